This design comes from an exercise in tuning for small area and a short achievable clock period on the open sky130 flow, not from production work. At most, simulation tests tie the RTL to the original design; equivalence was not proved. The runs stand in the order in which they began. Some may have run side by side, so a run need not build on the results above it, and the first need not be the original design. Some runs may be left out. An edit can pass the tests and still lose a function that they never use. Function not checked in run 1: the RTL went through the layout flow alone.

<file path="run.sh">
#!/bin/bash
# synth_recipe.tcl (not shown) runs the flow's synth.tcl, then flattens the netlist and writes it again
# the make line also repeats each setting of config.mk as NAME=value (left out here)
make -C /OpenROAD-flow-scripts/flow DESIGN_CONFIG=/design/flow/config.mk WORK_HOME=/design/flow/orfs CLKGATE_MAP_FILE= SYNTH_SCRIPT=/design/flow/synth_recipe.tcl finish
</file>
<file path="config.mk">
export PLATFORM = sky130hd
export DESIGN_NAME = ts_packet_fifo
export DESIGN_NICKNAME = ts_packet_fifo
export VERILOG_FILES = /design/flow/design.v
export SDC_FILE = /design/flow/constraint.sdc
export NUM_CORES = 4
export LEC_CHECK = 0
export CAP_MARGIN = 20
export CORE_MARGIN = 2
export CORE_UTILIZATION = 50
export SLEW_MARGIN = 20
</file>
<file path="constraint.sdc">
create_clock -name core_clock -period 8.0 [get_ports {clk}]
set_input_delay 1.6000 -clock core_clock [delete_from_list [all_inputs] [get_ports {clk}]]
set_output_delay 1.6000 -clock core_clock [all_outputs]
set_load 0.01 [all_outputs]
</file>
<file path="design.v">
module ts_packet_fifo #(
  parameter int DATA_WIDTH = 8,
  parameter int ADDR_WIDTH = 9,
  parameter int PKT_LEN = 188,
  parameter logic [DATA_WIDTH-1:0] SYNC_WORD = 8'h47
) (
  input  logic                  clk,
  input  logic                  rst_n,
  input  logic [DATA_WIDTH-1:0] in_data,
  input  logic                  in_valid,
  input  logic                  in_sop,
  output logic [DATA_WIDTH-1:0] out_data,
  output logic                  out_valid,
  input  logic                  out_ready,
  output logic                  out_sop,
  output logic                  out_eop,
  output logic [ADDR_WIDTH:0]   pkt_count,
  output logic                  drop_pulse
);
  localparam int DEPTH = 1 << ADDR_WIDTH;
  localparam int PW = ADDR_WIDTH + 1;
  localparam int CW = $clog2(PKT_LEN + 1);
  typedef enum logic [1:0] {
    W_IDLE,
    W_PKT,
    W_DROP
  } wst_t;
  logic [DATA_WIDTH-1:0] r_mem [DEPTH];
  logic [PW-1:0]         r_wr_ptr;
  logic [PW-1:0]         r_wr_commit;
  logic [PW-1:0]         r_rd_ptr;
  logic [PW-1:0]         r_pkt_cnt;
  logic [CW-1:0]         r_wcnt;
  logic [CW-1:0]         r_rcnt;
  wst_t                  r_wst;
  logic                  r_drop;
  logic                  r_ov;
  logic [DATA_WIDTH-1:0] r_odata;
  logic          w_start;
  logic          w_good;
  logic [PW-1:0] w_base;
  logic [PW-1:0] w_occ;
  logic          w_full;
  logic [CW-1:0] w_idx;
  logic          w_last;
  logic          w_pkt_word;
  logic          w_we;
  logic          w_commit;
  logic          w_xfer;
  logic          w_eop_x;
  logic [PW-1:0] w_fetch;
  logic          w_avail;
  logic          w_load;
  assign w_start    = in_valid & in_sop;
  assign w_good     = w_start & (in_data == SYNC_WORD);
  assign w_base     = w_start ? r_wr_commit : r_wr_ptr;
  assign w_occ      = w_base - r_rd_ptr;
  assign w_full     = (w_occ == PW'(DEPTH));
  assign w_idx      = w_start ? '0 : r_wcnt;
  assign w_last     = (w_idx == CW'(PKT_LEN - 1));
  assign w_pkt_word = in_valid & (r_wst == W_PKT);
  assign w_we       = !w_full & (w_start ? w_good : w_pkt_word);
  assign w_commit   = w_we & w_last;
  assign w_xfer  = r_ov & out_ready;
  assign w_eop_x = w_xfer & (r_rcnt == CW'(PKT_LEN - 1));
  assign w_fetch = r_rd_ptr + PW'(w_xfer);
  assign w_avail = (w_fetch != r_wr_commit);
  assign w_load  = !r_ov | w_xfer;
  always_ff @(posedge clk) begin
    if (w_we) begin
      r_mem[w_base[ADDR_WIDTH-1:0]] <= in_data;
    end
  end
  always_ff @(posedge clk or negedge rst_n) begin
    if (!rst_n) begin
      r_wst       <= W_IDLE;
      r_wr_ptr    <= '0;
      r_wr_commit <= '0;
      r_wcnt      <= '0;
      r_drop      <= 1'b0;
    end else begin
      r_drop <= 1'b0;
      if (w_we) begin
        r_drop   <= w_start & (r_wst == W_PKT);
        r_wr_ptr <= w_base + 1'b1;
        if (w_last) begin
          r_wr_commit <= w_base + 1'b1;
          r_wcnt      <= '0;
          r_wst       <= W_IDLE;
        end else begin
          r_wcnt <= w_idx + 1'b1;
          r_wst  <= W_PKT;
        end
      end else if (w_start | w_pkt_word) begin
        r_drop   <= 1'b1;
        r_wr_ptr <= r_wr_commit;
        r_wcnt   <= '0;
        r_wst    <= W_DROP;
      end
    end
  end
  always_ff @(posedge clk or negedge rst_n) begin
    if (!rst_n) begin
      r_rd_ptr  <= '0;
      r_ov      <= 1'b0;
      r_odata   <= '0;
      r_rcnt    <= '0;
      r_pkt_cnt <= '0;
    end else begin
      r_rd_ptr  <= w_fetch;
      r_pkt_cnt <= r_pkt_cnt + PW'(w_commit) - PW'(w_eop_x);
      if (w_xfer) begin
        r_rcnt <= w_eop_x ? '0 : r_rcnt + 1'b1;
      end
      if (w_load) begin
        r_ov <= w_avail;
        if (w_avail) begin
          r_odata <= r_mem[w_fetch[ADDR_WIDTH-1:0]];
        end
      end
    end
  end
  assign out_data   = r_odata;
  assign out_valid  = r_ov;
  assign out_sop    = r_ov & (r_rcnt == '0);
  assign out_eop    = r_ov & (r_rcnt == CW'(PKT_LEN - 1));
  assign pkt_count  = r_pkt_cnt;
  assign drop_pulse = r_drop;
endmodule
</file>
==> results.txt, run 1 <==
status=finished clean; hpwl dp=around 250000 um; gp weighted congestion=0.9377; Port Buffer Count=34; Max-slew headroom=20.22%; FF-to-FF setup slack=about 2.6 ns; first-pass GRT wire length=roughly 590000 um; Worst Setup EP=r_mem[403][7]$_DFFE_PP_; Top Ports=35; area of the core=0.3235 sq mm; CTS buffer count=421; routed wire length=a little over 400000 um; Setup Buffers After CTS=0; Async SR Flop Fraction=about 1.6%; startpoint type of the worst setup path=primary input; root buffer cell=clkbuf_16; H-Tree Depth=5; Routed WL per cell=between 30 and 40 um; top cell type's share of synthesized area=between 70% and 80%; final setup vio count=0; crit end category=flip-flop; Synth cell types=between 60 and 70; Final ANT Viol Nets=0; FF-to-FF Start=r_ov$_DFFE_PN0N_; clk sinks=4164; worst-skew pair later-pin latency=~0.97 ns; Final Hold Viols=0; Pins Over Slew Limit=0; type of the most critical hold path=in2async; DR iter-0 viols=~9800; fmax=around 160 MHz; worst-case reg-to-reg path depth=15; Clock Skews=~0.041 ns; GRT Overall Usage=around a quarter; max-cap violations=0; Vias=77159; crit path max fanout=17; Rows=between 200 and 250; initial antenna violation count=22; drt drc=0; drt pass-1 iters=5; worst setup path class=in2reg; setup TNS=0 ns; Worst-Margin Slew=between 1 and 1.5 ns; layout cell share with drive strength beyond 1=27.84%; Mapped Area=around 0.16 sq mm; starting density of the core=50.15%; Post-CTS Hold Buffers=0; CTS resizes=0; global route overflow=0; register area share after synthesis=76.87%; Die Area=between 0.3 and 0.4 sq mm; CTS tree=done; Die H=between 500 and 600 um; yosys warns=1; Reg clk slew, reported paths=0.06 ns; Main synth FF type=edfxtp_1; Tcrit/Tclk final=between 80% and 90%; Final Critical Period=around 6.4 ns; Area contributors post-synth=edfxtp_1 76%, mux4_2 17%, nor2_1 1.3%, dfrtp_1 1.0%, clkbuf_1 0.52%; FF-to-FF End=r_odata[3]$_DFFE_PN0P_; Cells after Synth=7235; Critical Path AT=approximately 7 ns; syn_area_per_cell=approximately 22 sq um; die width=573.6 um; RSZ-0062 raised after global routing=false; largest area contributor in the netlist=edfxtp_1; syn_nets=a little over 7000; final layout net count=between 7000 and 8000; CTS Buffer Depth=4; largest net degree at the start of global routing=around 180; number of synthesized flops with an enable pin=4096; Crit. Startpoint=in_valid; vias in the first global route=between 70000 and 80000; CP Data Required Time=8.58 ns; average vias per placed instance=roughly 6.3; Seq cells post-synth=roughly 4200; P&R area growth vs syn=12.84%
[per-stage QoR]
| step | setup WS (ns) | instances | area, sq um | hold WS, ns | utilization, % |
|---|---|---|---|---|---|
| after floorplan | 1.420 | 7235 | 162200 | 0.4496 | - |
| after global placement | 0.6423 | 11397 | 168800 | 0.4760 | 52.18 |
| after detailed placement | 0.6825 | 11398 | 168800 | 0.4884 | 52.19 |
| after CTS | 1.728 | 12180 | 183000 | 0.3782 | 56.57 |
| after global routing | 1.179 | 12182 | 183000 | 0.4276 | 56.58 |
| final | 1.560 | 12188 | 183000 | 0.4574 | 56.58 |
[synthesized netlist by cell type (all sizes together), types with 3 or more instances]
cell type and count:
buf 200, o22ai 6, a211oi 23, mux2i 38, and2 9, o21ai 52
a31oi 18, a22oi 49, nor3 36, a32oi 3, o21a 5, mux2 17
xor2 9, clkbuf 224, nand2 174, ha 28, o2111ai 8, or3 9
a21o 5, xnor2 30, nand3 103, nand4 27, o211ai 12, nand2b 5
inv 49, mux4 1260, nor4 7, a21boi 4, dfrtp 68, nor2 564
a221oi 9, edfxtp 4096, a311oi 4, and3 13, a21oi 40
[layer usage]
metal  track usage (%)  routed length [um]  up-vias  share of wire [%]
met5                 0                  24        -             0.0058
met4             6.894               11560        4                2.8
met3             3.996               33640      586                8.2
met2             39.26              197700     3600                 48
met1             36.58              168500    41907                 41
li1                  -                   -    31062                  -
[worst min-delay path by stage]
stage / startpoint / end / slack, ns
global route: rst_n / r_pkt_cnt[1]$_DFF_PN0_ / 0.43
global placement: r_wr_ptr[8]$_DFFE_PN0P_ / r_wr_ptr[8]$_DFFE_PN0P_ / 0.48
floorplan: r_wr_ptr[1]$_DFFE_PN0P_ / r_wr_ptr[1]$_DFFE_PN0P_ / 0.45
detailed placement: r_rcnt[6]$_DFFE_PN0P_ / r_rcnt[6]$_DFFE_PN0P_ / 0.49
CTS: rst_n / r_pkt_cnt[2]$_DFF_PN0_ / 0.38
finish: rst_n / r_pkt_cnt[4]$_DFF_PN0_ / 0.46
[kinds of logic (layout without fill, tap and decap cells)]
group / count (synthesis) / in the layout / share of synthesized area (%)
XOR/XNOR: 39 / 39 / 0.2152
AND/OR/NAND/NOR: 960 / 960 / 2.471
AO/OA/AOI/OAI: 255 / 255 / 1.061
multiplexers: 1315 / 1315 / 17.85
adder cells (fa/ha/maj): 29 / 29 / 0.2283
buffers and inverters: 473 / 1094 / 1.304
other: 0 / 7 / 0
flip-flops: 4164 / 4164 / 76.87
[cell usage in the layout (no fill, tap or decap), types with 11 or more instances in the layout]
cell	Yosys	layout
mux4_2	1260	1260
buf_4	19	168
dfrtp_1	68	68
clkinvlp_4	0	20
buf_12	0	58
and3_1	13	13
nand3_4	0	13
inv_6	0	11
xnor2_1	29	26
clkinv_1	0	75
a211oi_1	23	21
clkdlybuf4s50_1	0	25
inv_1	46	44
clkbuf_1	224	75
o211ai_1	12	12
nand2_1	174	174
a31oi_1	18	18
clkinv_2	0	82
clkinv_4	0	12
bufinv_16	0	58
mux2_2	17	17
mux2i_1	38	38
a22oi_1	49	48
nor3_1	36	33
a21oi_1	39	37
o21ai_0	49	49
ha_1	28	26
edfxtp_1	4096	4096
nand3_1	103	90
nor2_1	564	559
nand4_1	27	27
clkbuf_16	0	424
[worst max-delay path: stages]
cell and delay (ns):
clkdlybuf4s50_1 0.50, nand2_1 0.47, mux2i_1 0.53, inv_1 0.21, ha_1 0.42, a21oi_1 0.23, a21oi_1 0.13, o2111a_1 0.28
o22ai_1 0.28, o21ai_2 0.11, buf_4 0.22, nor3_1 0.16, buf_4 0.21, nand3_4 0.46, buf_4 0.48, nor2_1 0.62
[cell type report]
class                           count  area, sq um
Antenna cell                        7        17.52
Clock buffer                      506        10990
Clock inverter                    276         3172
Fill cell                       23442       140400
Inverter                           49        198.9
Multi-Input combinational cell   2598        35690
Sequential cell                  4164       124700
Tap cell                         4325         5411
Timing Repair Buffer              263         2854
[flip-flops by register name, indices dropped and copies added (netlist names), 2 cells and up]
signal	count
r_mem	4096
r_odata	8
r_pkt_cnt	10
r_rcnt	8
r_rd_ptr	10
r_wcnt	8
r_wr_commit	10
r_wr_ptr	10
r_wst	2
Power of run 1 is not shown: the default activity estimate is doubtful for this run.
==> run 2: changes to the inputs <==
==> design.v (replaced) <==
module ts_packet_fifo_aoi222 (
  input  logic d0,
  input  logic d1,
  input  logic d2,
  input  logic s0,
  input  logic s1,
  input  logic s2,
  output logic y_n
);
  assign y_n = ~((d0 & s0) | (d1 & s1) | (d2 & s2));
endmodule
module ts_packet_fifo_aoi22 (
  input  logic d0,
  input  logic d1,
  input  logic s0,
  input  logic s1,
  output logic y_n
);
  assign y_n = ~((d0 & s0) | (d1 & s1));
endmodule
module ts_packet_fifo_nor2 (
  input  logic a,
  input  logic b,
  output logic y
);
  assign y = ~(a | b);
endmodule
module ts_packet_fifo_nand2 (
  input  logic a,
  input  logic b,
  output logic y
);
  assign y = ~(a & b);
endmodule
module ts_packet_fifo_dec #(
  parameter int NLO = 8,
  parameter int NHI = 64
) (
  input  logic [NLO-1:0]     lo_n,
  input  logic [NHI-1:0]     hi_n,
  output logic [NLO*NHI-1:0] row
);
  for (genvar j = 0; j < NHI; j++) begin : g_j
    for (genvar i = 0; i < NLO; i++) begin : g_i
      ts_packet_fifo_nor2 u_nor (.a(lo_n[i]), .b(hi_n[j]), .y(row[NLO*j+i]));
    end
  end
endmodule
module ts_packet_fifo_pdec #(
  parameter int NLO = 8,
  parameter int NHI = 8
) (
  input  logic [NLO-1:0]     lo,
  input  logic [NHI-1:0]     hi,
  output logic [NLO*NHI-1:0] y_n
);
  for (genvar j = 0; j < NHI; j++) begin : g_j
    for (genvar i = 0; i < NLO; i++) begin : g_i
      ts_packet_fifo_nand2 u_nand (.a(lo[i]), .b(hi[j]), .y(y_n[NLO*j+i]));
    end
  end
endmodule
module ts_packet_fifo_oh8 (
  input  logic [2:0] a,
  output logic [7:0] y
);
  always_comb begin
    for (int i = 0; i < 8; i++) begin
      y[i] = (a == 3'(i));
    end
  end
endmodule
module ts_packet_fifo #(
  parameter int DATA_WIDTH = 8,
  parameter int ADDR_WIDTH = 9,
  parameter int PKT_LEN = 188,
  parameter logic [DATA_WIDTH-1:0] SYNC_WORD = 8'h47
) (
  input  logic                  clk,
  input  logic                  rst_n,
  input  logic [DATA_WIDTH-1:0] in_data,
  input  logic                  in_valid,
  input  logic                  in_sop,
  output logic [DATA_WIDTH-1:0] out_data,
  output logic                  out_valid,
  input  logic                  out_ready,
  output logic                  out_sop,
  output logic                  out_eop,
  output logic [ADDR_WIDTH:0]   pkt_count,
  output logic                  drop_pulse
);
  localparam int DEPTH = 1 << ADDR_WIDTH;
  localparam int PW = ADDR_WIDTH + 1;
  localparam int CW = $clog2(PKT_LEN + 1);
  localparam int NG3 = DEPTH / 3;           
  localparam int NRD = NG3 + 1;             
  logic [DEPTH-1:0][DATA_WIDTH-1:0] r_mem;
  logic [PW-1:0]         r_wr_ptr;
  logic [PW-1:0]         r_wr_commit;
  logic [PW-1:0]         r_rd_ptr;
  logic [PW-1:0]         r_pkt_cnt;
  logic [CW-1:0]         r_wcnt;
  logic [CW-1:0]         r_rcnt;
  logic                  r_inpkt;
  logic                  r_drop;
  logic                  r_ov;
  logic                  r_sop;
  logic                  r_eop;
  logic [DATA_WIDTH-1:0] r_odata;
  logic [7:0]            r_ra_lo_n;
  logic [7:0]            r_ra_mid;
  logic [7:0]            r_ra_hi;
  logic [7:0]            r_wa_lo_n;
  logic [7:0]            r_wa_mid;
  logic [7:0]            r_wa_hi;
  logic [DATA_WIDTH-1:0] r_mwd;
  logic          w_start, w_good, w_full_c, w_full_w, w_last;
  logic          w_pkt_word, w_we, w_commit;
  logic [PW-1:0] w_base;
  assign w_start    = in_valid & in_sop;
  assign w_good     = (in_data == SYNC_WORD);
  assign w_base     = w_start ? r_wr_commit : r_wr_ptr;
  assign w_full_c   = ((r_wr_commit - r_rd_ptr) == PW'(DEPTH));
  assign w_full_w   = ((r_wr_ptr - r_rd_ptr) == PW'(DEPTH));
  assign w_last     = !w_start & (r_wcnt == CW'(PKT_LEN - 1));
  assign w_pkt_word = in_valid & r_inpkt;
  assign w_we       = w_start ? (w_good & !w_full_c) : (w_pkt_word & !w_full_w);
  assign w_commit   = w_we & w_last;
  always_ff @(posedge clk or negedge rst_n) begin
    if (!rst_n) begin
      r_inpkt     <= 1'b0;
      r_wr_ptr    <= '0;
      r_wr_commit <= '0;
      r_wcnt      <= '0;
      r_drop      <= 1'b0;
    end else begin
      r_drop <= 1'b0;
      if (w_we) begin
        r_drop   <= w_start & r_inpkt;
        r_wr_ptr <= w_base + 1'b1;
        if (w_last) begin
          r_wr_commit <= r_wr_ptr + 1'b1;
          r_wcnt      <= '0;
          r_inpkt     <= 1'b0;
        end else begin
          r_wcnt  <= w_start ? CW'(1) : r_wcnt + 1'b1;
          r_inpkt <= 1'b1;
        end
      end else if (w_start | w_pkt_word) begin
        r_drop   <= 1'b1;
        r_wr_ptr <= r_wr_commit;
        r_wcnt   <= '0;
        r_inpkt  <= 1'b0;
      end
    end
  end
  logic [7:0] w_wa_lo, w_wa_mid, w_wa_hi;
  ts_packet_fifo_oh8 u_wdec_lo  (.a(w_base[2:0]), .y(w_wa_lo));
  ts_packet_fifo_oh8 u_wdec_mid (.a(w_base[5:3]), .y(w_wa_mid));
  ts_packet_fifo_oh8 u_wdec_hi  (.a(w_base[8:6]), .y(w_wa_hi));
  always_ff @(posedge clk or negedge rst_n) begin
    if (!rst_n) begin
      r_wa_lo_n <= '1;
    end else begin
      r_wa_lo_n <= ~(w_wa_lo & {8{w_we}});
    end
  end
  always_ff @(posedge clk) begin
    r_wa_mid <= w_wa_mid;
    r_wa_hi  <= w_wa_hi;
    r_mwd    <= in_data;
  end
  logic [63:0]    w_wa_mh_n;
  logic [DEPTH-1:0] w_wrow;
  ts_packet_fifo_pdec #(.NLO(8), .NHI(8)) u_wdec_mh  (.lo(r_wa_mid), .hi(r_wa_hi), .y_n(w_wa_mh_n));
  ts_packet_fifo_dec #(.NLO(8), .NHI(64)) u_wdec_row (.lo_n(r_wa_lo_n), .hi_n(w_wa_mh_n), .row(w_wrow));
  always_ff @(posedge clk) begin
    for (int i = 0; i < DEPTH; i++) begin
      if (w_wrow[i]) begin
        r_mem[i] <= r_mwd;
      end
    end
  end
  logic [63:0]      w_ra_mh_n;
  logic [DEPTH-1:0] w_rrow;
  ts_packet_fifo_pdec #(.NLO(8), .NHI(8)) u_rdec_mh  (.lo(r_ra_mid), .hi(r_ra_hi), .y_n(w_ra_mh_n));
  ts_packet_fifo_dec #(.NLO(8), .NHI(64)) u_rdec_row (.lo_n(r_ra_lo_n), .hi_n(w_ra_mh_n), .row(w_rrow));
  logic [NRD-1:0][DATA_WIDTH-1:0] w_grp_n;
  for (genvar b = 0; b < DATA_WIDTH; b++) begin : g_bit
    for (genvar g = 0; g < NG3; g++) begin : g_rd3
      ts_packet_fifo_aoi222 u_rd (
        .d0(r_mem[3*g][b]), .d1(r_mem[3*g+1][b]), .d2(r_mem[3*g+2][b]),
        .s0(w_rrow[3*g]), .s1(w_rrow[3*g+1]), .s2(w_rrow[3*g+2]),
        .y_n(w_grp_n[g][b])
      );
    end
    ts_packet_fifo_aoi22 u_rd_last (
      .d0(r_mem[3*NG3][b]), .d1(r_mem[3*NG3+1][b]),
      .s0(w_rrow[3*NG3]), .s1(w_rrow[3*NG3+1]),
      .y_n(w_grp_n[NG3][b])
    );
  end
  logic [DATA_WIDTH-1:0] w_rdata;
  always_comb begin
    w_rdata = '0;
    for (int g = 0; g < NRD; g++) begin
      w_rdata = w_rdata | ~w_grp_n[g];
    end
  end
  logic          w_xfer, w_is_last, w_eop_x, w_avail0, w_avail1, w_avail, w_load;
  logic          w_nov, w_nsop, w_neop;
  logic [PW-1:0] w_rd1, w_rd2, w_nrd;
  logic [ADDR_WIDTH-1:0] w_nra;
  logic [7:0]    w_nra_lo, w_nra_mid, w_nra_hi;
  assign w_rd1     = r_rd_ptr + 1'b1;
  assign w_rd2     = r_rd_ptr + 2'd2;
  assign w_is_last = (r_rcnt == CW'(PKT_LEN - 1));
  assign w_xfer    = r_ov & out_ready;
  assign w_eop_x   = w_xfer & w_is_last;
  assign w_avail0  = (r_rd_ptr != r_wr_commit);
  assign w_avail1  = (w_rd1 != r_wr_commit);
  assign w_avail   = w_xfer ? w_avail1 : w_avail0;
  assign w_load    = !r_ov | w_xfer;
  assign w_nov     = w_load ? w_avail : r_ov;
  assign w_nrd     = w_xfer ? w_rd1 : r_rd_ptr;
  assign w_nsop    = w_nov & (w_xfer ? w_is_last : (r_rcnt == '0));
  assign w_neop    = w_nov & (w_xfer ? (r_rcnt == CW'(PKT_LEN - 2)) : w_is_last);
  assign w_nra     = w_xfer ? (w_avail1 ? w_rd2[ADDR_WIDTH-1:0] : w_rd1[ADDR_WIDTH-1:0])
                            : (w_nov ? w_rd1[ADDR_WIDTH-1:0] : r_rd_ptr[ADDR_WIDTH-1:0]);
  ts_packet_fifo_oh8 u_rdec_lo  (.a(w_nra[2:0]), .y(w_nra_lo));
  ts_packet_fifo_oh8 u_rdec_mid (.a(w_nra[5:3]), .y(w_nra_mid));
  ts_packet_fifo_oh8 u_rdec_hi  (.a(w_nra[8:6]), .y(w_nra_hi));
  always_ff @(posedge clk or negedge rst_n) begin
    if (!rst_n) begin
      r_rd_ptr  <= '0;
      r_ra_lo_n <= ~8'd1;
      r_ra_mid  <= 8'd1;
      r_ra_hi   <= 8'd1;
      r_ov      <= 1'b0;
      r_sop     <= 1'b0;
      r_eop     <= 1'b0;
      r_odata   <= '0;
      r_rcnt    <= '0;
      r_pkt_cnt <= '0;
    end else begin
      r_rd_ptr  <= w_nrd;
      r_ra_lo_n <= ~w_nra_lo;
      r_ra_mid  <= w_nra_mid;
      r_ra_hi   <= w_nra_hi;
      r_ov      <= w_nov;
      r_sop     <= w_nsop;
      r_eop     <= w_neop;
      r_pkt_cnt <= r_pkt_cnt + PW'(w_commit) - PW'(w_eop_x);
      if (w_xfer) begin
        r_rcnt <= w_is_last ? '0 : r_rcnt + 1'b1;
      end
      if (w_load & w_avail) begin
        r_odata <= w_rdata;
      end
    end
  end
  assign out_data   = r_odata;
  assign out_valid  = r_ov;
  assign out_sop    = r_sop;
  assign out_eop    = r_eop;
  assign pkt_count  = r_pkt_cnt;
  assign drop_pulse = r_drop;
endmodule
--- a/config.mk
+++ b/config.mk
@@ -11 +11,2 @@
 export SLEW_MARGIN = 20
+export SYNTH_HIERARCHICAL = 1
==> run 2 against run 1 <==
  * Critical path type is now reg2reg
  * Largest cell class unchanged
  * Fmax is 19% higher
  * Non-clock buffer count is 117 lower
  * Cell area is 6.8% lower
  * Flip-flop and latch count is 57 higher
  * Clock skew is 0.030 ns higher
  * First-iteration DRC count is 87% higher
==> results.txt, run 2 <==
status=finished clean; GRT Overall Usage=between 20 and 30%; Async SR Flop Fraction=2.393%; number of synthesized flops with an enable pin=4096; Tcrit/Tclk final=approximately two thirds; startpoint type of the worst setup path=flip-flop; layout cell share with drive strength beyond 1=under 10%; Top Ports=35; Slowest cell on crit path=a2111oi_0; Rows=around 200; CTS tree=done; CTS Buffer Depth=4; global route overflow=0; worst setup path class=reg2reg; CTS resizes=0; drt drc=0; Critical Path AT=around 6.3 ns; setup TNS=0 ns; Final ANT Viol Nets=0; average vias per placed instance=~7.0; hold path start=r_wcnt[6]$_DFFE_PN0P_; crit-path max cell delay=approximately 0.60 ns; syn_nets=7864; DR iter-0 viols=18288; crit path max fanout=15; worst-case reg-to-reg path depth=22; Mapped Area=around 0.15 sq mm; area of the core=between 0.3 and 0.4 sq mm; worst path cell trace=inv_1, ha_1, a21oi_1, nand2b_1, nand3_1, a2111oi_0, o2111ai_2, nand3_2, or3_4, ha_1, inv_1, ha_1, inv_1, fa_1, nor2b_1, o21ai_0, a21boi_0, o21ai_0, nand2b_1, a21o_1, a21oi_1, xnor2_1; Port Buffer Count=34; P&R area growth vs syn=13.03%; Worst-Margin Slew=about 1.2 ns; RSZ-0062 raised after global routing=false; CTS buffer count=just over 400; final setup vio count=0; fmax=184.6 MHz; CP Data Required Time=between 8 and 9 ns; Die Area=0.3062 sq mm; drt pass-1 iters=15; Pins Over Slew Limit=0; Hold Crit Depth=1; first-pass GRT wire length=roughly 610000 um; register area share after synthesis=between 80% and 90%; H-Tree Depth=5; Main synth FF type=edfxtp_1; final layout net count=8398; Crit. Startpoint=r_rd_ptr[3]$_DFFE_PN0P_; type of the most critical hold path=reg2reg; vias in the first global route=84615; Synth cell types=74; syn_area_per_cell=between 15 and 20 sq um; Setup Buffers After CTS=0; gp weighted congestion=roughly 0.9; uppermost layer routed=met5; routed wire length=approximately 430000 um; most common cell after layout, fill and taps aside=edfxtp_1; root buffer cell=clkbuf_16; crit end category=flip-flop; Fill cells=around 22000; Post-synth top cells=4096 x edfxtp_1, 1360 x a222oi_1, 1060 x nor2_1, 364 x nand4_1, 200 x nand2_1; yosys warns=8; Cells after Synth=between 7000 and 8000; most frequent cells in the layout=4096 x edfxtp_1, 1360 x a222oi_1, 1060 x nor2_1, 423 x clkbuf_16, 364 x nand4_1; top cell type's share of synthesized area=81.51%; Reg clk slew, reported paths=~0.060 ns; Area contributors post-synth=edfxtp_1 82%, a222oi_1 9.0%, nor2_1 2.6%, nand4_1 1.5%, dfrtp_1 1.4%; Largest register FFs=4096; starting density of the core=between 50 and 60%; most common cell in the synthesized netlist=edfxtp_1; worst-skew pair later-pin latency=between 0.9 and 1 ns; initial antenna violation count=16; Met1 Routed Length=167800 um; Routed WL per cell=34.32 um; Vias=88074; Final Hold Viols=0; Final Critical Period=5.417 ns; Post-CTS Hold Buffers=0; max-cap violations=0; largest area contributor in the netlist=edfxtp_1; Seq cells post-synth=between 4000 and 5000; FF-to-FF Start=r_rd_ptr[3]$_DFFE_PN0P_; Die H=approximately 550 um; largest net degree at the start of global routing=~180; DR WL met3=just over 50000 um; clk sinks=4221; Clock Skews=a little over 0.07 ns; Max-slew headroom=about 18%; metal2 WL=198700 um; hpwl dp=263300 um; die width=between 500 and 600 um
run 2: area by class of cell:
type	instances	area (sq um)	area share, %
multi-input cells	3513	24630	14.44
clock inverters	233	2273	1.333
flip-flops and latches	4221	126100	73.94
well taps	3958	4952	2.903
clock buffers	520	11000	6.449
inverters	51	191.4	0.1122
repair buffers	146	1391	0.8157
diodes	2	5.005	0.002934
run 2: per-stage QoR:
step	utilization (%)	std cells	area, sq um	worst slack, ns	hold WS, ns
finish	56.85	12644	170600	2.583	0.5064
global route	56.85	12643	170600	2.219	0.5166
global placement	52.39	11887	157200	1.546	0.4814
floorplan	-	7814	150900	2.872	0.4508
detailed placement	52.41	11889	157300	1.708	0.4954
CTS	56.84	12642	170500	2.633	0.5085
run 2: per-module statistics from Yosys (local to each module, per instance), a selection:
module	area [sq um]	copies in the design	cells
ts_packet_fifo	132500	1	5246
ts_packet_fifo_oh8	65.06	6	8
ts_packet_fifo_aoi22	12.51	8	1
ts_packet_fifo_aoi222	10.01	1360	1
ts_packet_fifo_nand2	3.754	128	1
ts_packet_fifo_nor2	3.754	1024	1
run 2: critical path: cells and delay by family (launching register included):
family,cells,cell delay [ns]
buffers and inverters,3,0.42
flip-flops,1,0.46
XOR/XNOR,1,0.13
AND/OR/NAND/NOR,6,1.28
adder cells (fa/ha/maj),4,1.21
AO/OA/AOI/OAI,8,1.82
run 2: kinds of logic after synthesis:
logic type	count (synthesis)	share of synthesized area, %
AOI/OAI and AO/OA	1512	9.710
and+or+nand+nor	1891	5.777
buffers and inverters	80	0.2114
muxes	20	0.1534
xor gates and xnor gates	53	0.3225
DFF	4221	83.51
adders and majority gates	37	0.3118
run 2: final timing paths:
path / end / slack [ns]
worst max-delay path: r_pkt_cnt[8]$_DFF_PN0_ / 2.58
worst min-delay path: r_wcnt[6]$_DFFE_PN0P_ / 0.51
worst max register to register: r_pkt_cnt[8]$_DFF_PN0_ / 2.58
worst min register to register: r_wcnt[6]$_DFFE_PN0P_ / 0.51
max in group asynchronous: r_ra_lo_n[0]$_DFF_PN0_ / 5.95
min in group asynchronous: r_drop$_DFF_PN0_ / 0.67
run 2: layer usage:
metal / GRT usage (%) / vias up
met5: 0 / -
li1: - / 36016
met4: 9.513 / 6
met1: 39.53 / 45351
met2: 42.33 / 5967
met3: 5.609 / 734
Power of run 2 is not shown: the default activity estimate is doubtful for this run.
==> run 3: changes to the inputs <==
--- a/design.v
+++ b/design.v
@@ -19,2 +19,17 @@
   assign y_n = ~((d0 & s0) | (d1 & s1));
+endmodule
+module ts_packet_fifo_a22o (
+  input  logic q,
+  input  logic hold,
+  input  logic d,
+  input  logic we,
+  output logic y
+);
+  assign y = (q & hold) | (d & we);
+endmodule
+module ts_packet_fifo_inv (
+  input  logic a,
+  output logic y
+);
+  assign y = ~a;
 endmodule
@@ -92,2 +107,3 @@
   localparam int DEPTH = 1 << ADDR_WIDTH;
+  localparam int AW = ADDR_WIDTH;
   localparam int PW = ADDR_WIDTH + 1;
@@ -97,5 +113,7 @@
   logic [DEPTH-1:0][DATA_WIDTH-1:0] r_mem;
-  logic [PW-1:0]         r_wr_ptr;
-  logic [PW-1:0]         r_wr_commit;
-  logic [PW-1:0]         r_rd_ptr;
+  logic [AW-1:0]         r_wp;        
+  logic [AW-1:0]         r_cp;        
+  logic [AW-1:0]         r_rd;        
+  logic [PW-1:0]         r_dw;        
+  logic [PW-1:0]         r_dc;        
   logic [PW-1:0]         r_pkt_cnt;
@@ -116,11 +134,30 @@
   logic [DATA_WIDTH-1:0] r_mwd;
-  logic          w_start, w_good, w_full_c, w_full_w, w_last;
-  logic          w_pkt_word, w_we, w_commit;
-  logic [PW-1:0] w_base;
+  logic          w_start, w_good, w_full_c, w_full_w, w_last, w_wcnt_last;
+  logic          w_pkt_word, w_we, w_commit, w_drop_ev;
+  logic          w_xfer, w_is_last, w_eop_x, w_avail0, w_avail1, w_avail, w_load;
+  logic          w_nov, w_nsop, w_neop;
+  logic [AW-1:0] w_wp1, w_cp1, w_rd1, w_rd2;
+  logic [PW-1:0] w_dw_p1, w_dw_m1, w_dc_p1, w_dc_m1, w_pc_p1, w_pc_m1;
+  logic [CW-1:0] w_wcnt_p1, w_rcnt_p1;
+  assign w_wp1     = r_wp + 1'b1;
+  assign w_cp1     = r_cp + 1'b1;
+  assign w_rd1     = r_rd + 1'b1;
+  assign w_rd2     = r_rd + 2'd2;
+  assign w_dw_p1   = r_dw + 1'b1;
+  assign w_dw_m1   = r_dw - 1'b1;
+  assign w_dc_p1   = r_dc + 1'b1;
+  assign w_dc_m1   = r_dc - 1'b1;
+  assign w_pc_p1   = r_pkt_cnt + 1'b1;
+  assign w_pc_m1   = r_pkt_cnt - 1'b1;
+  assign w_wcnt_p1 = r_wcnt + 1'b1;
+  assign w_rcnt_p1 = r_rcnt + 1'b1;
+  assign w_full_c    = r_dc[AW];
+  assign w_full_w    = r_dw[AW];
+  assign w_wcnt_last = (r_wcnt == CW'(PKT_LEN - 1));
+  assign w_is_last   = (r_rcnt == CW'(PKT_LEN - 1));
+  assign w_avail0    = (r_dc != '0);
+  assign w_avail1    = (r_dc != PW'(1));
   assign w_start    = in_valid & in_sop;
   assign w_good     = (in_data == SYNC_WORD);
-  assign w_base     = w_start ? r_wr_commit : r_wr_ptr;
-  assign w_full_c   = ((r_wr_commit - r_rd_ptr) == PW'(DEPTH));
-  assign w_full_w   = ((r_wr_ptr - r_rd_ptr) == PW'(DEPTH));
-  assign w_last     = !w_start & (r_wcnt == CW'(PKT_LEN - 1));
+  assign w_last     = !w_start & w_wcnt_last;
   assign w_pkt_word = in_valid & r_inpkt;
@@ -128,34 +165,58 @@
   assign w_commit   = w_we & w_last;
+  assign w_drop_ev  = (w_start | w_pkt_word) & !w_we;
+  assign w_xfer    = r_ov & out_ready;
+  assign w_eop_x   = w_xfer & w_is_last;
+  assign w_avail   = w_xfer ? w_avail1 : w_avail0;
+  assign w_load    = !r_ov | w_xfer;
+  assign w_nov     = w_load ? w_avail : r_ov;
+  assign w_nsop    = w_nov & (w_xfer ? w_is_last : (r_rcnt == '0));
+  assign w_neop    = w_nov & (w_xfer ? (r_rcnt == CW'(PKT_LEN - 2)) : w_is_last);
+  logic [PW-1:0] w_ndw, w_ndc;
+  always_comb begin
+    if (w_we & w_start)     w_ndw = w_xfer ? r_dc    : w_dc_p1;
+    else if (w_we)          w_ndw = w_xfer ? r_dw    : w_dw_p1;
+    else if (w_drop_ev)     w_ndw = w_xfer ? w_dc_m1 : r_dc;
+    else                    w_ndw = w_xfer ? w_dw_m1 : r_dw;
+    if (w_commit)           w_ndc = w_xfer ? r_dw    : w_dw_p1;
+    else                    w_ndc = w_xfer ? w_dc_m1 : r_dc;
+  end
   always_ff @(posedge clk or negedge rst_n) begin
     if (!rst_n) begin
-      r_inpkt     <= 1'b0;
-      r_wr_ptr    <= '0;
-      r_wr_commit <= '0;
-      r_wcnt      <= '0;
-      r_drop      <= 1'b0;
+      r_inpkt   <= 1'b0;
+      r_wp      <= '0;
+      r_cp      <= '0;
+      r_dw      <= '0;
+      r_dc      <= '0;
+      r_wcnt    <= '0;
+      r_drop    <= 1'b0;
+      r_pkt_cnt <= '0;
     end else begin
-      r_drop <= 1'b0;
+      r_dw   <= w_ndw;
+      r_dc   <= w_ndc;
+      r_drop <= w_we ? (w_start & r_inpkt) : w_drop_ev;
       if (w_we) begin
-        r_drop   <= w_start & r_inpkt;
-        r_wr_ptr <= w_base + 1'b1;
-        if (w_last) begin
-          r_wr_commit <= r_wr_ptr + 1'b1;
-          r_wcnt      <= '0;
-          r_inpkt     <= 1'b0;
-        end else begin
-          r_wcnt  <= w_start ? CW'(1) : r_wcnt + 1'b1;
-          r_inpkt <= 1'b1;
-        end
-      end else if (w_start | w_pkt_word) begin
-        r_drop   <= 1'b1;
-        r_wr_ptr <= r_wr_commit;
-        r_wcnt   <= '0;
-        r_inpkt  <= 1'b0;
-      end
-    end
-  end
-  logic [7:0] w_wa_lo, w_wa_mid, w_wa_hi;
-  ts_packet_fifo_oh8 u_wdec_lo  (.a(w_base[2:0]), .y(w_wa_lo));
-  ts_packet_fifo_oh8 u_wdec_mid (.a(w_base[5:3]), .y(w_wa_mid));
-  ts_packet_fifo_oh8 u_wdec_hi  (.a(w_base[8:6]), .y(w_wa_hi));
+        r_wp    <= w_start ? w_cp1 : w_wp1;
+        r_wcnt  <= w_start ? CW'(1) : w_wcnt_p1;
+        r_inpkt <= !w_last;
+      end else if (w_drop_ev) begin
+        r_wp    <= r_cp;
+        r_inpkt <= 1'b0;
+      end
+      if (w_commit) begin
+        r_cp <= w_wp1;
+      end
+      if (w_commit & !w_eop_x) begin
+        r_pkt_cnt <= w_pc_p1;
+      end else if (!w_commit & w_eop_x) begin
+        r_pkt_cnt <= w_pc_m1;
+      end
+    end
+  end
+  logic [7:0] w_wpd_lo, w_wpd_mid, w_wpd_hi, w_cpd_lo, w_cpd_mid, w_cpd_hi;
+  ts_packet_fifo_oh8 u_wpd_lo  (.a(r_wp[2:0]), .y(w_wpd_lo));
+  ts_packet_fifo_oh8 u_wpd_mid (.a(r_wp[5:3]), .y(w_wpd_mid));
+  ts_packet_fifo_oh8 u_wpd_hi  (.a(r_wp[8:6]), .y(w_wpd_hi));
+  ts_packet_fifo_oh8 u_cpd_lo  (.a(r_cp[2:0]), .y(w_cpd_lo));
+  ts_packet_fifo_oh8 u_cpd_mid (.a(r_cp[5:3]), .y(w_cpd_mid));
+  ts_packet_fifo_oh8 u_cpd_hi  (.a(r_cp[8:6]), .y(w_cpd_hi));
   always_ff @(posedge clk or negedge rst_n) begin
@@ -164,3 +225,3 @@
     end else begin
-      r_wa_lo_n <= ~(w_wa_lo & {8{w_we}});
+      r_wa_lo_n <= ~((w_start ? w_cpd_lo : w_wpd_lo) & {8{w_we}});
     end
@@ -168,4 +229,4 @@
   always_ff @(posedge clk) begin
-    r_wa_mid <= w_wa_mid;
-    r_wa_hi  <= w_wa_hi;
+    r_wa_mid <= w_start ? w_cpd_mid : w_wpd_mid;
+    r_wa_hi  <= w_start ? w_cpd_hi : w_wpd_hi;
     r_mwd    <= in_data;
@@ -176,8 +237,15 @@
   ts_packet_fifo_dec #(.NLO(8), .NHI(64)) u_wdec_row (.lo_n(r_wa_lo_n), .hi_n(w_wa_mh_n), .row(w_wrow));
+  logic [DEPTH-1:0] w_wrow_n;
+  logic [DEPTH-1:0][DATA_WIDTH-1:0] w_mem_d;
+  for (genvar i = 0; i < DEPTH; i++) begin : g_row
+    ts_packet_fifo_inv u_inv (.a(w_wrow[i]), .y(w_wrow_n[i]));
+    for (genvar b = 0; b < DATA_WIDTH; b++) begin : g_b
+      ts_packet_fifo_a22o u_nx (
+        .q(r_mem[i][b]), .hold(w_wrow_n[i]), .d(r_mwd[b]), .we(w_wrow[i]),
+        .y(w_mem_d[i][b])
+      );
+    end
+  end
   always_ff @(posedge clk) begin
-    for (int i = 0; i < DEPTH; i++) begin
-      if (w_wrow[i]) begin
-        r_mem[i] <= r_mwd;
-      end
-    end
+    r_mem <= w_mem_d;
   end
@@ -209,31 +277,24 @@
   end
-  logic          w_xfer, w_is_last, w_eop_x, w_avail0, w_avail1, w_avail, w_load;
-  logic          w_nov, w_nsop, w_neop;
-  logic [PW-1:0] w_rd1, w_rd2, w_nrd;
-  logic [ADDR_WIDTH-1:0] w_nra;
-  logic [7:0]    w_nra_lo, w_nra_mid, w_nra_hi;
-  assign w_rd1     = r_rd_ptr + 1'b1;
-  assign w_rd2     = r_rd_ptr + 2'd2;
-  assign w_is_last = (r_rcnt == CW'(PKT_LEN - 1));
-  assign w_xfer    = r_ov & out_ready;
-  assign w_eop_x   = w_xfer & w_is_last;
-  assign w_avail0  = (r_rd_ptr != r_wr_commit);
-  assign w_avail1  = (w_rd1 != r_wr_commit);
-  assign w_avail   = w_xfer ? w_avail1 : w_avail0;
-  assign w_load    = !r_ov | w_xfer;
-  assign w_nov     = w_load ? w_avail : r_ov;
-  assign w_nrd     = w_xfer ? w_rd1 : r_rd_ptr;
-  assign w_nsop    = w_nov & (w_xfer ? w_is_last : (r_rcnt == '0));
-  assign w_neop    = w_nov & (w_xfer ? (r_rcnt == CW'(PKT_LEN - 2)) : w_is_last);
-  assign w_nra     = w_xfer ? (w_avail1 ? w_rd2[ADDR_WIDTH-1:0] : w_rd1[ADDR_WIDTH-1:0])
-                            : (w_nov ? w_rd1[ADDR_WIDTH-1:0] : r_rd_ptr[ADDR_WIDTH-1:0]);
-  ts_packet_fifo_oh8 u_rdec_lo  (.a(w_nra[2:0]), .y(w_nra_lo));
-  ts_packet_fifo_oh8 u_rdec_mid (.a(w_nra[5:3]), .y(w_nra_mid));
-  ts_packet_fifo_oh8 u_rdec_hi  (.a(w_nra[8:6]), .y(w_nra_hi));
+  logic [7:0] w_r0_lo, w_r0_mid, w_r0_hi, w_r1_lo, w_r1_mid, w_r1_hi;
+  logic [7:0] w_r2_lo, w_r2_mid, w_r2_hi;
+  logic       w_ra_s2, w_ra_s1;
+  ts_packet_fifo_oh8 u_r0_lo  (.a(r_rd[2:0]),  .y(w_r0_lo));
+  ts_packet_fifo_oh8 u_r0_mid (.a(r_rd[5:3]),  .y(w_r0_mid));
+  ts_packet_fifo_oh8 u_r0_hi  (.a(r_rd[8:6]),  .y(w_r0_hi));
+  ts_packet_fifo_oh8 u_r1_lo  (.a(w_rd1[2:0]), .y(w_r1_lo));
+  ts_packet_fifo_oh8 u_r1_mid (.a(w_rd1[5:3]), .y(w_r1_mid));
+  ts_packet_fifo_oh8 u_r1_hi  (.a(w_rd1[8:6]), .y(w_r1_hi));
+  ts_packet_fifo_oh8 u_r2_lo  (.a(w_rd2[2:0]), .y(w_r2_lo));
+  ts_packet_fifo_oh8 u_r2_mid (.a(w_rd2[5:3]), .y(w_r2_mid));
+  ts_packet_fifo_oh8 u_r2_hi  (.a(w_rd2[8:6]), .y(w_r2_hi));
+  assign w_ra_s2 = w_xfer & w_avail1;
+  assign w_ra_s1 = w_xfer ? !w_avail1 : w_nov;
+  always_ff @(posedge clk) begin
+    r_ra_lo_n <= ~(w_ra_s2 ? w_r2_lo : w_ra_s1 ? w_r1_lo : w_r0_lo);
+    r_ra_mid  <= w_ra_s2 ? w_r2_mid : w_ra_s1 ? w_r1_mid : w_r0_mid;
+    r_ra_hi   <= w_ra_s2 ? w_r2_hi : w_ra_s1 ? w_r1_hi : w_r0_hi;
+  end
   always_ff @(posedge clk or negedge rst_n) begin
     if (!rst_n) begin
-      r_rd_ptr  <= '0;
-      r_ra_lo_n <= ~8'd1;
-      r_ra_mid  <= 8'd1;
-      r_ra_hi   <= 8'd1;
+      r_rd      <= '0;
       r_ov      <= 1'b0;
@@ -243,8 +304,3 @@
       r_rcnt    <= '0;
-      r_pkt_cnt <= '0;
     end else begin
-      r_rd_ptr  <= w_nrd;
-      r_ra_lo_n <= ~w_nra_lo;
-      r_ra_mid  <= w_nra_mid;
-      r_ra_hi   <= w_nra_hi;
       r_ov      <= w_nov;
@@ -252,5 +308,5 @@
       r_eop     <= w_neop;
-      r_pkt_cnt <= r_pkt_cnt + PW'(w_commit) - PW'(w_eop_x);
       if (w_xfer) begin
-        r_rcnt <= w_is_last ? '0 : r_rcnt + 1'b1;
+        r_rd   <= w_rd1;
+        r_rcnt <= w_is_last ? '0 : w_rcnt_p1;
       end
--- a/config.mk
+++ b/config.mk
@@ -9,3 +9,6 @@
 export CORE_MARGIN = 2
-export CORE_UTILIZATION = 50
+export CORE_UTILIZATION = 55
+export CTS_CLUSTER_DIAMETER = 100
+export CTS_CLUSTER_SIZE = 30
+export SETUP_SLACK_MARGIN = 4.5
 export SLEW_MARGIN = 20
==> run 3 against run 2 <==
  * Worst hold slack got worse by 0.024 ns
  * Via count grew 42%
  * Clock-buffer cell count is 336 lower
  * Synthesized cell count up 62%
  * Cell area shrank 5.2%
  * Die area down 10%
  * Non-clock buffer count grew 90
  * Global-route usage increased by 9.3 points
  * Critical path type unchanged
  * Fmax increased by 42%
  * Setup slack gained 1.6 ns
==> results.txt, run 3 <==
status=finished clean; Final Critical Period=between 3 and 4 ns; type of the most critical hold path=reg2reg; final layout net count=~13000; worst setup margin=around 4.2 ns; Routed WL per cell=32.68 um; routed wire length=542700 um; Max-slew headroom=16.01%; layout cell share with drive strength beyond 1=approximately 5.2%; Pins Over Slew Limit=0; Vias=~130k; largest net degree at the start of global routing=154; Area contributors post-synth=dfxtp_1 56%, a22o_1 24%, a222oi_1 9.1%, nor2_1 2.8%, nand4_1 1.5%; yosys warns=8; Final ANT Viol Nets=0; H-Tree Depth=4; syn_area_per_cell=between 10 and 15 sq um; storage element area=around 0.085 sq mm; most frequent cells in the layout=4117 x dfxtp_1, 4098 x a22o_1, 1361 x a222oi_1, 1088 x nor2_1, 528 x inv_1; FF-to-FF Start=r_ra_lo_n[4]$_DFF_P_; fmax=roughly 260 MHz; worst-case reg-to-reg path depth=8; Worst Setup EP=r_odata[7]$_DFFE_PN0P_; Post-CTS Hold Buffers=0; root buffer cell=clkbuf_16; area of the core=0.2703 sq mm; CTS tree=done; most common cell in the synthesized netlist=dfxtp_1; clk sinks=~4200; average vias per placed instance=roughly 7.5; post-layout util=~60%; most common cell after layout, fill and taps aside=dfxtp_1; most frequent CP cell=nand4_1; vias in the first global route=between 100k and 150k; FF-to-FF End=r_odata[7]$_DFFE_PN0P_; final std cells w/o fill=around 17000; FF-to-FF setup slack=4.19 ns; worst setup path class=reg2reg; Port Buffer Count=34; Cells after Synth=12635; Worst-Margin Slew=between 1 and 1.5 ns; P&R area growth vs syn=8.520%; setup TNS=0 ns; crit-path max cell delay=0.69 ns; gp weighted congestion=between 0.9 and 1; RSZ-0062 raised after global routing=true; die width=roughly 520 um; Slowest cell on crit path=nor4_4; Top Ports=35; global route overflow=0; DR iter-0 viols=20866; startpoint type of the worst setup path=flip-flop; hpwl dp=344800 um; CP Data Required Time=just under 9 ns; number of synthesized flops with an enable pin=0; final setup vio count=0; first-pass GRT wire length=slightly below 800000 um; GRT Overall Usage=roughly 37%; area of the multi-input gates=0.06280 sq mm; max-cap violations=0; Reg clk slew, reported paths=0.12 ns; Fill cells=around 22000; worst path cell trace=buf_6, nor2_1, a222oi_1, nand4_1, nor4_4, nand4_1, nor3_1, a21oi_1; Final Hold Viols=0; Die H=~520 um; syn_nets=12672; top cell type's share of synthesized area=between 50% and 60%; Tcrit/Tclk final=between 40% and 50%; crit end category=flip-flop; cell count after placement=about 16000; Clock Skews=0.03645 ns; Largest register FFs=4096; Rows=approximately 190; largest area contributor in the netlist=dfxtp_1; Synth cell types=~70; Async SR Flop Fraction=2.218%; worst-skew pair later-pin latency=roughly 0.94 ns; drt pass-1 iters=17; Post-synth top cells=4144 x dfxtp_1, 4098 x a22o_1, 1361 x a222oi_1, 1095 x nor2_1, 529 x inv_1; Critical Path AT=approximately 4.6 ns; crit path max fanout=9; Die Area=approximately 0.28 sq mm; Seq cells post-synth=about 4200; Setup Slack @ Placement=2.113 ns; drt drc=0; starting density of the core=55.15%; Hold Crit Depth=1; Main synth FF type=dfxtp_1; register area share after synthesis=between 50% and 60%; CTS buffer count=164; Crit. Startpoint=r_ra_lo_n[4]$_DFF_P_; CTS Buffer Depth=4; Mapped Area=around 0.15 sq mm; initial antenna violation count=22
-- run 3: how the worst min path moves through the flow --
stage / start / end
finish: r_pkt_cnt[9]$_DFFE_PN0P_ / r_pkt_cnt[9]$_DFFE_PN0P_
global route: r_mem[1501]$_DFF_P_ / r_mem[1501]$_DFF_P_
floorplan: r_mem[0]$_DFF_P_ / r_mem[0]$_DFF_P_
detailed placement: r_pkt_cnt[9]$_DFFE_PN0P_ / r_pkt_cnt[9]$_DFFE_PN0P_
CTS: r_pkt_cnt[9]$_DFFE_PN0P_ / r_pkt_cnt[9]$_DFFE_PN0P_
global placement: r_mem[2280]$_DFF_P_ / r_mem[2280]$_DFF_P_
-- run 3: layout make-up --
| type | count | area share (%) |
|---|---|---|
| sequential | 4238 | 52.82 |
| multi-input combinational | 7817 | 38.82 |
| tap | 3570 | 2.761 |
| clock buffer | 184 | 2.715 |
| timing repair buffer | 236 | 1.569 |
| inverter | 529 | 1.232 |
| clock inverter | 9 | 0.05105 |
| antenna | 21 | 0.03249 |
| timing repair inverter | 1 | 0.002320 |
-- run 3: repair_timing --
item | CTS | global route
gates cloned | 7 | 3
resized for setup | 242 | 63
pin swaps | 46 | 65
setup endpoints to repair | 37 | 12
setup buffers | 44 | 13
-- run 3: logic make-up (layout without fill, tap and decap cells) --
family                     count (synthesis)  count (layout)  share of synthesized area (%)
other                                      0              21                              0
and+or+nand+nor                         2049            2049                          6.436
muxes                                     37              37                         0.2568
DFF                                     4238            4238                          57.24
adders and majority gates                 24              24                         0.2065
buffers and inverters                    580             959                          1.477
AOI/OAI and AO/OA                       5634            5634                          33.96
xor gates and xnor gates                  73              73                         0.4289
-- run 3: worst max-delay path: cells and delay by family (launching register included) --
kind	cells	cell delay [ns]
AO/OA/AOI/OAI	2	0.69
AND/OR/NAND/NOR	5	2.08
buffers and inverters	1	0.30
flip-flops	1	0.55
-- run 3: stage by stage --
stage	cell area [sq um]	hold WS (ns)
floorplan	149100	0.4553
global route	161700	0.5052
finish	161800	0.4825
CTS	161200	0.4887
detailed placement	155200	0.4618
global placement	155100	0.4654
-- run 3: per-module statistics from Yosys (local to each module, per instance), a selection --
module | flip-flops and latches | copies in the design | cells | area, sq um
ts_packet_fifo_a22o | 0 | 4096 | 1 | 8.758
ts_packet_fifo_aoi22 | 0 | 8 | 1 | 12.51
ts_packet_fifo_nor2 | 0 | 1024 | 1 | 3.754
ts_packet_fifo_nand2 | 0 | 128 | 1 | 3.754
ts_packet_fifo | 4238 | 1 | 5387 | 92260
ts_packet_fifo_oh8 | 0 | 15 | 8 | 65.06
ts_packet_fifo_inv | 0 | 512 | 1 | 3.754
ts_packet_fifo_aoi222 | 0 | 1360 | 1 | 10.01
-- run 3: per-layer routing --
layer / track usage (%) / share of wire [%] / vias up / wire length [um]
met2: 55.49 / 43 / 8211 / 232000
met4: 18.27 / 5.5 / 4 / 30090
met1: 50.55 / 40 / 62024 / 218100
li1: - / - / 53764 / -
met5: 0 / 0.0050 / - / 27
met3: 7.387 / 12 / 1364 / 62460
Power of run 3 is not shown: the default activity estimate is doubtful for this run.
==> run 4: changes to the inputs <==
--- a/design.v
+++ b/design.v
@@ -49,2 +49,64 @@
 endmodule
+module ts_packet_fifo_nand3 (
+  input  logic a,
+  input  logic b,
+  input  logic c,
+  output logic y
+);
+  assign y = ~(a & b & c);
+endmodule
+module ts_packet_fifo_nor3 (
+  input  logic a,
+  input  logic b,
+  input  logic c,
+  output logic y
+);
+  assign y = ~(a | b | c);
+endmodule
+module ts_packet_fifo_nand4 (
+  input  logic a,
+  input  logic b,
+  input  logic c,
+  input  logic d,
+  output logic y
+);
+  assign y = ~(a & b & c & d);
+endmodule
+module ts_packet_fifo_nor4 (
+  input  logic a,
+  input  logic b,
+  input  logic c,
+  input  logic d,
+  output logic y
+);
+  assign y = ~(a | b | c | d);
+endmodule
+module ts_packet_fifo_incdec #(
+  parameter int W = 10
+) (
+  input  logic [W-1:0] x,
+  output logic [W-1:0] p1,
+  output logic [W-1:0] m1
+);
+  assign p1 = x + 1'b1;
+  assign m1 = x - 1'b1;
+endmodule
+module ts_packet_fifo_inc #(
+  parameter int W = 9
+) (
+  input  logic [W-1:0] x,
+  output logic [W-1:0] p1
+);
+  assign p1 = x + 1'b1;
+endmodule
+module ts_packet_fifo_inc12 #(
+  parameter int W = 9
+) (
+  input  logic [W-1:0] x,
+  output logic [W-1:0] p1,
+  output logic [W-1:0] p2
+);
+  assign p1 = x + 1'b1;
+  assign p2 = x + 2'd2;
+endmodule
 module ts_packet_fifo_dec #(
@@ -127,6 +189,8 @@
   logic [DATA_WIDTH-1:0] r_odata;
-  logic [7:0]            r_ra_lo_n;
+  logic [7:0]            r_ra_lo_n;     
+  logic [7:0]            r_ra_lo_n2;    
   logic [7:0]            r_ra_mid;
   logic [7:0]            r_ra_hi;
-  logic [7:0]            r_wa_lo_n;
+  logic [7:0]            r_wa_lo_n;     
+  logic [7:0]            r_wa_lo_n2;    
   logic [7:0]            r_wa_mid;
@@ -141,14 +205,10 @@
   logic [CW-1:0] w_wcnt_p1, w_rcnt_p1;
-  assign w_wp1     = r_wp + 1'b1;
-  assign w_cp1     = r_cp + 1'b1;
-  assign w_rd1     = r_rd + 1'b1;
-  assign w_rd2     = r_rd + 2'd2;
-  assign w_dw_p1   = r_dw + 1'b1;
-  assign w_dw_m1   = r_dw - 1'b1;
-  assign w_dc_p1   = r_dc + 1'b1;
-  assign w_dc_m1   = r_dc - 1'b1;
-  assign w_pc_p1   = r_pkt_cnt + 1'b1;
-  assign w_pc_m1   = r_pkt_cnt - 1'b1;
-  assign w_wcnt_p1 = r_wcnt + 1'b1;
-  assign w_rcnt_p1 = r_rcnt + 1'b1;
+  ts_packet_fifo_inc    #(.W(AW)) u_wp_id   (.x(r_wp),      .p1(w_wp1));
+  ts_packet_fifo_inc    #(.W(AW)) u_cp_id   (.x(r_cp),      .p1(w_cp1));
+  ts_packet_fifo_inc12  #(.W(AW)) u_rd_id   (.x(r_rd),      .p1(w_rd1),     .p2(w_rd2));
+  ts_packet_fifo_incdec #(.W(PW)) u_dw_id   (.x(r_dw),      .p1(w_dw_p1),   .m1(w_dw_m1));
+  ts_packet_fifo_incdec #(.W(PW)) u_dc_id   (.x(r_dc),      .p1(w_dc_p1),   .m1(w_dc_m1));
+  ts_packet_fifo_incdec #(.W(PW)) u_pc_id   (.x(r_pkt_cnt), .p1(w_pc_p1),   .m1(w_pc_m1));
+  ts_packet_fifo_inc    #(.W(CW)) u_wcnt_id (.x(r_wcnt),    .p1(w_wcnt_p1));
+  ts_packet_fifo_inc    #(.W(CW)) u_rcnt_id (.x(r_rcnt),    .p1(w_rcnt_p1));
   assign w_full_c    = r_dc[AW];
@@ -164,3 +224,3 @@
   assign w_we       = w_start ? (w_good & !w_full_c) : (w_pkt_word & !w_full_w);
-  assign w_commit   = w_we & w_last;
+  assign w_commit   = in_valid & !in_sop & r_inpkt & !w_full_w & w_wcnt_last;
   assign w_drop_ev  = (w_start | w_pkt_word) & !w_we;
@@ -221,8 +281,5 @@
   ts_packet_fifo_oh8 u_cpd_hi  (.a(r_cp[8:6]), .y(w_cpd_hi));
-  always_ff @(posedge clk or negedge rst_n) begin
-    if (!rst_n) begin
-      r_wa_lo_n <= '1;
-    end else begin
-      r_wa_lo_n <= ~((w_start ? w_cpd_lo : w_wpd_lo) & {8{w_we}});
-    end
+  always_ff @(posedge clk) begin
+    r_wa_lo_n  <= ~((w_start ? w_cpd_lo : w_wpd_lo) & {8{w_we}});
+    r_wa_lo_n2 <= ~((w_start ? w_cpd_lo : w_wpd_lo) & {8{w_we}});
   end
@@ -236,3 +293,6 @@
   ts_packet_fifo_pdec #(.NLO(8), .NHI(8)) u_wdec_mh  (.lo(r_wa_mid), .hi(r_wa_hi), .y_n(w_wa_mh_n));
-  ts_packet_fifo_dec #(.NLO(8), .NHI(64)) u_wdec_row (.lo_n(r_wa_lo_n), .hi_n(w_wa_mh_n), .row(w_wrow));
+  ts_packet_fifo_dec #(.NLO(8), .NHI(32)) u_wdec_row (.lo_n(r_wa_lo_n), .hi_n(w_wa_mh_n[31:0]),
+                                                       .row(w_wrow[DEPTH/2-1:0]));
+  ts_packet_fifo_dec #(.NLO(8), .NHI(32)) u_wdec_row2 (.lo_n(r_wa_lo_n2), .hi_n(w_wa_mh_n[63:32]),
+                                                        .row(w_wrow[DEPTH-1:DEPTH/2]));
   logic [DEPTH-1:0] w_wrow_n;
@@ -254,3 +314,6 @@
   ts_packet_fifo_pdec #(.NLO(8), .NHI(8)) u_rdec_mh  (.lo(r_ra_mid), .hi(r_ra_hi), .y_n(w_ra_mh_n));
-  ts_packet_fifo_dec #(.NLO(8), .NHI(64)) u_rdec_row (.lo_n(r_ra_lo_n), .hi_n(w_ra_mh_n), .row(w_rrow));
+  ts_packet_fifo_dec #(.NLO(8), .NHI(32)) u_rdec_row (.lo_n(r_ra_lo_n), .hi_n(w_ra_mh_n[31:0]),
+                                                       .row(w_rrow[DEPTH/2-1:0]));
+  ts_packet_fifo_dec #(.NLO(8), .NHI(32)) u_rdec_row2 (.lo_n(r_ra_lo_n2), .hi_n(w_ra_mh_n[63:32]),
+                                                        .row(w_rrow[DEPTH-1:DEPTH/2]));
   logic [NRD-1:0][DATA_WIDTH-1:0] w_grp_n;
@@ -271,7 +334,87 @@
   logic [DATA_WIDTH-1:0] w_rdata;
-  always_comb begin
-    w_rdata = '0;
-    for (int g = 0; g < NRD; g++) begin
-      w_rdata = w_rdata | ~w_grp_n[g];
-    end
+  logic [42:0][DATA_WIDTH-1:0] w_or0;
+  logic [21:0][DATA_WIDTH-1:0] w_or1;
+  logic [7:0][DATA_WIDTH-1:0] w_or2;
+  logic [3:0][DATA_WIDTH-1:0] w_or3;
+  logic [0:0][DATA_WIDTH-1:0] w_or4;
+  for (genvar b = 0; b < DATA_WIDTH; b++) begin : g_or
+    ts_packet_fifo_nand4 u_l0_0 (.a(w_grp_n[0][b]), .b(w_grp_n[1][b]), .c(w_grp_n[2][b]), .d(w_grp_n[3][b]), .y(w_or0[0][b]));
+    ts_packet_fifo_nand4 u_l0_1 (.a(w_grp_n[4][b]), .b(w_grp_n[5][b]), .c(w_grp_n[6][b]), .d(w_grp_n[7][b]), .y(w_or0[1][b]));
+    ts_packet_fifo_nand4 u_l0_2 (.a(w_grp_n[8][b]), .b(w_grp_n[9][b]), .c(w_grp_n[10][b]), .d(w_grp_n[11][b]), .y(w_or0[2][b]));
+    ts_packet_fifo_nand4 u_l0_3 (.a(w_grp_n[12][b]), .b(w_grp_n[13][b]), .c(w_grp_n[14][b]), .d(w_grp_n[15][b]), .y(w_or0[3][b]));
+    ts_packet_fifo_nand4 u_l0_4 (.a(w_grp_n[16][b]), .b(w_grp_n[17][b]), .c(w_grp_n[18][b]), .d(w_grp_n[19][b]), .y(w_or0[4][b]));
+    ts_packet_fifo_nand4 u_l0_5 (.a(w_grp_n[20][b]), .b(w_grp_n[21][b]), .c(w_grp_n[22][b]), .d(w_grp_n[23][b]), .y(w_or0[5][b]));
+    ts_packet_fifo_nand4 u_l0_6 (.a(w_grp_n[24][b]), .b(w_grp_n[25][b]), .c(w_grp_n[26][b]), .d(w_grp_n[27][b]), .y(w_or0[6][b]));
+    ts_packet_fifo_nand4 u_l0_7 (.a(w_grp_n[28][b]), .b(w_grp_n[29][b]), .c(w_grp_n[30][b]), .d(w_grp_n[31][b]), .y(w_or0[7][b]));
+    ts_packet_fifo_nand4 u_l0_8 (.a(w_grp_n[32][b]), .b(w_grp_n[33][b]), .c(w_grp_n[34][b]), .d(w_grp_n[35][b]), .y(w_or0[8][b]));
+    ts_packet_fifo_nand4 u_l0_9 (.a(w_grp_n[36][b]), .b(w_grp_n[37][b]), .c(w_grp_n[38][b]), .d(w_grp_n[39][b]), .y(w_or0[9][b]));
+    ts_packet_fifo_nand4 u_l0_10 (.a(w_grp_n[40][b]), .b(w_grp_n[41][b]), .c(w_grp_n[42][b]), .d(w_grp_n[43][b]), .y(w_or0[10][b]));
+    ts_packet_fifo_nand4 u_l0_11 (.a(w_grp_n[44][b]), .b(w_grp_n[45][b]), .c(w_grp_n[46][b]), .d(w_grp_n[47][b]), .y(w_or0[11][b]));
+    ts_packet_fifo_nand4 u_l0_12 (.a(w_grp_n[48][b]), .b(w_grp_n[49][b]), .c(w_grp_n[50][b]), .d(w_grp_n[51][b]), .y(w_or0[12][b]));
+    ts_packet_fifo_nand4 u_l0_13 (.a(w_grp_n[52][b]), .b(w_grp_n[53][b]), .c(w_grp_n[54][b]), .d(w_grp_n[55][b]), .y(w_or0[13][b]));
+    ts_packet_fifo_nand4 u_l0_14 (.a(w_grp_n[56][b]), .b(w_grp_n[57][b]), .c(w_grp_n[58][b]), .d(w_grp_n[59][b]), .y(w_or0[14][b]));
+    ts_packet_fifo_nand4 u_l0_15 (.a(w_grp_n[60][b]), .b(w_grp_n[61][b]), .c(w_grp_n[62][b]), .d(w_grp_n[63][b]), .y(w_or0[15][b]));
+    ts_packet_fifo_nand4 u_l0_16 (.a(w_grp_n[64][b]), .b(w_grp_n[65][b]), .c(w_grp_n[66][b]), .d(w_grp_n[67][b]), .y(w_or0[16][b]));
+    ts_packet_fifo_nand4 u_l0_17 (.a(w_grp_n[68][b]), .b(w_grp_n[69][b]), .c(w_grp_n[70][b]), .d(w_grp_n[71][b]), .y(w_or0[17][b]));
+    ts_packet_fifo_nand4 u_l0_18 (.a(w_grp_n[72][b]), .b(w_grp_n[73][b]), .c(w_grp_n[74][b]), .d(w_grp_n[75][b]), .y(w_or0[18][b]));
+    ts_packet_fifo_nand4 u_l0_19 (.a(w_grp_n[76][b]), .b(w_grp_n[77][b]), .c(w_grp_n[78][b]), .d(w_grp_n[79][b]), .y(w_or0[19][b]));
+    ts_packet_fifo_nand4 u_l0_20 (.a(w_grp_n[80][b]), .b(w_grp_n[81][b]), .c(w_grp_n[82][b]), .d(w_grp_n[83][b]), .y(w_or0[20][b]));
+    ts_packet_fifo_nand4 u_l0_21 (.a(w_grp_n[84][b]), .b(w_grp_n[85][b]), .c(w_grp_n[86][b]), .d(w_grp_n[87][b]), .y(w_or0[21][b]));
+    ts_packet_fifo_nand4 u_l0_22 (.a(w_grp_n[88][b]), .b(w_grp_n[89][b]), .c(w_grp_n[90][b]), .d(w_grp_n[91][b]), .y(w_or0[22][b]));
+    ts_packet_fifo_nand4 u_l0_23 (.a(w_grp_n[92][b]), .b(w_grp_n[93][b]), .c(w_grp_n[94][b]), .d(w_grp_n[95][b]), .y(w_or0[23][b]));
+    ts_packet_fifo_nand4 u_l0_24 (.a(w_grp_n[96][b]), .b(w_grp_n[97][b]), .c(w_grp_n[98][b]), .d(w_grp_n[99][b]), .y(w_or0[24][b]));
+    ts_packet_fifo_nand4 u_l0_25 (.a(w_grp_n[100][b]), .b(w_grp_n[101][b]), .c(w_grp_n[102][b]), .d(w_grp_n[103][b]), .y(w_or0[25][b]));
+    ts_packet_fifo_nand4 u_l0_26 (.a(w_grp_n[104][b]), .b(w_grp_n[105][b]), .c(w_grp_n[106][b]), .d(w_grp_n[107][b]), .y(w_or0[26][b]));
+    ts_packet_fifo_nand4 u_l0_27 (.a(w_grp_n[108][b]), .b(w_grp_n[109][b]), .c(w_grp_n[110][b]), .d(w_grp_n[111][b]), .y(w_or0[27][b]));
+    ts_packet_fifo_nand4 u_l0_28 (.a(w_grp_n[112][b]), .b(w_grp_n[113][b]), .c(w_grp_n[114][b]), .d(w_grp_n[115][b]), .y(w_or0[28][b]));
+    ts_packet_fifo_nand4 u_l0_29 (.a(w_grp_n[116][b]), .b(w_grp_n[117][b]), .c(w_grp_n[118][b]), .d(w_grp_n[119][b]), .y(w_or0[29][b]));
+    ts_packet_fifo_nand4 u_l0_30 (.a(w_grp_n[120][b]), .b(w_grp_n[121][b]), .c(w_grp_n[122][b]), .d(w_grp_n[123][b]), .y(w_or0[30][b]));
+    ts_packet_fifo_nand4 u_l0_31 (.a(w_grp_n[124][b]), .b(w_grp_n[125][b]), .c(w_grp_n[126][b]), .d(w_grp_n[127][b]), .y(w_or0[31][b]));
+    ts_packet_fifo_nand4 u_l0_32 (.a(w_grp_n[128][b]), .b(w_grp_n[129][b]), .c(w_grp_n[130][b]), .d(w_grp_n[131][b]), .y(w_or0[32][b]));
+    ts_packet_fifo_nand4 u_l0_33 (.a(w_grp_n[132][b]), .b(w_grp_n[133][b]), .c(w_grp_n[134][b]), .d(w_grp_n[135][b]), .y(w_or0[33][b]));
+    ts_packet_fifo_nand4 u_l0_34 (.a(w_grp_n[136][b]), .b(w_grp_n[137][b]), .c(w_grp_n[138][b]), .d(w_grp_n[139][b]), .y(w_or0[34][b]));
+    ts_packet_fifo_nand4 u_l0_35 (.a(w_grp_n[140][b]), .b(w_grp_n[141][b]), .c(w_grp_n[142][b]), .d(w_grp_n[143][b]), .y(w_or0[35][b]));
+    ts_packet_fifo_nand4 u_l0_36 (.a(w_grp_n[144][b]), .b(w_grp_n[145][b]), .c(w_grp_n[146][b]), .d(w_grp_n[147][b]), .y(w_or0[36][b]));
+    ts_packet_fifo_nand4 u_l0_37 (.a(w_grp_n[148][b]), .b(w_grp_n[149][b]), .c(w_grp_n[150][b]), .d(w_grp_n[151][b]), .y(w_or0[37][b]));
+    ts_packet_fifo_nand4 u_l0_38 (.a(w_grp_n[152][b]), .b(w_grp_n[153][b]), .c(w_grp_n[154][b]), .d(w_grp_n[155][b]), .y(w_or0[38][b]));
+    ts_packet_fifo_nand4 u_l0_39 (.a(w_grp_n[156][b]), .b(w_grp_n[157][b]), .c(w_grp_n[158][b]), .d(w_grp_n[159][b]), .y(w_or0[39][b]));
+    ts_packet_fifo_nand4 u_l0_40 (.a(w_grp_n[160][b]), .b(w_grp_n[161][b]), .c(w_grp_n[162][b]), .d(w_grp_n[163][b]), .y(w_or0[40][b]));
+    ts_packet_fifo_nand4 u_l0_41 (.a(w_grp_n[164][b]), .b(w_grp_n[165][b]), .c(w_grp_n[166][b]), .d(w_grp_n[167][b]), .y(w_or0[41][b]));
+    ts_packet_fifo_nand3 u_l0_42 (.a(w_grp_n[168][b]), .b(w_grp_n[169][b]), .c(w_grp_n[170][b]), .y(w_or0[42][b]));
+    ts_packet_fifo_nor2 u_l1_0 (.a(w_or0[0][b]), .b(w_or0[1][b]), .y(w_or1[0][b]));
+    ts_packet_fifo_nor2 u_l1_1 (.a(w_or0[2][b]), .b(w_or0[3][b]), .y(w_or1[1][b]));
+    ts_packet_fifo_nor2 u_l1_2 (.a(w_or0[4][b]), .b(w_or0[5][b]), .y(w_or1[2][b]));
+    ts_packet_fifo_nor2 u_l1_3 (.a(w_or0[6][b]), .b(w_or0[7][b]), .y(w_or1[3][b]));
+    ts_packet_fifo_nor2 u_l1_4 (.a(w_or0[8][b]), .b(w_or0[9][b]), .y(w_or1[4][b]));
+    ts_packet_fifo_nor2 u_l1_5 (.a(w_or0[10][b]), .b(w_or0[11][b]), .y(w_or1[5][b]));
+    ts_packet_fifo_nor2 u_l1_6 (.a(w_or0[12][b]), .b(w_or0[13][b]), .y(w_or1[6][b]));
+    ts_packet_fifo_nor2 u_l1_7 (.a(w_or0[14][b]), .b(w_or0[15][b]), .y(w_or1[7][b]));
+    ts_packet_fifo_nor2 u_l1_8 (.a(w_or0[16][b]), .b(w_or0[17][b]), .y(w_or1[8][b]));
+    ts_packet_fifo_nor2 u_l1_9 (.a(w_or0[18][b]), .b(w_or0[19][b]), .y(w_or1[9][b]));
+    ts_packet_fifo_nor2 u_l1_10 (.a(w_or0[20][b]), .b(w_or0[21][b]), .y(w_or1[10][b]));
+    ts_packet_fifo_nor2 u_l1_11 (.a(w_or0[22][b]), .b(w_or0[23][b]), .y(w_or1[11][b]));
+    ts_packet_fifo_nor2 u_l1_12 (.a(w_or0[24][b]), .b(w_or0[25][b]), .y(w_or1[12][b]));
+    ts_packet_fifo_nor2 u_l1_13 (.a(w_or0[26][b]), .b(w_or0[27][b]), .y(w_or1[13][b]));
+    ts_packet_fifo_nor2 u_l1_14 (.a(w_or0[28][b]), .b(w_or0[29][b]), .y(w_or1[14][b]));
+    ts_packet_fifo_nor2 u_l1_15 (.a(w_or0[30][b]), .b(w_or0[31][b]), .y(w_or1[15][b]));
+    ts_packet_fifo_nor2 u_l1_16 (.a(w_or0[32][b]), .b(w_or0[33][b]), .y(w_or1[16][b]));
+    ts_packet_fifo_nor2 u_l1_17 (.a(w_or0[34][b]), .b(w_or0[35][b]), .y(w_or1[17][b]));
+    ts_packet_fifo_nor2 u_l1_18 (.a(w_or0[36][b]), .b(w_or0[37][b]), .y(w_or1[18][b]));
+    ts_packet_fifo_nor2 u_l1_19 (.a(w_or0[38][b]), .b(w_or0[39][b]), .y(w_or1[19][b]));
+    ts_packet_fifo_nor2 u_l1_20 (.a(w_or0[40][b]), .b(w_or0[41][b]), .y(w_or1[20][b]));
+    ts_packet_fifo_inv u_l1_21 (.a(w_or0[42][b]), .y(w_or1[21][b]));
+    ts_packet_fifo_nand3 u_l2_0 (.a(w_or1[0][b]), .b(w_or1[1][b]), .c(w_or1[2][b]), .y(w_or2[0][b]));
+    ts_packet_fifo_nand3 u_l2_1 (.a(w_or1[3][b]), .b(w_or1[4][b]), .c(w_or1[5][b]), .y(w_or2[1][b]));
+    ts_packet_fifo_nand3 u_l2_2 (.a(w_or1[6][b]), .b(w_or1[7][b]), .c(w_or1[8][b]), .y(w_or2[2][b]));
+    ts_packet_fifo_nand3 u_l2_3 (.a(w_or1[9][b]), .b(w_or1[10][b]), .c(w_or1[11][b]), .y(w_or2[3][b]));
+    ts_packet_fifo_nand3 u_l2_4 (.a(w_or1[12][b]), .b(w_or1[13][b]), .c(w_or1[14][b]), .y(w_or2[4][b]));
+    ts_packet_fifo_nand3 u_l2_5 (.a(w_or1[15][b]), .b(w_or1[16][b]), .c(w_or1[17][b]), .y(w_or2[5][b]));
+    ts_packet_fifo_nand3 u_l2_6 (.a(w_or1[18][b]), .b(w_or1[19][b]), .c(w_or1[20][b]), .y(w_or2[6][b]));
+    ts_packet_fifo_inv u_l2_7 (.a(w_or1[21][b]), .y(w_or2[7][b]));
+    ts_packet_fifo_nor2 u_l3_0 (.a(w_or2[0][b]), .b(w_or2[1][b]), .y(w_or3[0][b]));
+    ts_packet_fifo_nor2 u_l3_1 (.a(w_or2[2][b]), .b(w_or2[3][b]), .y(w_or3[1][b]));
+    ts_packet_fifo_nor2 u_l3_2 (.a(w_or2[4][b]), .b(w_or2[5][b]), .y(w_or3[2][b]));
+    ts_packet_fifo_nor2 u_l3_3 (.a(w_or2[6][b]), .b(w_or2[7][b]), .y(w_or3[3][b]));
+    ts_packet_fifo_nand4 u_l4_0 (.a(w_or3[0][b]), .b(w_or3[1][b]), .c(w_or3[2][b]), .d(w_or3[3][b]), .y(w_or4[0][b]));
+    assign w_rdata[b] = w_or4[0][b];
   end
@@ -292,3 +435,4 @@
   always_ff @(posedge clk) begin
-    r_ra_lo_n <= ~(w_ra_s2 ? w_r2_lo : w_ra_s1 ? w_r1_lo : w_r0_lo);
+    r_ra_lo_n  <= ~(w_ra_s2 ? w_r2_lo : w_ra_s1 ? w_r1_lo : w_r0_lo);
+    r_ra_lo_n2 <= ~(w_ra_s2 ? w_r2_lo : w_ra_s1 ? w_r1_lo : w_r0_lo);
     r_ra_mid  <= w_ra_s2 ? w_r2_mid : w_ra_s1 ? w_r1_mid : w_r0_mid;
--- a/config.mk
+++ b/config.mk
@@ -9,6 +9,6 @@
 export CORE_MARGIN = 2
-export CORE_UTILIZATION = 55
+export CORE_UTILIZATION = 50
 export CTS_CLUSTER_DIAMETER = 100
-export CTS_CLUSTER_SIZE = 30
-export SETUP_SLACK_MARGIN = 4.5
+export CTS_CLUSTER_SIZE = 25
+export SETUP_SLACK_MARGIN = 5
 export SLEW_MARGIN = 20
==> run 4 against run 3 <==
  * Die area is 11% higher
  * First-iteration DRC count is 5.0% higher
  * Highest routed layer unchanged
  * Largest cell class unchanged
  * Setup slack improved by 0.58 ns
  * The layout now fails its checks (max-slew violations)
==> results.txt, run 4 <==
Top Ports=35; starting density of the core=50.21%; first-pass GRT wire length=slightly below 800000 um; Final Critical Period=3.232 ns; DR iter-0 viols=between 20000 and 25000; FF-to-FF End=r_odata[6]$_DFFE_PN0P_; Post-synth top cells=4152 x dfxtp_1, 4106 x a22o_1, 1360 x a222oi_1, 1258 x nor2_1, 550 x inv_1; Die H=around 550 um; hold path start=r_mem[419]$_DFF_P_; vias in the first global route=118544; Largest register FFs=a little over 4000; worst-case reg-to-reg path depth=10; status=complete, but fails checks; Design Area, Final=between 0.15 and 0.2 sq mm; Reg clk slew, reported paths=about 0.1 ns; drt drc=0; Pins Over Slew Limit=7; type of the most critical hold path=reg2reg; Crit path buffers/inverters=1; area of the core=around 0.3 sq mm; crit end category=primary output; startpoint type of the worst setup path=flip-flop; worst setup path class=reg2out; worst path cell trace=buf_6; yosys warns=8; Vias=~130k; top cell type's share of synthesized area=55.27%; global route overflow=0; most common cell after layout, fill and taps aside=dfxtp_1; Critical Path AT=between 1.5 and 2 ns; Seq cells post-synth=around 4200; Rows=roughly 200; Port Buffer Count=34; Tcrit/Tclk final=between 40% and 50%; number of synthesized flops with an enable pin=0; largest area contributor in the netlist=dfxtp_1; Mapped Area=approximately 0.15 sq mm; RSZ-0062 raised after global routing=true; CTS buffer count=around 190; FF-to-FF setup slack=4.77 ns; Worst-Margin Slew=between 1.5 and 2 ns; Final ANT Viol Nets=0; H-Tree Depth=4; final layout net count=approximately 13000; delay-heaviest family, CP=flip-flops; syn_nets=between 10000 and 15000; die width=between 500 and 600 um; average vias per placed instance=about 7.3; clk sinks=roughly 4200; Cells after Synth=between 10000 and 15000; Main synth FF type=dfxtp_1; setup TNS=0 ns; crit path max fanout=2; register area share after synthesis=a little under three fifths; WHS=slightly below 0.5 ns; syn_area_per_cell=11.66 sq um; Final Hold Viols=0; simple-gate share of the synthesized area=just under 7%; adder-cell share of the synthesized area=less than 1%; root buffer cell=clkbuf_16; Clock Skews=about 0.043 ns; final setup vio count=0; largest net degree at the start of global routing=135; post-synthesis mux area share=less than 1%; CP Data Required Time=about 6.4 ns; Routed WL per cell=around 32 um; GRT Overall Usage=between 30% and 40%; CTS Buffer Depth=4; fmax=309.4 MHz; initial antenna violation count=23; SO Faults=max-slew violations; routed wire length=about 550000 um; gp weighted congestion=0.9666; most common cell in the synthesized netlist=dfxtp_1; hpwl dp=between 300000 and 400000 um; P&R area growth vs syn=10.07%; FF-to-FF Start=r_ra_lo_n2[7]$_DFF_P_; largest family of logic cells by synthesized area=compound AO/OA/AOI/OAI gates; DP Area=approximately 0.16 sq mm; Max-slew headroom=-0.4546%; Compound-Gate Fraction of Synth Area=about a third; Slowest cell on crit path=dfrtp_2; layout cell share with drive strength beyond 1=6.829%; crit-path max cell delay=around 0.51 ns; worst-skew pair later-pin latency=roughly 0.96 ns; Hold Crit Depth=1; Area contributors post-synth=dfxtp_1 55%, a22o_1 24%, a222oi_1 9.1%, nor2_1 3.1%, nand4_1 1.5%; most frequent cells in the layout=4111 x dfxtp_1, 4106 x a22o_1, 1360 x a222oi_1, 1083 x nor2_1, 550 x inv_1; CTS tree=done; Hold EP=r_mem[419]$_DFF_P_; Die Area=roughly 0.31 sq mm; post-synthesis xor/xnor area fraction=less than 1%; Async SR Flop Fraction=2.029%; max-cap violations=0; Synth cell types=58; drt pass-1 iters=15
==> run 4: changes by cell type after synthesis, moves of 18 or more <==
cell,previous run,this run
nor2_1,1095,1258
o21ai_0,34,52
a21boi_0,1,20
o21ai_1,27,1
nand2_1,261,347
inv_1,529,550
nand3_1,46,93
a21oi_1,45,14
nor4_1,87,2
mux2_2,6,25
and3_1,8,29
nor3_1,52,15
==> run 4: final cells by class <==
type | count | area (sq um)
sequential | 4238 | 85410
inverter | 550 | 2064
multi-input combinational | 8045 | 64480
fill | 25073 | 134000
clock inverter | 8 | 152.6
tap | 3958 | 4952
antenna | 21 | 52.55
timing repair buffer | 255 | 3385
clock buffer | 215 | 5050
==> run 4: through the flow <==
stage	setup slack [ns]	std cells	util [%]
after floorplan	4.818	12900	-
after global placement	2.930	16940	52.29
after detailed placement	2.894	16940	52.29
after CTS	4.746	17243	54.94
after global routing	4.780	17270	55.25
final	4.768	17290	55.27
==> run 4: worst max path at each step <==
stage / to / cells past startpoint / startpoint / slack, ns
final: out_data[0] / 1 / r_odata[0]$_DFFE_PN0P_ / 4.77
after global routing: out_data[0] / 1 / r_odata[0]$_DFFE_PN0P_ / 4.78
after CTS: out_data[0] / 1 / r_odata[0]$_DFFE_PN0P_ / 4.75
after detailed placement: r_pkt_cnt[3]$_DFFE_PN0P_ / 6 / in_valid / 2.89
after global placement: r_pkt_cnt[3]$_DFFE_PN0P_ / 6 / in_valid / 2.93
after floorplan: r_mem[0]$_DFF_P_ / 1 / r_mwd[0]$_DFF_P_ / 4.82
==> run 4: kinds of logic (layout without fill, tap and decap cells) <==
logic type,Yosys count,in the layout
AO/OA/AOI/OAI,5617,5617
flip-flops,4238,4238
AND/OR/NAND/NOR,2264,2265
buffers and inverters,618,1028
XOR/XNOR,82,82
multiplexers,67,67
adder cells (fa/ha/maj),14,14
other,0,21
==> run 4: Yosys stat by module (local to each module, per instance), a selection <==
module                 area (sq um)  flip-flops and latches  copies in the design  cells
ts_packet_fifo                88500                    4238                     1   4782
ts_packet_fifo_a22o           8.758                       0                  4096      1
ts_packet_fifo_aoi222         10.01                       0                  1360      1
ts_packet_fifo_nand2          3.754                       0                   128      1
ts_packet_fifo_nand4          6.256                       0                   344      1
ts_packet_fifo_nor2           3.754                       0                  1224      1
==> run 4: timing repair <==
action	4_1_cts	5_1_grt
hold buffers	0	0
setup buffers	67	21
gates resized for setup	553	128
setup endpoints to repair	559	120
pin swaps	187	152
endpoints found under the hold margin	0	0
cloned	13	5
==> run 4: layer usage <==
layer	global-route usage, %	share of wire, %
met1	46.36	41
met5	0	0.024
met3	5.667	11
met2	50.82	43
met4	16.49	5.2
Power of run 4 is not shown: the default activity estimate is doubtful for this run.

[what the ideal ports hide]
How much do the figures lean on ideal ports? The routed layouts below were timed once more, with nothing changed but the port constraints.
Step 1, drivers: a clkbuf_16 drives clk and a buf_2 each remaining input, both assumed.
Step 2 times the ports against the registers' clock, not the clock port: input delays grow and output delays shrink by t, the midpoint of the rising clock arrivals with the driver on.
a / b / c = ideal ports / drivers / drivers and shift; a / b = the first two.
run	t, ns	setup slack, ns	worst setup path after step 2	clock arrival spread, ns
run 1	1.048	1.560 / 1.538 / 0.489	input to register	0.041 / 0.041
run 2	1.034	2.583 / 2.583 / 1.688	input to register	0.088 / 0.087
run 3	1.019	4.187 / 4.187 / 3.450	input to register	0.038 / 0.037
run 4	1.044	4.768 / 4.661 / 4.169	input to register	0.047 / 0.047
For run 1, which loses most, drivers alone change the setup slack by -0.022 ns; drivers and shift together by -1.071 ns.
